This design comes from an exercise in tuning for small area, a short achievable clock period and few clock cycles per item on the open sky130 flow, not from production work. In this exercise RTL edits were held to simulation tests only and were not proved equivalent to the original. Order is by start time. A run may have started before the one above it ended, and the first run may already hold edits. The series may have gaps, and a smaller design here may also do less where the tests do not look. The clock port is modelled as an ideal driver; clocking choices that lean on that would not hold on a real chip.

`flow/design.v`:
```
module data_mem_bank #(
  parameter int ADDR_W    = 8,
  parameter bit INIT_ZERO = 1
) (
  input  logic              clk,
  input  logic              rst_n,
  input  logic              req_valid,
  output logic              req_ready,
  input  logic              req_we,
  input  logic [2:0]        req_funct3,
  input  logic [ADDR_W-1:0] req_addr,
  input  logic [31:0]       req_wdata,
  output logic              resp_valid,
  input  logic              resp_ready,
  output logic [31:0]       resp_rdata,
  output logic              resp_err
);
  localparam int WORDS = 2 ** (ADDR_W - 2);
  typedef enum logic {EMPTY, FULL} state_t;
  state_t state;
  logic [31:0] mem [WORDS];
  logic              accept;
  logic [ADDR_W-3:0] word_idx;
  logic [1:0]        raw_lane;
  logic [1:0]        lane;
  logic [2:0]        f3;
  logic              is_half;
  logic              is_word;
  logic              bad_f3;
  logic              misalign;
  logic              acc_err;
  logic [3:0]        be;
  logic [31:0]       wd;
  logic [31:0]       rd_word;
  logic [7:0]        rd_byte;
  logic [15:0]       rd_half;
  logic [31:0]       ld_data;
  assign resp_valid = (state == FULL);
  assign req_ready  = (state == EMPTY) || resp_ready;
  assign accept     = req_valid && req_ready;
  assign word_idx   = req_addr[ADDR_W-1:2];
  assign raw_lane   = req_addr[1:0];
  assign f3         = req_funct3;
  always_comb begin
    is_half = (f3[1:0] == 2'b01);
    is_word = (f3[1:0] == 2'b10);
    bad_f3  = (f3[1:0] == 2'b11) || (f3 == 3'b110) || (req_we && f3[2]);
    misalign = 1'b0;
    acc_err = bad_f3 || misalign;
    if (is_word) begin
      lane = 2'b00;
    end else if (is_half) begin
      lane = {raw_lane[1], 1'b0};
    end else begin
      lane = raw_lane;
    end
  end
  always_comb begin
    be = 4'b0000;
    wd = req_wdata;
    case (f3[1:0])
      2'b00: begin
        be = 4'b0001 << lane;
        wd = {4{req_wdata[7:0]}};
      end
      2'b01: begin
        be = lane[1] ? 4'b1100 : 4'b0011;
        wd = {2{req_wdata[15:0]}};
      end
      default: begin
        be = 4'b1111;
        wd = req_wdata;
      end
    endcase
    if (acc_err || !req_we) begin
      be = 4'b0000;
    end
  end
  always_comb begin
    rd_word = mem[word_idx];
    case (lane)
      2'd0:    rd_byte = rd_word[7:0];
      2'd1:    rd_byte = rd_word[15:8];
      2'd2:    rd_byte = rd_word[23:16];
      default: rd_byte = rd_word[31:24];
    endcase
    rd_half = lane[1] ? rd_word[31:16] : rd_word[15:0];
    case (f3)
      3'b000:  ld_data = {{24{rd_byte[7]}}, rd_byte};
      3'b100:  ld_data = {24'h0, rd_byte};
      3'b001:  ld_data = {{16{rd_half[15]}}, rd_half};
      3'b101:  ld_data = {16'h0, rd_half};
      3'b010:  ld_data = rd_word;
      default: ld_data = 32'h0;
    endcase
    if (req_we || acc_err) begin
      ld_data = 32'h0;
    end
  end
  always_ff @(posedge clk) begin
    if (accept && rst_n) begin
      for (int b = 0; b < 4; b++) begin
        if (be[b]) begin
          mem[word_idx][b*8 +: 8] <= wd[b*8 +: 8];
        end
      end
    end
  end
  always_ff @(posedge clk or negedge rst_n) begin
    if (!rst_n) begin
      state      <= EMPTY;
      resp_rdata <= 32'h0;
      resp_err   <= 1'b0;
    end else if (accept) begin
      state      <= FULL;
      resp_rdata <= ld_data;
      resp_err   <= acc_err;
    end else if (state == FULL && resp_ready) begin
      state      <= EMPTY;
      resp_rdata <= 32'h0;
      resp_err   <= 1'b0;
    end
  end
endmodule
```
`flow/run.sh`:
```
#!/bin/bash
# synth_recipe.tcl (not shown) runs the flow's synth.tcl, then flattens the netlist and writes it again
# the make line also repeats each setting of config.mk as NAME=value (left out here)
make -C /OpenROAD-flow-scripts/flow DESIGN_CONFIG=/design/flow/config.mk WORK_HOME=/design/flow/orfs CLKGATE_MAP_FILE= SYNTH_SCRIPT=/design/flow/synth_recipe.tcl finish
```
`flow/config.mk`:
```
export PLATFORM = sky130hd
export DESIGN_NAME = data_mem_bank
export DESIGN_NICKNAME = data_mem_bank
export VERILOG_FILES = /design/flow/design.v
export SDC_FILE = /design/flow/constraint.sdc
export NUM_CORES = 4
export LEC_CHECK = 0
export CAP_MARGIN = 20
export CORE_MARGIN = 2
export CORE_UTILIZATION = 40
export SLEW_MARGIN = 20
```
`flow/constraint.sdc`:
```
create_clock -name core_clock -period 4.2 [get_ports {clk}]
set_input_delay 0.8400 -clock core_clock [delete_from_list [all_inputs] [get_ports {clk}]]
set_output_delay 0.8400 -clock core_clock [all_outputs]
set_load 0.01 [all_outputs]
```
==> results of run 1 <==
## registers in the layout, indices dropped and copies added (netlist names)
register and cells:
mem 2048, resp_rdata 32, resp_err 1, state 1
## final cells by class
cell class	instances	area, µm²
diodes	14	35.03
clock buffers	253	5404
clock inverters	125	1047
fillers	16840	104000
inverters	9	38.79
multi-input cells	2208	16980
flip-flops and latches	2082	62350
well taps	2656	3323
repair buffers	778	7072
## synth_stat cells, types with 25 or more instances
cell,number,area [µm²]
a22oi_1,339,2545
a221o_1,47,470.5
buf_4,35,262.8
a22o_1,57,499.2
nand2_1,203,762.0
mux2i_1,191,1912
a221oi_1,154,1349
nand4_1,30,187.7
buf_6,25,281.5
buf_1,30,112.6
dfrtp_1,34,850.8
o2bb2ai_1,26,227.7
buf_2,122,610.6
o22ai_1,47,294.0
a21oi_1,86,430.4
mux2_2,146,1644
clkbuf_1,111,416.7
nand3_1,33,165.2
edfxtp_1,2048,61500
a222oi_1,33,330.3
a31oi_1,43,269.0
nor2_1,355,1333
o21ai_0,73,365.4
mux4_2,85,1914
## worst register-to-register path, delay by kind of cell, from the launching register on
| kind | cells | cell delay (ns) |
|---|---|---|
| AO/OA/AOI/OAI | 5 | 1.36 |
| AND/OR/NAND/NOR | 2 | 0.93 |
| flip-flops | 1 | 0.38 |
| multiplexers | 1 | 0.28 |
| buffers and inverters | 1 | 0.24 |
## cell families after synthesis
logic type | synth area share, %
flip-flops | 77.18
buffers and inverters | 2.127
multiplexers | 6.818
AO/OA/AOI/OAI | 9.878
AND/OR/NAND/NOR | 3.996
## metal layers
layer	vias to the layer above	GRT usage (%)	share of wire, %
li1	20300	-	-
met1	26080	36.60	37
met2	3506	42.69	45
met3	774	7.094	11
met4	16	17.06	6.9
met5	-	0	0.048
## through the flow
step	worst slack, ns	std cells	hold slack (ns)	setup TNS (ns)	util (%)
5_1_grt	0.5994	8111	0.1090	0	48.04
6_report	0.5421	8125	0.08482	0	48.06
3_3_place_gp	-0.2428	7732	0.4723	-0.9144	44.81
4_1_cts	0.7074	8110	0.05651	0	48.03
3_5_place_dp	-0.2145	7732	0.4834	-0.5356	44.81
2_1_floorplan	0.4476	4622	0.5162	0	-
## worst min path at each step
stage,depth (start not counted),to
2_1_floorplan,2,resp_err
3_3_place_gp,2,resp_err
3_5_place_dp,2,resp_err
4_1_cts,2,state
5_1_grt,2,state
6_report,2,state
==> run_results.csv, run 1 <==
group,metric,value,unit
die,std_cell_rows,164,
setup_path,worstPathArrival,4.43,ns
die,die_h,453.4,µm
synthesis,synthesis.area,80780,µm²
clocking,cts.sink_count,2082,
sta,hold_violations,0,
placed_design,postPlaceCellArea,89750,µm²
routing,drtIter0Drc,8178,
synthesis,syn_inst,4622,
setup_path,cp.required,4.97,ns
setup_path,crit_fanout,27,
setup_path,crit_slowest_cell,"nor4_1",
setup_path,ff2ff_setup_slack,0.93,ns
synthesis,synth-edff-count,2048,
setup_path,critPathKind,"input port to register",
clocking,clock_latency,0.88,ns
setup_path,critPathBufInv,4,
clocking,cts_max_level,4,
clocking,post_cts_resized,0,
setup_path,endpoint_kind,"register",
sta,period_minus_slack,3.658,ns
die,design.core.area,200300,µm²
sta,rsz0062_at_grt,"false",
synthesis,synth_warnings,1,
clocking,cts_tree,"done",
setup_path,startpoint_type,"input port",
routing,drt-wirelength-per-cell,36.11,µm
sta,skew,0.04184,ns
grt,grt_pass1_vias,48580,
die,start_util,40.34,%
setup_path,cpPeakStageDelay,0.86,ns
placed_design,io_buffers,82,
grt,grt_max_degree,65,
grt,grt_usage,28.17,%
setup_path,cp.depth,12,
setup_path,crit_top_cell,"buf_12",
routing,dr.pass1.iters,7,
synthesis,ys_ff_latch,2082,
setup_path,crit_path_cell_trace,"buf_8 -> buf_12 -> nor2b_4 -> buf_12 -> a221o_1 -> a222oi_1 -> a2bb2oi_1 -> nor2_1 -> nor4_1 -> buf_4 -> o221ai_1 -> a21o_1",
setup_path,reg2reg_to,"resp_rdata[4]",
final_layout,final_common_cell,"edfxtp_1",
setup_path,crit_family,"compound AO/OA/AOI/OAI gates",
setup_path,crit_start,"req_addr[2]",
routing,wirelength,293.4,mm
job,drv_cap,0,
clocking,hold_buffers,0,
routing,ant_nets,0,
status,status,"timing/DRC/antenna clean",
placed_design,gp_congestion,0.9600,
clocking,post_cts_buffers,0,
sta,relSlewSlack,23.71,%
routing,post-route-drc-count,0,
die,ios,83,
setup_path,setup.worst_path.end,"resp_rdata[4]",
clocking,clk_pin_slew,0.07,ns
synthesis,synthArstFlopShare,1.633,%
sta,setup_violations,0,
min_path,hold_class,"input port to asynchronous set/reset pin",
clocking,cts_buffer_depth,3,
synthesis,synth-main-ff-cell,"edfxtp_1",
final_layout,nets,5332,
synthesis,seq_area_frac_synth,77.18,%
synthesis,avgSynthCellArea,17.48,µm²
grt,grt_pass1_wl,400.8,mm
sta,worst_pin_slew,1.140,ns
grt,antenna_found_initial,16,
setup_path,reg2reg_depth,9,
placed_design,dpl.hpwl,194.8,mm
final_layout,final_cell_mix,"2,048 x edfxtp_1, 610 x buf_4, 351 x nor2_1",
setup_path,r2r_start,"mem[55][4]",
sta,fmax,273.4,MHz
clocking,numCtsBuffers,205,
routing,avgViaCountPerCell,6.237,
routing,routed-via-count,50680,
die,die_w,453.4,µm
sta,maxSlewViolCount,0,
clocking,clockRootBuffer,"clkbuf_16",
die,die_area,205600,µm²
final_layout,drive_gt1_share,23.63,%
final_layout,fin_area,96240,µm²
grt,overflow,0,
synthesis,synth.distinct_cells,78,
final_layout,areaGrowthSynthToFinish,19.14,%
sta,period_share,87.09,%
Testbench counts, summed over its fixed seeds: cycles 177,624, items 160,000.
Power of run 1 is not shown: the default activity estimate is doubtful for this run.
==> run 2, diff against run 1 <==
==> flow/design.v (replaced) <==
module data_mem_bank #(
  parameter int ADDR_W    = 8,
  parameter bit INIT_ZERO = 1
) (
  input  logic              clk,
  input  logic              rst_n,
  input  logic              req_valid,
  output logic              req_ready,
  input  logic              req_we,
  input  logic [2:0]        req_funct3,
  input  logic [ADDR_W-1:0] req_addr,
  input  logic [31:0]       req_wdata,
  output logic              resp_valid,
  input  logic              resp_ready,
  output logic [31:0]       resp_rdata,
  output logic              resp_err
);
  localparam int WORDS = 2 ** (ADDR_W - 2);
  logic [31:0] mem [WORDS];
  logic              stall;
  logic              accept;
  logic [ADDR_W-3:0] word_idx;
  logic [1:0]        lane;
  logic [2:0]        f3;
  logic              acc_err;
  logic [3:0]        be;
  logic [31:0]       wd;
  logic              s1_v;
  logic [31:0]       s1_word;
  logic [1:0]        s1_lane;
  logic [2:0]        s1_f3;
  logic              s1_zero;
  logic              s1_err;
  logic [7:0]        rd_byte;
  logic [15:0]       rd_half;
  logic [31:0]       ld_data;
  assign stall      = resp_valid && !resp_ready;
  assign req_ready  = !stall;
  assign accept     = req_valid && !stall;
  assign word_idx   = req_addr[ADDR_W-1:2];
  assign f3         = req_funct3;
  always_comb begin
    acc_err = (f3[1:0] == 2'b11) || (f3 == 3'b110) || (req_we && f3[2]);
    case (f3[1:0])
      2'b10:   lane = 2'b00;
      2'b01:   lane = {req_addr[1], 1'b0};
      default: lane = req_addr[1:0];
    endcase
  end
  always_comb begin
    case (f3[1:0])
      2'b00: begin
        be = 4'b0001 << lane;
        wd = {4{req_wdata[7:0]}};
      end
      2'b01: begin
        be = lane[1] ? 4'b1100 : 4'b0011;
        wd = {2{req_wdata[15:0]}};
      end
      default: begin
        be = 4'b1111;
        wd = req_wdata;
      end
    endcase
    if (acc_err || !req_we) begin
      be = 4'b0000;
    end
  end
  always_ff @(posedge clk) begin
    if (accept && rst_n) begin
      for (int b = 0; b < 4; b++) begin
        if (be[b]) begin
          mem[word_idx][b*8 +: 8] <= wd[b*8 +: 8];
        end
      end
    end
  end
  always_ff @(posedge clk or negedge rst_n) begin
    if (!rst_n) begin
      s1_v <= 1'b0;
    end else if (!stall) begin
      s1_v <= req_valid;
    end
  end
  always_ff @(posedge clk) begin
    if (accept) begin
      s1_word <= mem[word_idx];
      s1_lane <= lane;
      s1_f3   <= f3;
      s1_zero <= req_we || acc_err;
      s1_err  <= acc_err;
    end
  end
  always_comb begin
    case (s1_lane)
      2'd0:    rd_byte = s1_word[7:0];
      2'd1:    rd_byte = s1_word[15:8];
      2'd2:    rd_byte = s1_word[23:16];
      default: rd_byte = s1_word[31:24];
    endcase
    rd_half = s1_lane[1] ? s1_word[31:16] : s1_word[15:0];
    case (s1_f3)
      3'b000:  ld_data = {{24{rd_byte[7]}}, rd_byte};
      3'b100:  ld_data = {24'h0, rd_byte};
      3'b001:  ld_data = {{16{rd_half[15]}}, rd_half};
      3'b101:  ld_data = {16'h0, rd_half};
      3'b010:  ld_data = s1_word;
      default: ld_data = 32'h0;
    endcase
    if (s1_zero) begin
      ld_data = 32'h0;
    end
  end
  always_ff @(posedge clk or negedge rst_n) begin
    if (!rst_n) begin
      resp_valid <= 1'b0;
      resp_rdata <= 32'h0;
      resp_err   <= 1'b0;
    end else if (!stall) begin
      resp_valid <= s1_v;
      resp_rdata <= ld_data;
      resp_err   <= s1_err;
    end
  end
endmodule
==> run_results.csv, run 2 <==
group,metric,value,unit
status,status,"timing/DRC/antenna clean",
final_layout,largest_register_ffs,2048,
setup_path,reg2reg_depth,7,
synthesis,synth_most_common_cell,"edfxtp_1",
sta,maxSlewViolCount,0,
synthesis,synth_top_area_share,76.72,%
final_layout,fin_cells,8255,
grt,gr-max-usage-layer,"met2",
sta,setup_violations,0,
setup_path,critPathKind,"input port to register",
setup_path,r2r_start,"mem[27][17]",
synthesis,synth-main-ff-cell,"edfxtp_1",
die,die_h,455.9,µm
synthesis,avgSynthCellArea,16.68,µm²
sta,fmax,270.3,MHz
synthesis,synth_warnings,1,
clocking,numCtsBuffers,211,
final_layout,areaGrowthSynthToFinish,17.62,%
routing,routed-via-count,54220,
routing,drtIter0Drc,9482,
die,die_w,455.9,µm
sta,relSlewSlack,19.42,%
setup_path,endpoint_kind,"register",
final_layout,nets,5430,
grt,antenna_found_initial,23,
setup_path,crit_path_cell_trace,"buf_6 -> nor2_4 -> buf_12 -> a22oi_1 -> o22ai_1 -> nor4_1 -> buf_4 -> o2111ai_1 -> buf_4 -> nand4b_1",
routing,avgViaCountPerCell,6.568,
grt,grt_pass1_vias,50320,
synthesis,syn_inst,4896,
sta,worst_pin_slew,1.204,ns
setup_path,ff2ff_setup_slack,1.18,ns
placed_design,io_buffers,82,
clocking,cts_max_level,4,
routing,wirelength,312.7,mm
setup_path,crit_top_cell,"buf_4",
setup_path,crit_family,"buffers and inverters",
clocking,clk_pin_slew,0.06,ns
synthesis,synth_comb_area_leader,"compound AO/OA/AOI/OAI gates",
synthesis,synth_commonest_cells,"2,087 x edfxtp_1, 425 x a22oi_1, 406 x nor2_1",
final_layout,drive_gt1_share,17.70,%
clocking,post_cts_resized,0,
min_path,hold_class,"input port to asynchronous set/reset pin",
placed_design,dpl.hpwl,213.1,mm
synthesis,yosys.area.top_type,"edfxtp_1",
synthesis,synth.distinct_cells,68,
placed_design,gp_congestion,0.9954,
grt,grt_util_met2,42.25,%
setup_path,worstPathArrival,4.27,ns
routing,post-route-drc-count,0,
clocking,cts_tree,"done",
sta,rsz0062_at_grt,"false",
synthesis,seq_area_frac_synth,77.79,%
die,die_area,207800,µm²
setup_path,cp.required,4.77,ns
synthesis,synthesis.area,81680,µm²
synthesis,synthSimpleGateAreaFrac,3.894,%
final_layout,largestRegisters,"mem (2048), resp_rdata (32), s1_word (32)",
routing,dr.pass1.iters,6,
synthesis,synthArstFlopShare,1.649,%
die,ios,83,
setup_path,startpoint_type,"input port",
synthesis,synth_compound_area_share,13.08,%
grt,use_met1,38.63,%
setup_path,cpPeakStageDelay,0.69,ns
die,start_util,40.33,%
clocking,clockRootBuffer,"clkbuf_16",
sta,hold_violations,0,
synthesis,synth_xor_area_share,0,%
grt,grt_pass1_wl,423.9,mm
synthesis,synthMuxAreaShare,2.840,%
final_layout,max_flop_register,"mem",
die,std_cell_rows,165,
clocking,hold_buffers,0,
grt,overflow,0,
sta,period_minus_slack,3.699,ns
clocking,cts_buffer_depth,3,
setup_path,critPathBufInv,4,
job,drv_cap,0,
synthesis,synth_fa_ha_area_share,0.06127,%
clocking,post_cts_buffers,0,
setup_path,reg2reg_to,"s1_word[17]",
final_layout,final_cell_mix,"2,087 x edfxtp_1, 496 x buf_4, 425 x a22oi_1",
final_layout,final_common_cell,"edfxtp_1",
clocking,cts.sink_count,2122,
clocking,clock_latency,0.88,ns
synthesis,ys_top_cells_by_area,"edfxtp_1 77%, a22oi_1 3.9%, a221oi_1 3.8%",
routing,ant_nets,0,
placed_design,place_inst,7837,
setup_path,crit_fanout,47,
grt,grt_usage,29.38,%
routing,drt-wirelength-per-cell,37.88,µm
die,design.core.area,202500,µm²
grt,grt_max_degree,70,
sta,period_share,88.07,%
synthesis,ys_ff_latch,2122,
synthesis,synth-edff-count,2087,
sta,skew,0.06205,ns
sta,fin_setup_tns,0,ns
grt,grt_use_met3,10.75,%
setup_path,crit_slowest_cell,"nor4_1",
==> run 2: how the worst max path moves through the flow <==
stage                              to        start  cells after the start  slack [ns]
after global placement    s1_word[17]  req_addr[2]                     10       -0.07
after floorplan            mem[24][0]   resp_ready                      9        0.42
final                     s1_word[17]  req_addr[2]                     10        0.50
after global routing      s1_word[17]  req_addr[2]                     10        0.67
after CTS                 s1_word[17]  req_addr[2]                     10        0.79
after detailed placement  s1_word[17]  req_addr[2]                     10       -0.10
==> run 2: cell type report <==
class	count	area, µm²
Clock inverter	132	1180
Sequential cell	2122	63550
Timing Repair Buffer	651	5967
Fill cell	17120	106500
Multi-Input combinational cell	2381	16420
Inverter	11	48.80
Tap cell	2672	3343
Clock buffer	262	5514
Antenna cell	24	60.06
==> run 2: per-layer routing <==
layer	part of all wire [%]	wire length [µm]	vias to the layer above
li1	-	-	21260
met1	36	113300	27490
met2	42	132600	4579
met3	15	46160	866
met4	6.5	20330	26
met5	0.11	332	-
==> run 2: cells by family after synthesis <==
| family | after synthesis |
|---|---|
| DFF | 2122 |
| AOI/OAI and AO/OA | 1436 |
| and+or+nand+nor | 738 |
| buffers and inverters | 393 |
| muxes | 203 |
| adders and majority gates | 4 |
==> run 2: per-stage QoR <==
stage	worst slack [ns]	hold WS [ns]	utilization, %	instance area (µm²)
5_1_grt	0.6725	0.4757	47.41	96020
2_1_floorplan	0.4225	0.4218	-	81680
3_3_place_gp	-0.06810	0.4466	44.10	89320
3_5_place_dp	-0.1029	0.4517	44.10	89320
4_1_cts	0.7921	0.4030	47.41	96010
6_report	0.5009	0.4290	47.44	96080
==> run 2: worst reg2reg max path, delay by kind of cell (launching register included) <==
family | cells | cell delay [ns]
flops | 1 | 0.36
compound gates | 3 | 1.04
simple gates | 2 | 0.84
buf+inv | 2 | 0.53
Testbench counts for the RTL of run 2, summed over its fixed seeds: cycles 177,631, items 160,000.
Power of run 2 is not shown: the default activity estimate is doubtful for this run.
==> run 3, diff against run 2 <==
--- a/flow/design.v
+++ b/flow/design.v
@@ -26,4 +26,6 @@
   logic [3:0]        be;
   logic [31:0]       wd;
+  logic [WORDS-1:0]  sel;
+  logic [31:0]       rd_word;
   logic              s1_v;
   logic [31:0]       s1_word;
@@ -67,9 +69,20 @@
     end
   end
+  always_comb begin
+    for (int w = 0; w < WORDS; w++) begin
+      sel[w] = (word_idx == w[ADDR_W-3:0]);
+    end
+  end
+  always_comb begin
+    rd_word = 32'h0;
+    for (int w = 0; w < WORDS; w++) begin
+      rd_word = rd_word | (mem[w] & {32{sel[w]}});
+    end
+  end
   always_ff @(posedge clk) begin
-    if (accept && rst_n) begin
+    for (int w = 0; w < WORDS; w++) begin
       for (int b = 0; b < 4; b++) begin
-        if (be[b]) begin
-          mem[word_idx][b*8 +: 8] <= wd[b*8 +: 8];
+        if (accept && rst_n && sel[w] && be[b]) begin
+          mem[w][b*8 +: 8] <= wd[b*8 +: 8];
         end
       end
@@ -85,5 +98,5 @@
   always_ff @(posedge clk) begin
     if (accept) begin
-      s1_word <= mem[word_idx];
+      s1_word <= rd_word;
       s1_lane <= lane;
       s1_f3   <= f3;
--- a/flow/config.mk
+++ b/flow/config.mk
@@ -8,4 +8,4 @@
 export CAP_MARGIN = 20
 export CORE_MARGIN = 2
-export CORE_UTILIZATION = 40
+export CORE_UTILIZATION = 60
 export SLEW_MARGIN = 20
==> run_results.csv, run 3 <==
group,metric,value,unit
synthesis,synthesis.area,79350,µm²
placed_design,dpl.hpwl,249.7,mm
clocking,clock_latency,0.88,ns
final_layout,largestRegisters,"mem (2048), resp_rdata (32), s1_word (32)",
synthesis,synth_top_area_share,78.98,%
routing,routed-via-count,57340,
setup_path,startpoint_type,"input port",
setup_path,critPathKind,"input port to register",
final_layout,nets,5383,
setup_path,crit_fanout,25,
final_layout,final_cell_mix,"2,087 x edfxtp_1, 738 x a22oi_1, 624 x buf_4",
sta,maxSlewViolCount,0,
placed_design,postPlaceCellArea,88450,µm²
final_layout,fin_area,95030,µm²
sta,period_share,90.56,%
sta,worst_slack,0.3965,ns
setup_path,worstPathArrival,4.37,ns
synthesis,synthArstFlopShare,1.649,%
grt,antenna_found_initial,31,
synthesis,synth.distinct_cells,76,
die,die_h,367.7,µm
synthesis,syn_inst,4584,
clocking,clk_pin_slew,0.06,ns
sta,period_minus_slack,3.804,ns
clocking,cts_buffer_depth,3,
die,start_util,60.44,%
die,design.core.area,131300,µm²
routing,avgViaCountPerCell,7.863,
routing,drt-wirelength-per-cell,50.28,µm
grt,overflow,0,
final_layout,fillers,8251,
sta,relSlewSlack,10.05,%
sta,fmax,262.9,MHz
final_layout,final_common_cell,"edfxtp_1",
synthesis,synth_warnings,2,
grt,grt_max_degree,65,
routing,wirelength,366.7,mm
die,die_area,135200,µm²
die,die_w,367.7,µm
synthesis,ys_ff_latch,2122,
final_layout,drive_gt1_share,21.94,%
die,ios,83,
sta,setup_violations,0,
synthesis,synth-edff-count,2087,
clocking,clockRootBuffer,"clkbuf_16",
synthesis,ys_top_cells_by_area,"edfxtp_1 79%, a22oi_1 7.0%, nor2_1 1.7%",
synthesis,avgSynthCellArea,17.31,µm²
clocking,numCtsBuffers,203,
sta,timing.hold.ws,0.01681,ns
sta,skew,0.04073,ns
sta,hold_violations,0,
setup_path,crit_start,"req_addr[4]",
setup_path,r2r_start,"resp_valid",
grt,grt_pass1_wl,476.3,mm
synthesis,yosys.area.top_type,"edfxtp_1",
setup_path,endpoint_kind,"register",
clocking,post_cts_buffers,0,
synthesis,seq_area_frac_synth,80.08,%
routing,post-route-drc-count,0,
routing,drtIter0Drc,13100,
grt,grt_usage,54.35,%
clocking,cts_max_level,4,
clocking,cts.sink_count,2122,
grt,grt_pass1_vias,51870,
synthesis,synth_most_common_cell,"edfxtp_1",
clocking,post_cts_resized,0,
final_layout,utilization,72.38,%
final_layout,largest_register_ffs,2048,
clocking,cts_tree,"done",
synthesis,synth_commonest_cells,"2,087 x edfxtp_1, 738 x a22oi_1, 359 x nor2_1",
synthesis,synth-main-ff-cell,"edfxtp_1",
setup_path,cp.required,4.76,ns
status,status,"timing/DRC/antenna clean",
sta,worst_pin_slew,1.344,ns
routing,dr.pass1.iters,10,
final_layout,areaGrowthSynthToFinish,19.75,%
job,drv_cap,0,
placed_design,pre_cts_ws,-0.2096,ns
min_path,hold_class,"input port to asynchronous set/reset pin",
final_layout,max_flop_register,"mem",
routing,ant_nets,0,
clocking,hold_buffers,0,
placed_design,io_buffers,82,
placed_design,gp_congestion,1.117,
sta,rsz0062_at_grt,"false",
die,std_cell_rows,133,
run 3: changes by cell type after synthesis, moves of 47 or more:
| cell | change |
|---|---|
| a22oi_1 | +313 |
| a221oi_1 | -293 |
| o22ai_1 | -164 |
| o21ai_0 | -138 |
| nand4_1 | +117 |
| buf_2 | -94 |
| mux2i_1 | -82 |
| nand2_1 | +62 |
| nor2_1 | -47 |
run 3: worst paths after layout:
check                                      end  slack (ns)  depth (start not counted)
worst max register to register      mem[53][2]        0.98                          6
worst max-delay path               s1_word[21]        0.40                          9
max in group asynchronous       resp_rdata[26]        3.88                          2
worst min register to register        resp_err        0.45                          2
worst min-delay path                      s1_v        0.02                          2
min in group core_clock               resp_err        0.45                          2
run 3: cell families after synthesis:
kind of cell / count (synthesis) / share of synthesized area, %
AOI/OAI and AO/OA: 1080 / 10.49
adders and majority gates: 4 / 0.06307
buffers and inverters: 279 / 1.608
DFF: 2122 / 80.08
muxes: 135 / 1.946
and+or+nand+nor: 964 / 5.815
run 3: worst max-delay path, cell delays in order:
cell	delay [ns]
buf_4	0.25
buf_4	0.25
nand4b_2	0.33
buf_4	0.31
nor2_4	0.17
buf_4	0.31
a221oi_1	0.79
nand3_1	0.34
or4_1	0.72
run 3: layer usage:
metal	track usage (%)	up-vias	part of all wire, %
met5	4.416	-	0.40
met4	37.16	39	9.2
met3	30.37	1690	20
met2	72.52	7089	40
met1	66.70	28070	31
li1	-	20460	-
run 3: metrics by stage:
step / setup TNS, ns / std cells
after detailed placement: -18.08 / 6881
after CTS: 0 / 7252
final: 0 / 7293
after floorplan: 0 / 4584
after global routing: 0 / 7256
after global placement: -42.29 / 6879
run 3: final cells by class:
type / count / area, µm² / share of cell area [%]
inverters: 9 / 33.78 / 0.03555
flip-flops and latches: 2122 / 63550 / 66.87
clock inverters: 128 / 1245 / 1.310
well taps: 1755 / 2196 / 2.311
multi-input cells: 2183 / 15100 / 15.89
repair buffers: 812 / 7580 / 7.976
diodes: 41 / 102.6 / 0.1080
clock buffers: 243 / 5230 / 5.504
Testbench counts for the RTL of run 3, summed over its fixed seeds: cycles 177,631, items 160,000.
Power of run 3 is not shown: the default activity estimate is doubtful for this run.
==> run 4, diff against run 3 <==
--- a/flow/design.v
+++ b/flow/design.v
@@ -128,8 +128,10 @@
     if (!rst_n) begin
       resp_valid <= 1'b0;
-      resp_rdata <= 32'h0;
-      resp_err   <= 1'b0;
     end else if (!stall) begin
       resp_valid <= s1_v;
+    end
+  end
+  always_ff @(posedge clk) begin
+    if (!stall) begin
       resp_rdata <= ld_data;
       resp_err   <= s1_err;
--- a/flow/config.mk
+++ b/flow/config.mk
@@ -9,3 +9,4 @@
 export CORE_MARGIN = 2
 export CORE_UTILIZATION = 60
+export SETUP_SLACK_MARGIN = 1.9
 export SLEW_MARGIN = 20
==> run_results.csv, run 4 <==
group,metric,value,unit
status,status,"timing/DRC/antenna clean",
die,design.core.area,137700,µm²
clocking,clock_latency,0.84,ns
die,start_util,60.55,%
sta,skew,0.01720,ns
synthesis,synthesis.area,83350,µm²
synthesis,synth.distinct_cells,54,
final_layout,final_cell_mix,"2,120 x edfxtp_1, 1,659 x nand3_1, 450 x nand4_1",
sta,hold_violations,0,
clocking,cts_buffer_depth,3,
synthesis,yosys.area.top_type,"edfxtp_1",
job,drv_cap,0,
synthesis,ys_ff_latch,2122,
clocking,cts_max_level,4,
grt,grt_max_degree,110,
grt,grt_pass1_wl,405.7,mm
sta,setup_violations,0,
clocking,hold_buffers,0,
setup_path,cp.required,4.78,ns
placed_design,dpl.hpwl,182.4,mm
die,die_area,141900,µm²
grt,grt_pass1_vias,53750,
grt,grt_usage,40.79,%
clocking,clockRootBuffer,"clkbuf_16",
setup_path,startpoint_type,"input port",
final_layout,fillers,8775,
synthesis,avgSynthCellArea,14.65,µm²
sta,period_share,56.29,%
grt,antenna_found_initial,10,
clocking,cts_tree,"done",
routing,avgViaCountPerCell,7.163,
synthesis,synth_commonest_cells,"2,120 x edfxtp_1, 1,703 x nand3_1, 450 x nand4_1",
placed_design,io_buffers,82,
final_layout,utilization,72.94,%
final_layout,max_flop_register,"mem",
sta,worst_pin_slew,1.002,ns
routing,m1WireLength,103.7,mm
sta,relSlewSlack,33.23,%
die,ios,83,
sta,timing.hold.ws,0.1911,ns
die,die_h,376.7,µm
routing,post-route-drc-count,0,
synthesis,synthArstFlopShare,0.09425,%
final_layout,areaGrowthSynthToFinish,20.46,%
grt,overflow,0,
routing,wl_met3,37.02,mm
routing,highest_layer,"met5",
routing,drt-wirelength-per-cell,36.55,µm
routing,routed-wl-met2,129.7,mm
final_layout,largestRegisters,"mem (2048), resp_rdata (32), s1_word (32)",
routing,drtIter0Drc,8773,
final_layout,drive_gt1_share,22.61,%
clocking,clk_pin_slew,0.06,ns
die,die_w,376.7,µm
setup_path,worstPathArrival,2.95,ns
sta,fmax,423.0,MHz
die,std_cell_rows,136,
min_path,hold_class,"input port to asynchronous set/reset pin",
routing,ant_nets,0,
synthesis,synth_most_common_cell,"edfxtp_1",
clocking,cts.sink_count,2122,
synthesis,synth-main-ff-cell,"edfxtp_1",
synthesis,synth_top_area_share,76.38,%
setup_path,crit_fanout,15,
final_layout,largest_register_ffs,2048,
synthesis,synth-edff-count,2120,
sta,period_minus_slack,2.364,ns
routing,routed-via-count,57030,
setup_path,endpoint_kind,"register",
synthesis,syn_inst,5689,
synthesis,synth_warnings,2,
synthesis,seq_area_frac_synth,76.44,%
setup_path,critPathKind,"input port to register",
final_layout,nets,6052,
routing,dr.pass1.iters,7,
synthesis,ys_top_cells_by_area,"edfxtp_1 76%, nand3_1 10%, nand4_1 3.4%",
sta,rsz0062_at_grt,"true",
routing,wirelength,291.0,mm
sta,maxSlewViolCount,0,
placed_design,gp_congestion,0.9422,
clocking,numCtsBuffers,207,
sta,fin_setup_tns,0,ns
final_layout,final_common_cell,"edfxtp_1",
run 4: cell count changes after synthesis, moves of 43 or more:
cell and delta:
a221oi_1 -56, a22oi_1 -720, a32o_1 +52, clkbuf_1 +185
mux2_2 +52, nand2_1 -187, nand3_1 +1669, nand4_1 +315
nor2_1 -89, nor3_1 -43, nor4_1 +93
run 4: what timing repair did:
action,CTS,global route
setup endpoints to repair,3301,1416
cloned,14,3
setup buffers,102,30
gates resized for setup,318,80
pin swaps,78,52
run 4: cell type report:
type | instances | area [µm²] | share of cell area [%]
Tap cell | 1794 | 2245 | 2.236
Timing Repair Buffer | 593 | 6764 | 6.737
Inverter | 9 | 57.56 | 0.05732
Multi-Input combinational cell | 3067 | 21180 | 21.10
Clock buffer | 268 | 5460 | 5.438
Antenna cell | 1 | 2.502 | 0.002492
Clock inverter | 107 | 982.2 | 0.9782
Sequential cell | 2122 | 63710 | 63.45
run 4: kinds of logic after synthesis:
family / share of synthesized area [%]
buffers and inverters: 2.477
adders and majority gates: 0.06005
AOI/OAI and AO/OA: 1.962
and+or+nand+nor: 17.05
DFF: 76.44
muxes: 2.018
run 4: per-layer routing:
metal	global-route usage, %	vias up
met4	24.16	12
met1	55.25	28770
met3	11.24	791
met5	0	-
met2	59.61	4172
li1	-	23280
run 4: worst max-delay path, cell delays in order:
cell and delay [ns]:
buf_16 0.16, and4bb_4 0.33, and2_1 0.32, buf_4 0.23, a22o_1 0.29, a2111oi_4 0.38
nand4_1 0.19, buf_4 0.18
run 4: per-stage QoR:
step | setup WS (ns) | instance area [µm²] | cells
after global placement | -0.1955 | 90520 | 7436
after detailed placement | -0.1155 | 90530 | 7436
after CTS | 1.814 | 99510 | 7927
final | 1.836 | 100400 | 7961
after global routing | 1.811 | 100400 | 7960
after floorplan | 1.479 | 86840 | 5689
run 4: final timing paths:
check                                   start  cells past startpoint  slack, ns           to
max in group asynchronous               rst_n                      1       3.87   resp_valid
worst min register to register         s1_err                      0       0.43     resp_err
worst max-delay path              req_addr[3]                      8       1.84  s1_word[23]
worst min-delay path                    rst_n                      1       0.19         s1_v
min in group core_clock         req_funct3[1]                      1       0.35     s1_f3[1]
worst max register to register     resp_valid                      7       1.91  mem[11][20]
Testbench counts for the RTL of run 4, summed over its fixed seeds: cycles 177,631, items 160,000.
Power of run 4 is not shown: the default activity estimate is doubtful for this run.
==> run 5, diff against run 4 <==
--- a/flow/config.mk
+++ b/flow/config.mk
@@ -6,7 +6,7 @@
 export NUM_CORES = 4
 export LEC_CHECK = 0
-export CAP_MARGIN = 20
+export CAP_MARGIN = 5
 export CORE_MARGIN = 2
-export CORE_UTILIZATION = 60
-export SETUP_SLACK_MARGIN = 1.9
-export SLEW_MARGIN = 20
+export CORE_UTILIZATION = 45
+export SETUP_SLACK_MARGIN = 2.05
+export SLEW_MARGIN = 5
==> run_results.csv, run 5 <==
group,metric,value,unit
synthesis,synth_comb_area_leader,"simple AND/OR/NAND/NOR gates",
final_layout,final_common_cell,"edfxtp_1",
placed_design,postPlaceCellArea,91620,µm²
sta,rsz0062_at_grt,"true",
routing,routed-via-count,59480,
synthesis,seq_area_frac_synth,76.44,%
synthesis,synth_xor_area_share,0,%
synthesis,ys_top_cells_by_area,"edfxtp_1 76%, nand3_1 10%, nand4_1 3.4%",
synthesis,synth_top_area_share,76.38,%
sta,setup_violations,0,
routing,avgViaCountPerCell,6.606,
synthesis,synth_most_common_cell,"edfxtp_1",
status,status,"timing/DRC/antenna clean",
final_layout,utilization,58.97,%
final_layout,largestRegisters,"mem (2048), resp_rdata (32), s1_word (32)",
sta,worst_pin_slew,1.030,ns
setup_path,ff2ff_setup_slack,1.92,ns
sta,hold_violations,0,
placed_design,place_inst,8112,
grt,antenna_found_initial,14,
setup_path,critPathKind,"input port to register",
clocking,clk_pin_slew,0.06,ns
sta,timing.hold.ws,0.1395,ns
synthesis,synth_commonest_cells,"2,120 x edfxtp_1, 1,703 x nand3_1, 450 x nand4_1",
setup_path,endpoint_kind,"register",
synthesis,syn_inst,5689,
die,design.core.area,183500,µm²
synthesis,avgSynthCellArea,14.65,µm²
final_layout,fin_cells,9004,
synthesis,ys_ff_latch,2122,
grt,grt_pass1_wl,420.8,mm
grt,grt_usage,31.67,%
synthesis,synth_compound_area_share,1.962,%
routing,dr.pass1.iters,6,
grt,grt_pass1_vias,54520,
final_layout,final_cell_mix,"2,120 x edfxtp_1, 1,626 x nand3_1, 450 x nand4_1",
synthesis,synthesis.area,83350,µm²
clocking,cts.sink_count,2122,
min_path,hold_class,"input port to asynchronous set/reset pin",
final_layout,max_flop_register,"mem",
setup_path,worstPathArrival,2.94,ns
final_layout,largest_register_ffs,2048,
routing,ant_nets,0,
placed_design,dpl.hpwl,187.3,mm
sta,fmax,417.2,MHz
die,die_w,434.4,µm
synthesis,synth_fa_ha_area_share,0.06005,%
synthesis,synth_warnings,2,
sta,period_share,57.06,%
synthesis,synthArstFlopShare,0.09425,%
placed_design,io_buffers,82,
setup_path,crit_start,"req_addr[5]",
routing,drt-wirelength-per-cell,34.81,µm
synthesis,synth-main-ff-cell,"edfxtp_1",
synthesis,synthMuxAreaShare,2.018,%
clocking,numCtsBuffers,212,
setup_path,reg2reg_depth,10,
die,die_area,188700,µm²
sta,skew,0.02902,ns
die,std_cell_rows,157,
final_layout,fin_area,108200,µm²
final_layout,nets,6413,
setup_path,startpoint_type,"input port",
clocking,clock_latency,0.89,ns
setup_path,cp.required,4.74,ns
synthesis,synth.distinct_cells,54,
die,die_h,434.4,µm
synthesis,yosys.area.top_type,"edfxtp_1",
synthesis,synth-edff-count,2120,
routing,post-route-drc-count,0,
sta,period_minus_slack,2.397,ns
setup_path,r2r_start,"resp_valid",
grt,overflow,0,
routing,drtIter0Drc,9634,
setup_path,crit_fanout,19,
clocking,clockRootBuffer,"clkbuf_16",
sta,maxSlewViolCount,0,
job,drv_cap,0,
clocking,cts_buffer_depth,3,
setup_path,reg2reg_to,"mem[6][21]",
routing,wirelength,313.4,mm
placed_design,gp_congestion,0.9097,
clocking,hold_buffers,0,
clocking,cts_max_level,4,
final_layout,areaGrowthSynthToFinish,29.81,%
die,ios,83,
sta,relSlewSlack,31.34,%
grt,grt_max_degree,100,
synthesis,synthSimpleGateAreaFrac,17.05,%
final_layout,drive_gt1_share,28.01,%
die,start_util,45.43,%
clocking,cts_tree,"done",
run 5: final cells by class:
cell class / count / area [µm²]
Clock inverter: 121 / 848.3
Sequential cell: 2122 / 63710
Timing Repair Buffer: 944 / 12790
Fill cell: 13730 / 75270
Clock buffer: 266 / 5634
Tap cell: 2464 / 3083
Antenna cell: 6 / 15.01
Inverter: 9 / 58.81
Multi-Input combinational cell: 3072 / 22060
run 5: cells by family after synthesis:
family          after synthesis
mux                         146
simple gates               2716
buf+inv                     505
fa+ha+maj                     4
compound gates              196
flops                      2122
run 5: worst max path at each step:
stage / endpoint / slack [ns] / depth (start not counted)
finish: s1_word[31] / 1.80 / 9
global route: req_ready / 1.74 / 3
CTS: req_ready / 1.75 / 3
detailed placement: s1_word[16] / -0.50 / 7
global placement: s1_word[19] / -0.43 / 7
floorplan: mem[22][10] / 1.48 / 9
run 5: critical path: stages:
cell       delay, ns
buf_16          0.14
buf_4           0.16
and4_4          0.31
buf_6           0.24
buf_4           0.18
nand3_1         0.08
nand2_1         0.15
a2111oi_4       0.46
nand4_1         0.32
run 5: metal layers:
metal | part of all wire (%) | GRT usage, % | wire length, µm | up-vias
met1 | 36 | 42.75 | 113300 | 30150
met5 | 0.062 | 0 | 193 | -
met4 | 6.0 | 16.21 | 18700 | 22
met2 | 45 | 48.17 | 142000 | 4461
met3 | 13 | 7.368 | 39220 | 798
li1 | - | - | - | 24050
run 5: per-stage QoR:
step / setup TNS [ns] / worst slack, ns
3_5_place_dp: -2.741 / -0.4985
3_3_place_gp: -1.964 / -0.4348
6_report: 0 / 1.803
2_1_floorplan: 0 / 1.479
5_1_grt: 0 / 1.738
4_1_cts: 0 / 1.749
run 5: timing repair:
action	4_1_cts	5_1_grt
endpoints found under the setup margin	3694	1705
endpoints found under the hold margin	0	0
pin swaps	144	259
setup buffers	205	233
cloned	28	33
resized for setup	410	407
Power of run 5 is not shown: the default activity estimate is doubtful for this run.
==> run 6, diff against run 5 <==
--- a/flow/design.v
+++ b/flow/design.v
@@ -74,10 +74,33 @@
     end
   end
-  always_comb begin
-    rd_word = 32'h0;
-    for (int w = 0; w < WORDS; w++) begin
-      rd_word = rd_word | (mem[w] & {32{sel[w]}});
+  logic [31:0] rd_l1_n [WORDS/2];
+  logic [31:0] rd_l2   [WORDS/8];
+  logic [31:0] rd_l3_n [WORDS/16];
+  for (genvar p = 0; p < WORDS / 2; p++) begin : g_l1
+    for (genvar k = 0; k < 32/4; k++) begin : g_nib
+      dmem_andor2_n u_l1 (
+        .a (mem[2*p][4*k +: 4]),   .sa (sel[2*p]),
+        .b (mem[2*p+1][4*k +: 4]), .sb (sel[2*p+1]),
+        .y_n (rd_l1_n[p][4*k +: 4])
+      );
     end
   end
+  for (genvar q = 0; q < WORDS / 8; q++) begin : g_l2
+    dmem_nand4 u_l2 (
+      .a (rd_l1_n[4*q]),   .b (rd_l1_n[4*q+1]),
+      .c (rd_l1_n[4*q+2]), .d (rd_l1_n[4*q+3]),
+      .y (rd_l2[q])
+    );
+  end
+  for (genvar h = 0; h < WORDS / 16; h++) begin : g_l3
+    dmem_nor2 u_l3 (
+      .a (rd_l2[2*h]), .b (rd_l2[2*h+1]),
+      .y_n (rd_l3_n[h])
+    );
+  end
+  dmem_nand4 u_l4 (
+    .a (rd_l3_n[0]), .b (rd_l3_n[1]), .c (rd_l3_n[2]), .d (rd_l3_n[3]),
+    .y (rd_word)
+  );
   always_ff @(posedge clk) begin
     for (int w = 0; w < WORDS; w++) begin
@@ -139,2 +162,27 @@
   end
 endmodule
+module dmem_andor2_n (
+  input  logic [3:0] a,
+  input  logic       sa,
+  input  logic [3:0] b,
+  input  logic       sb,
+  output logic [3:0] y_n
+);
+  assign y_n = ~((a & {4{sa}}) | (b & {4{sb}}));
+endmodule
+module dmem_nand4 (
+  input  logic [31:0] a,
+  input  logic [31:0] b,
+  input  logic [31:0] c,
+  input  logic [31:0] d,
+  output logic [31:0] y
+);
+  assign y = ~(a & b & c & d);
+endmodule
+module dmem_nor2 (
+  input  logic [31:0] a,
+  input  logic [31:0] b,
+  output logic [31:0] y_n
+);
+  assign y_n = ~(a | b);
+endmodule
==> flow/flow/run.sh (new file) <==
#!/bin/bash
# Standard ORFS layout with two changes: the floorplan-stage timing repair
# (which sees an ideal clock) is skipped in favour of the post-CTS repair,
# and CTS inserts no dummy loads.
set -euo pipefail
export REMOVE_ABC_BUFFERS=1
export CTS_ARGS="-sink_clustering_enable -repair_clock_nets -dont_use_dummy_load"
bash standard.sh finish > standard.log 2>&1
==> flow/standard.sh (new file) <==
#!/bin/bash
# synth_recipe.tcl (not shown) runs the flow's synth.tcl, then flattens the netlist and writes it again
# the make line also repeats each setting of config.mk as NAME=value (left out here)
make -C /OpenROAD-flow-scripts/flow DESIGN_CONFIG=/design/flow/config.mk WORK_HOME=/design/flow/orfs CLKGATE_MAP_FILE= SYNTH_SCRIPT=/design/flow/synth_recipe.tcl "${@:-finish}"
--- a/flow/config.mk
+++ b/flow/config.mk
@@ -9,4 +9,6 @@
 export CORE_MARGIN = 2
 export CORE_UTILIZATION = 45
-export SETUP_SLACK_MARGIN = 2.05
+export SETUP_SLACK_MARGIN = 1.85
 export SLEW_MARGIN = 5
+export SYNTH_HIERARCHICAL = 1
+export SYNTH_MINIMUM_KEEP_SIZE = 0
removed: flow/run.sh
==> run_results.csv, run 6 <==
group,metric,value,unit
routing,wirelength,241.4,mm
final_layout,utilization,57.64,%
synthesis,seq_area_frac_synth,82.10,%
final_layout,fillers,12590,
sta,period_share,66.64,%
die,die_w,419.3,µm
grt,overflow,0,
clocking,clk_pin_slew,0.06,ns
final_layout,max_flop_register,"mem",
sta,fmax,357.3,MHz
placed_design,postPlaceCellArea,85010,µm²
synthesis,synth_top_area_share,82.03,%
final_layout,nets,5125,
synthesis,ys_ff_latch,2122,
routing,dr.pass1.iters,6,
synthesis,syn_inst,4251,
synthesis,synth_most_common_cell,"edfxtp_1",
sta,timing.hold.ws,0.1902,ns
die,std_cell_rows,152,
sta,hold_violations,0,
routing,ant_nets,0,
die,ios,83,
job,drv_cap,0,
clocking,cts.sink_count,2122,
final_layout,final_cell_mix,"2,120 x edfxtp_1, 1,034 x a22oi_1, 295 x nand4_1",
routing,drt-wirelength-per-cell,32.69,µm
status,status,"timing/DRC/antenna clean",
clocking,numCtsBuffers,207,
setup_path,cp.required,4.69,ns
final_layout,drive_gt1_share,27.35,%
setup_path,crit_fanout,7,
grt,antenna_found_initial,12,
synthesis,synth-main-ff-cell,"edfxtp_1",
placed_design,io_buffers,82,
die,die_h,419.3,µm
clocking,cts_buffer_depth,3,
setup_path,endpoint_kind,"register",
synthesis,synthArstFlopShare,0.09425,%
routing,drtIter0Drc,6398,
placed_design,gp_congestion,0.9022,
min_path,hold_class,"input port to asynchronous set/reset pin",
die,design.core.area,171500,µm²
clocking,clockRootBuffer,"clkbuf_16",
clocking,cts_tree,"done",
placed_design,place_inst,6909,
setup_path,critPathKind,"register to register",
synthesis,synth-edff-count,2120,
die,die_area,175800,µm²
sta,rsz0062_at_grt,"true",
final_layout,final_common_cell,"edfxtp_1",
clocking,hold_buffers,0,
synthesis,avgSynthCellArea,18.26,µm²
grt,grt_pass1_vias,45590,
sta,maxSlewViolCount,0,
synthesis,synth_commonest_cells,"2,120 x edfxtp_1, 1,050 x a22oi_1, 295 x nand4_1",
routing,avgViaCountPerCell,6.441,
clocking,cts_max_level,4,
setup_path,startpoint_type,"register",
routing,routed-via-count,47570,
grt,grt_pass1_wl,336.7,mm
final_layout,largestRegisters,"mem (2048), resp_rdata (32), s1_word (32)",
routing,post-route-drc-count,0,
synthesis,ys_top_cells_by_area,"edfxtp_1 82%, a22oi_1 10%, nand4_1 2.4%",
sta,period_minus_slack,2.799,ns
synthesis,yosys.area.top_type,"edfxtp_1",
final_layout,areaGrowthSynthToFinish,27.43,%
synthesis,synth.distinct_cells,38,
sta,worst_pin_slew,0.9674,ns
final_layout,fin_cells,7386,
final_layout,fin_area,98890,µm²
clocking,clock_latency,0.87,ns
sta,setup_violations,0,
grt,grt_max_degree,67,
final_layout,largest_register_ffs,2048,
sta,skew,0.09234,ns
synthesis,synthesis.area,77600,µm²
sta,relSlewSlack,35.51,%
die,start_util,45.24,%
setup_path,worstPathArrival,3.29,ns
synthesis,synth_warnings,12,
grt,grt_usage,27.04,%
placed_design,dpl.hpwl,148.3,mm
-- run 6: changes by cell type after synthesis, moves of 52 or more --
cell,delta
buf_1,-52
a22oi_1,+1032
a32o_1,-54
nor3_1,+105
clkbuf_1,-247
buf_2,-69
a211oi_1,+128
mux2_2,-88
nand4_1,-155
nor4_1,-123
nand3_1,-1688
nor2_1,-75
-- run 6: Yosys stat by module, one instance, submodules excluded --
module	copies in the design	cells	flip-flops and latches	cell area [µm²]
dmem_nand4	9	32	0	200.2
data_mem_bank	1	2811	2122	67630
dmem_andor2_n	256	4	0	30.03
dmem_nor2	4	32	0	120.1
-- run 6: what timing repair did --
action                     in CTS  in global routing
setup buffers                 181                 47
cloned                         34                  3
setup endpoints to repair    3249               2362
pin swaps                     120                136
resized for setup             868                273
-- run 6: kinds of logic (layout without fill, tap and decap cells) --
logic type	count (synthesis)	count (layout)	share of synthesized area [%]
multiplexers	34	34	0.4901
adder cells (fa/ha/maj)	4	4	0.06449
AND/OR/NAND/NOR	732	732	4.845
other	0	5	0
buffers and inverters	125	944	0.6578
flip-flops	2122	2122	82.10
AO/OA/AOI/OAI	1234	1235	11.84
-- run 6: final timing paths --
check,slack [ns],cells after the start,start,end
min,0.19,1,rst_n,resp_valid
min reg2reg,0.43,0,s1_err,resp_err
max reg2reg,1.40,10,resp_valid,mem[57][9]
min in group core_clock,0.41,1,req_funct3[1],s1_f3[1]
max,1.40,10,resp_valid,mem[57][9]
max in group asynchronous,3.82,1,rst_n,resp_valid
-- run 6: area by class of cell --
type / instances / area [µm²] / share of cell area (%)
Antenna cell: 5 / 12.51 / 0.01265
Clock buffer: 207 / 5180 / 5.238
Inverter: 4 / 15.01 / 0.01518
Multi-Input combinational cell: 2005 / 17270 / 17.46
Sequential cell: 2122 / 63710 / 64.43
Tap cell: 2310 / 2890 / 2.923
Timing Repair Buffer: 733 / 9804 / 9.915
-- run 6: layer usage --
metal / track usage [%] / up-vias / share of wire, %
li1: - / 19690 / -
met1: 36.16 / 24840 / 38
met2: 43.04 / 2593 / 48
met3: 5.362 / 453 / 9.0
met4: 12.22 / 0 / 4.7
met5: 0 / - / 0
-- run 6: worst max-delay path, stage by stage (launching register included) --
cell      delay, ns
dfrtp_4        0.59
nand2b_4       0.12
buf_12         0.11
buf_12         0.13
buf_6          0.10
buf_6          0.09
or3b_4         0.45
buf_12         0.18
buf_16         0.17
a211oi_4       0.26
buf_6          0.19
-- run 6: stage by stage --
| step | TNS [ns] | setup slack [ns] |
|---|---|---|
| floorplan | -1204.53 | -0.9836 |
| global placement | 0 | 0.1178 |
| detailed placement | 0 | 0.03832 |
| CTS | 0 | 1.387 |
| global route | 0 | 1.417 |
| finish | 0 | 1.401 |
Testbench counts for the RTL of run 6, summed over its fixed seeds: cycles 177,631, items 160,000.
Power of run 6 is not shown: the default activity estimate is doubtful for this run.
==> run 7, diff against run 6 <==
--- a/flow/design.v
+++ b/flow/design.v
@@ -19,8 +19,11 @@
   logic [31:0] mem [WORDS];
   logic              stall;
-  logic              accept;
-  logic [ADDR_W-3:0] word_idx;
+  logic              s1_v;
+  logic              s1_we;
+  logic [2:0]        s1_f3;
+  logic [1:0]        s1_addr;
+  logic [WORDS-1:0]  s1_sel;
+  logic [31:0]       s1_wdata;
   logic [1:0]        lane;
-  logic [2:0]        f3;
   logic              acc_err;
   logic [3:0]        be;
@@ -28,50 +31,61 @@
   logic [WORDS-1:0]  sel;
   logic [31:0]       rd_word;
-  logic              s1_v;
-  logic [31:0]       s1_word;
-  logic [1:0]        s1_lane;
-  logic [2:0]        s1_f3;
-  logic              s1_zero;
-  logic              s1_err;
+  logic              s2_v;
+  logic [31:0]       s2_word;
+  logic [1:0]        s2_lane;
+  logic [2:0]        s2_f3;
+  logic              s2_zero;
+  logic              s2_err;
   logic [7:0]        rd_byte;
   logic [15:0]       rd_half;
   logic [31:0]       ld_data;
-  assign stall      = resp_valid && !resp_ready;
-  assign req_ready  = !stall;
-  assign accept     = req_valid && !stall;
-  assign word_idx   = req_addr[ADDR_W-1:2];
-  assign f3         = req_funct3;
+  assign stall     = resp_valid && !resp_ready;
+  assign req_ready = !stall;
+  always_ff @(posedge clk or negedge rst_n) begin
+    if (!rst_n) begin
+      s1_v <= 1'b0;
+    end else if (!stall) begin
+      s1_v <= req_valid;
+    end
+  end
+  always_ff @(posedge clk) begin
+    if (!stall) begin
+      s1_we    <= req_we;
+      s1_f3    <= req_funct3;
+      s1_addr  <= req_addr[1:0];
+      for (int w = 0; w < WORDS; w++) begin
+        s1_sel[w] <= (req_addr[ADDR_W-1:2] == w[ADDR_W-3:0]);
+      end
+      s1_wdata <= req_wdata;
+    end
+  end
   always_comb begin
-    acc_err = (f3[1:0] == 2'b11) || (f3 == 3'b110) || (req_we && f3[2]);
-    case (f3[1:0])
+    acc_err = (s1_f3[1:0] == 2'b11) || (s1_f3 == 3'b110) || (s1_we && s1_f3[2]);
+    case (s1_f3[1:0])
       2'b10:   lane = 2'b00;
-      2'b01:   lane = {req_addr[1], 1'b0};
-      default: lane = req_addr[1:0];
+      2'b01:   lane = {s1_addr[1], 1'b0};
+      default: lane = s1_addr[1:0];
     endcase
   end
   always_comb begin
-    case (f3[1:0])
+    case (s1_f3[1:0])
       2'b00: begin
         be = 4'b0001 << lane;
-        wd = {4{req_wdata[7:0]}};
+        wd = {4{s1_wdata[7:0]}};
       end
       2'b01: begin
         be = lane[1] ? 4'b1100 : 4'b0011;
-        wd = {2{req_wdata[15:0]}};
+        wd = {2{s1_wdata[15:0]}};
       end
       default: begin
         be = 4'b1111;
-        wd = req_wdata;
-      end
-    endcase
-    if (acc_err || !req_we) begin
+        wd = s1_wdata;
+      end
+    endcase
+    if (acc_err || !s1_we || !s1_v) begin
       be = 4'b0000;
     end
   end
-  always_comb begin
-    for (int w = 0; w < WORDS; w++) begin
-      sel[w] = (word_idx == w[ADDR_W-3:0]);
-    end
-  end
+  assign sel = s1_sel;
   logic [31:0] rd_l1_n [WORDS/2];
   logic [31:0] rd_l2   [WORDS/8];
@@ -106,5 +120,5 @@
     for (int w = 0; w < WORDS; w++) begin
       for (int b = 0; b < 4; b++) begin
-        if (accept && rst_n && sel[w] && be[b]) begin
+        if (rst_n && sel[w] && be[b]) begin
           mem[w][b*8 +: 8] <= wd[b*8 +: 8];
         end
@@ -114,35 +128,35 @@
   always_ff @(posedge clk or negedge rst_n) begin
     if (!rst_n) begin
-      s1_v <= 1'b0;
+      s2_v <= 1'b0;
     end else if (!stall) begin
-      s1_v <= req_valid;
-    end
-  end
-  always_ff @(posedge clk) begin
-    if (accept) begin
-      s1_word <= rd_word;
-      s1_lane <= lane;
-      s1_f3   <= f3;
-      s1_zero <= req_we || acc_err;
-      s1_err  <= acc_err;
+      s2_v <= s1_v;
+    end
+  end
+  always_ff @(posedge clk) begin
+    if (!stall) begin
+      s2_word <= rd_word;
+      s2_lane <= lane;
+      s2_f3   <= s1_f3;
+      s2_zero <= s1_we || acc_err;
+      s2_err  <= acc_err;
     end
   end
   always_comb begin
-    case (s1_lane)
-      2'd0:    rd_byte = s1_word[7:0];
-      2'd1:    rd_byte = s1_word[15:8];
-      2'd2:    rd_byte = s1_word[23:16];
-      default: rd_byte = s1_word[31:24];
-    endcase
-    rd_half = s1_lane[1] ? s1_word[31:16] : s1_word[15:0];
-    case (s1_f3)
+    case (s2_lane)
+      2'd0:    rd_byte = s2_word[7:0];
+      2'd1:    rd_byte = s2_word[15:8];
+      2'd2:    rd_byte = s2_word[23:16];
+      default: rd_byte = s2_word[31:24];
+    endcase
+    rd_half = s2_lane[1] ? s2_word[31:16] : s2_word[15:0];
+    case (s2_f3)
       3'b000:  ld_data = {{24{rd_byte[7]}}, rd_byte};
       3'b100:  ld_data = {24'h0, rd_byte};
       3'b001:  ld_data = {{16{rd_half[15]}}, rd_half};
       3'b101:  ld_data = {16'h0, rd_half};
-      3'b010:  ld_data = s1_word;
+      3'b010:  ld_data = s2_word;
       default: ld_data = 32'h0;
     endcase
-    if (s1_zero) begin
+    if (s2_zero) begin
       ld_data = 32'h0;
     end
@@ -152,5 +166,5 @@
       resp_valid <= 1'b0;
     end else if (!stall) begin
-      resp_valid <= s1_v;
+      resp_valid <= s2_v;
     end
   end
@@ -158,5 +172,5 @@
     if (!stall) begin
       resp_rdata <= ld_data;
-      resp_err   <= s1_err;
+      resp_err   <= s2_err;
     end
   end
==> flow/run.sh (new file) <==
#!/bin/bash
# synth_recipe.tcl (not shown) runs the flow's synth.tcl, then flattens the netlist and writes it again
# the make line also repeats each setting of config.mk as NAME=value (left out here)
make -C /OpenROAD-flow-scripts/flow DESIGN_CONFIG=/design/flow/config.mk WORK_HOME=/design/flow/orfs CLKGATE_MAP_FILE= SYNTH_SCRIPT=/design/flow/synth_recipe.tcl finish
removed: flow/flow/run.sh
removed: flow/standard.sh
==> run_results.csv, run 7 <==
group,metric,value,unit
final_layout,largestRegisters,"mem (2048), s1_sel (64)",
synthesis,synth-main-ff-cell,"edfxtp_1",
final_layout,nets,5146,
synthesis,syn_inst,4359,
placed_design,io_buffers,82,
synthesis,ys_top_cells_by_area,"edfxtp_1 83%, a22oi_1 9.8%, nand4_1 2.3%",
routing,wirelength,274.1,mm
sta,rsz0062_at_grt,"true",
setup_path,startpoint_type,"register",
setup_path,worstPathArrival,1.78,ns
final_layout,areaGrowthSynthToFinish,25.62,%
clocking,clockRootBuffer,"clkbuf_16",
grt,grt_max_degree,82,
die,die_w,426.3,µm
grt,grt_usage,28.20,%
grt,grt_pass1_vias,47130,
placed_design,gp_congestion,0.9314,
sta,timing.hold.ws,0.4228,ns
die,start_util,45.41,%
setup_path,cp.required,3.36,ns
routing,avgViaCountPerCell,6.579,
final_layout,drive_gt1_share,24.87,%
sta,relSlewSlack,19.18,%
clocking,cts_max_level,4,
sta,maxSlewViolCount,0,
synthesis,synth_commonest_cells,"2,222 x edfxtp_1, 1,049 x a22oi_1, 323 x nor2_1",
sta,period_share,62.39,%
clocking,cts_tree,"done",
clocking,hold_buffers,0,
grt,overflow,0,
setup_path,endpoint_kind,"primary output",
sta,setup_violations,0,
synthesis,synth_top_area_share,83.15,%
clocking,numCtsBuffers,215,
synthesis,ys_ff_latch,2225,
min_path,hold_class,"register to register",
synthesis,avgSynthCellArea,18.41,µm²
die,die_area,181700,µm²
routing,drt-wirelength-per-cell,35.91,µm
clocking,cts_buffer_depth,3,
setup_path,critPathKind,"register to primary output",
synthesis,synth_warnings,12,
synthesis,yosys.area.top_type,"edfxtp_1",
placed_design,pre_cts_ws,0.9512,ns
final_layout,final_common_cell,"edfxtp_1",
synthesis,synthArstFlopShare,0.1348,%
sta,fmax,381.6,MHz
sta,worst_slack,1.580,ns
die,std_cell_rows,154,
grt,antenna_found_initial,26,
routing,post-route-drc-count,0,
routing,routed-via-count,50220,
job,drv_cap,0,
sta,hold_violations,0,
clocking,clk_pin_slew,0.06,ns
final_layout,final_cell_mix,"2,222 x edfxtp_1, 1,041 x a22oi_1, 289 x nand4_1",
routing,dr.pass1.iters,6,
setup_path,crit_fanout,2,
sta,fin_setup_tns,0,ns
clocking,clock_latency,0.86,ns
die,ios,83,
routing,drtIter0Drc,8757,
placed_design,dpl.hpwl,159.8,mm
final_layout,largest_register_ffs,2048,
grt,grt_pass1_wl,357.1,mm
sta,skew,0.03139,ns
sta,worst_pin_slew,1.212,ns
status,status,"timing/DRC/antenna clean",
synthesis,synth-edff-count,2222,
clocking,cts.sink_count,2225,
final_layout,max_flop_register,"mem",
synthesis,synthesis.area,80240,µm²
die,die_h,426.3,µm
synthesis,synth_most_common_cell,"edfxtp_1",
routing,ant_nets,0,
sta,period_minus_slack,2.620,ns
synthesis,synth.distinct_cells,34,
die,design.core.area,176700,µm²
synthesis,seq_area_frac_synth,83.25,%
[run 7: changes by cell type in the layout (fill, tap and decap cells not counted), moves of 71 or more]
cell      previous run  this run
edfxtp_1          2120      2222
buf_6              241       125
a211oi_4           115         0
buf_12             191       105
nor3_4             128         0
nor2_4              42       137
a21oi_4              1        94
nor2_1              67       138
[run 7: path summary, 6_finish.rpt]
kind                               end  depth (start not counted)  slack, ns  startpoint
setup / recovery             req_ready                          3       1.58  resp_valid
setup reg to reg           mem[42][25]                          9       1.59    s1_f3[1]
hold / removal                resp_err                          0       0.42      s2_err
min in group asynchronous   resp_valid                          2       0.43       rst_n
max in group asynchronous   resp_valid                          2       2.98       rst_n
hold reg to reg               resp_err                          0       0.42      s2_err
[run 7: cell type report]
type                    count  area [µm²]
fillers                 12900       75890
flip-flops and latches   2225       66800
multi-input cells        2057       16800
repair buffers            591        7143
clock buffers             264        5692
well taps                2340        2928
clock inverters           138        1380
diodes                     14       35.03
inverters                   4       18.77
[run 7: worst max-delay path, stage by stage (launching register included)]
cell	delay [ns]
dfrtp_2	0.48
buf_6	0.15
nand2b_4	0.17
buf_6	0.13
[run 7: cells by family (layout without fill, tap and decap cells)]
kind of cell	after synthesis	count (layout)	synth area share, %
compound gates	1234	1235	11.05
fa+ha+maj	4	4	0.06237
buf+inv	85	997	0.4194
flops	2225	2225	83.25
mux	35	35	0.4880
other cells	0	14	0
simple gates	776	783	4.729
[run 7: layer usage]
| metal | track usage [%] | wire length [µm] | vias up |
|---|---|---|---|
| li1 | - | - | 20140 |
| met1 | 36.88 | 97090 | 25690 |
| met2 | 44.13 | 125900 | 3631 |
| met3 | 6.756 | 32650 | 733 |
| met4 | 14.46 | 18330 | 20 |
| met5 | 0 | 120 | - |
[run 7: timing repair]
action,in CTS,in global routing
gates cloned,10,28
gates resized for setup,881,159
endpoints found under the hold margin,0,0
setup endpoints to repair,3500,2498
setup buffers,196,92
pin swaps,36,65
[run 7: per-module statistics from Yosys (local to each module, per instance)]
module / flops+latches / times used
data_mem_bank: 2225 / 1
dmem_andor2_n: 0 / 256
dmem_nand4: 0 / 9
dmem_nor2: 0 / 4
[run 7: stage by stage]
| stage | utilization (%) | area (µm²) | cells |
|---|---|---|---|
| floorplan | - | 80330 | 4359 |
| global placement | 48.40 | 85520 | 6891 |
| detailed placement | 48.40 | 85520 | 6891 |
| CTS | 55.85 | 98690 | 7499 |
| global route | 57.04 | 100800 | 7625 |
| finish | 57.05 | 100800 | 7633 |
Testbench counts for the RTL of run 7, summed over its fixed seeds: cycles 177,641, items 160,000.
Power of run 7 is not shown: the default activity estimate is doubtful for this run.
==> run 8, diff against run 7 <==
--- a/flow/design.v
+++ b/flow/design.v
@@ -19,14 +19,17 @@
   logic [31:0] mem [WORDS];
   logic              stall;
+  logic              resp_empty;
+  logic              in_err;
+  logic [1:0]        in_lane;
+  logic [3:0]        in_be;
+  logic [31:0]       in_wd;
   logic              s1_v;
-  logic              s1_we;
+  logic [3:0]        s1_be;
+  logic [WORDS-1:0]  s1_sel;
+  logic [31:0]       s1_wd;
+  logic [1:0]        s1_lane;
   logic [2:0]        s1_f3;
-  logic [1:0]        s1_addr;
-  logic [WORDS-1:0]  s1_sel;
-  logic [31:0]       s1_wdata;
-  logic [1:0]        lane;
-  logic              acc_err;
-  logic [3:0]        be;
-  logic [31:0]       wd;
+  logic              s1_zero;
+  logic              s1_err;
   logic [WORDS-1:0]  sel;
   logic [31:0]       rd_word;
@@ -40,49 +43,59 @@
   logic [15:0]       rd_half;
   logic [31:0]       ld_data;
-  assign stall     = resp_valid && !resp_ready;
-  assign req_ready = !stall;
-  always_ff @(posedge clk or negedge rst_n) begin
-    if (!rst_n) begin
-      s1_v <= 1'b0;
-    end else if (!stall) begin
-      s1_v <= req_valid;
+  assign stall     = !resp_empty && !resp_ready;
+  assign req_ready = !resp_valid || resp_ready;
+  always_comb begin
+    in_err = (req_funct3[1:0] == 2'b11) || (req_funct3 == 3'b110) || (req_we && req_funct3[2]);
+    case (req_funct3[1:0])
+      2'b10:   in_lane = 2'b00;
+      2'b01:   in_lane = {req_addr[1], 1'b0};
+      default: in_lane = req_addr[1:0];
+    endcase
+    case (req_funct3[1:0])
+      2'b00: begin
+        in_be = 4'b0001 << in_lane;
+        in_wd = {4{req_wdata[7:0]}};
+      end
+      2'b01: begin
+        in_be = in_lane[1] ? 4'b1100 : 4'b0011;
+        in_wd = {2{req_wdata[15:0]}};
+      end
+      default: begin
+        in_be = 4'b1111;
+        in_wd = req_wdata;
+      end
+    endcase
+    if (in_err || !req_we || !req_valid) begin
+      in_be = 4'b0000;
+    end
+  end
+  always_ff @(posedge clk or negedge rst_n) begin
+    if (!rst_n) begin
+      s1_v  <= 1'b0;
+      s1_be <= 4'b0000;
+    end else if (!stall) begin
+      s1_v  <= req_valid;
+      s1_be <= in_be;
     end
   end
   always_ff @(posedge clk) begin
     if (!stall) begin
-      s1_we    <= req_we;
-      s1_f3    <= req_funct3;
-      s1_addr  <= req_addr[1:0];
       for (int w = 0; w < WORDS; w++) begin
         s1_sel[w] <= (req_addr[ADDR_W-1:2] == w[ADDR_W-3:0]);
       end
-      s1_wdata <= req_wdata;
-    end
-  end
-  always_comb begin
-    acc_err = (s1_f3[1:0] == 2'b11) || (s1_f3 == 3'b110) || (s1_we && s1_f3[2]);
-    case (s1_f3[1:0])
-      2'b10:   lane = 2'b00;
-      2'b01:   lane = {s1_addr[1], 1'b0};
-      default: lane = s1_addr[1:0];
-    endcase
-  end
-  always_comb begin
-    case (s1_f3[1:0])
-      2'b00: begin
-        be = 4'b0001 << lane;
-        wd = {4{s1_wdata[7:0]}};
-      end
-      2'b01: begin
-        be = lane[1] ? 4'b1100 : 4'b0011;
-        wd = {2{s1_wdata[15:0]}};
-      end
-      default: begin
-        be = 4'b1111;
-        wd = s1_wdata;
-      end
-    endcase
-    if (acc_err || !s1_we || !s1_v) begin
-      be = 4'b0000;
+      s1_wd   <= in_wd;
+      s1_lane <= in_lane;
+      s1_f3   <= req_funct3;
+      s1_zero <= req_we || in_err;
+      s1_err  <= in_err;
+    end
+  end
+  always_ff @(posedge clk) begin
+    for (int w = 0; w < WORDS; w++) begin
+      for (int b = 0; b < 4; b++) begin
+        if (s1_sel[w] && s1_be[b]) begin
+          mem[w][b*8 +: 8] <= s1_wd[b*8 +: 8];
+        end
+      end
     end
   end
@@ -117,13 +130,4 @@
     .y (rd_word)
   );
-  always_ff @(posedge clk) begin
-    for (int w = 0; w < WORDS; w++) begin
-      for (int b = 0; b < 4; b++) begin
-        if (rst_n && sel[w] && be[b]) begin
-          mem[w][b*8 +: 8] <= wd[b*8 +: 8];
-        end
-      end
-    end
-  end
   always_ff @(posedge clk or negedge rst_n) begin
     if (!rst_n) begin
@@ -136,8 +140,8 @@
     if (!stall) begin
       s2_word <= rd_word;
-      s2_lane <= lane;
+      s2_lane <= s1_lane;
       s2_f3   <= s1_f3;
-      s2_zero <= s1_we || acc_err;
-      s2_err  <= acc_err;
+      s2_zero <= s1_zero;
+      s2_err  <= s1_err;
     end
   end
@@ -169,4 +173,11 @@
     end
   end
+  always_ff @(posedge clk or negedge rst_n) begin
+    if (!rst_n) begin
+      resp_empty <= 1'b1;
+    end else if (!stall) begin
+      resp_empty <= !s2_v;
+    end
+  end
   always_ff @(posedge clk) begin
     if (!stall) begin
==> run_results.csv, run 8 <==
group,metric,value,unit
routing,dr.pass1.iters,6,
final_layout,final_cell_mix,"2,223 x edfxtp_1, 1,032 x a22oi_1, 289 x nand4_1",
routing,ant_nets,0,
grt,grt_max_degree,65,
die,die_h,427.1,µm
grt,grt_pass1_wl,309.8,mm
grt,grt_usage,23.85,%
setup_path,crit_slowest_cell,"edfxtp_1",
final_layout,seq_area,66970,µm²
synthesis,ys_ff_latch,2231,
clocking,cts_max_level,4,
synthesis,synth_most_common_cell,"edfxtp_1",
die,design.core.area,178200,µm²
placed_design,io_buffers,82,
synthesis,avgSynthCellArea,18.79,µm²
synthesis,synth-edff-count,2223,
setup_path,worstPathArrival,1.70,ns
clocking,cts.sink_count,2231,
final_layout,fillers,14080,
setup_path,critPathKind,"register to primary output",
final_layout,final_common_cell,"edfxtp_1",
synthesis,ys_top_cells_by_area,"edfxtp_1 83%, a22oi_1 9.6%, nand4_1 2.2%",
sta,fin_setup_tns,0,ns
placed_design,dpl.hpwl,136.0,mm
sta,worst_pin_slew,1.177,ns
grt,overflow,0,
setup_path,cp.required,3.36,ns
synthesis,synth-main-ff-cell,"edfxtp_1",
setup_path,startpoint_type,"register",
synthesis,synth_warnings,12,
routing,wirelength,219.7,mm
grt,grt_pass1_vias,42860,
routing,drt-wirelength-per-cell,30.12,µm
sta,rsz0062_at_grt,"true",
synthesis,synthArstFlopShare,0.3586,%
clocking,clock_latency,0.86,ns
sta,skew,0.03386,ns
routing,avgViaCountPerCell,6.135,
synthesis,synthSimpleGateAreaFrac,5.699,%
sta,period_share,60.44,%
final_layout,multi_input_area,13500,µm²
final_layout,nets,4803,
final_layout,drive_gt1_share,12.72,%
final_layout,max_flop_register,"mem",
die,die_area,182400,µm²
sta,maxSlewViolCount,0,
die,std_cell_rows,155,
setup_path,endpoint_kind,"primary output",
min_path,hold_class,"input port to asynchronous set/reset pin",
routing,post-route-drc-count,0,
synthesis,synthesis.area,80550,µm²
synthesis,syn_inst,4286,
synthesis,synthMuxAreaShare,0.5514,%
die,die_w,427.1,µm
synthesis,synth_commonest_cells,"2,223 x edfxtp_1, 1,032 x a22oi_1, 289 x nand4_1",
sta,hold_violations,0,
final_layout,areaGrowthSynthToFinish,15.09,%
die,start_util,45.19,%
setup_path,crit_path_cell_trace,"buf_2",
job,drv_cap,0,
clocking,cts_tree,"done",
synthesis,synth_top_area_share,82.87,%
setup_path,cpPeakStageDelay,0.63,ns
synthesis,synth_xor_area_share,0,%
final_layout,largest_register_ffs,2048,
sta,setup_violations,0,
routing,routed-via-count,44750,
clocking,clk_pin_slew,0.06,ns
setup_path,crit_fanout,1,
clocking,cts_buffer_depth,3,
final_layout,largestRegisters,"mem (2048), s1_sel (64)",
synthesis,synth_fa_ha_area_share,0.06213,%
sta,period_minus_slack,2.538,ns
placed_design,gp_congestion,0.8605,
die,ios,83,
status,status,"timing/DRC/antenna clean",
clocking,clockRootBuffer,"clkbuf_16",
setup_path,crit_family,"flip-flops",
synthesis,synth_comb_area_leader,"compound AO/OA/AOI/OAI gates",
synthesis,seq_area_frac_synth,83.12,%
synthesis,yosys.area.top_type,"edfxtp_1",
sta,relSlewSlack,21.56,%
sta,fmax,393.9,MHz
routing,drtIter0Drc,5084,
clocking,numCtsBuffers,211,
synthesis,synth_compound_area_share,10.25,%
synthesis,synth.distinct_cells,39,
grt,antenna_found_initial,19,
setup_path,critPathBufInv,1,
==> run 8: cell count changes after synthesis, sizes merged, moves of 7 or more <==
cell,before,now
a21oi,161,35
mux2i,14,32
nand3,71,6
and2,0,256
buf,15,8
nor2,323,224
o22ai,0,8
a22oi,1049,1032
clkbuf,66,47
mux2,20,11
a211oi,0,8
nand2,68,51
==> run 8: worst paths after layout <==
path / startpoint / endpoint / slack (ns) / cells after the start
worst max-delay path: resp_rdata[19] / resp_rdata[19] / 1.66 / 1
worst min-delay path: rst_n / s1_v / 0.27 / 1
worst max register to register: s1_sel[7] / s2_word[13] / 1.80 / 5
worst min register to register: s1_f3[2] / s2_f3[2] / 0.42 / 0
max in group asynchronous: rst_n / resp_empty / 3.62 / 1
min in group core_clock: s1_f3[2] / s2_f3[2] / 0.42 / 0
==> run 8: stage by stage <==
step	setup slack, ns	std cells	utilization (%)	cell area [µm²]	hold WS [ns]
4_1_cts	1.611	7279	51.93	92550	0.2306
3_5_place_dp	0.9159	6815	47.84	85260	0.4106
2_1_floorplan	0.1200	4286	-	80560	0.3816
3_3_place_gp	0.9290	6815	47.84	85260	0.4056
5_1_grt	1.653	7289	52.01	92690	0.2698
6_report	1.662	7294	52.02	92710	0.2696
==> run 8: area by class of cell <==
type / count / share of cell area, %
antenna: 9 / 0.02429
clock buffer: 265 / 5.937
clock inverter: 127 / 1.073
inverter: 5 / 0.02429
multi-input combinational: 1995 / 14.57
sequential: 2231 / 72.23
tap: 2355 / 3.178
timing repair buffer: 307 / 2.961
==> run 8: routing by layer <==
metal,routed length [µm],global-route usage (%),vias to the layer above
met2,107300,38.78,1831
li1,-,-,19110
met5,34,0,-
met1,88570,32.51,23470
met3,16800,4.343,330
met4,6971,8.181,6
==> run 8: what timing repair did <==
item,in CTS,in global routing
setup buffers,72,6
hold buffers,0,0
endpoints found under the setup margin,110,32
resized for setup,179,19
pin swaps,0,0
==> run 8: cell families after synthesis <==
logic type	Yosys count
simple gates	844
flops	2231
buf+inv	60
fa+ha+maj	4
mux	43
compound gates	1104
==> run 8: modules after synthesis, one instance, submodules excluded <==
| module | copies in the design | area, µm² | cells | flops+latches |
|---|---|---|---|---|
| data_mem_bank | 1 | 70580 | 2846 | 2231 |
| dmem_andor2_n | 256 | 30.03 | 4 | 0 |
| dmem_nand4 | 9 | 200.2 | 32 | 0 |
| dmem_nor2 | 4 | 120.1 | 32 | 0 |
Testbench counts for the RTL of run 8, summed over its fixed seeds: cycles 177,641, items 160,000.
Power of run 8 is not shown: the default activity estimate is doubtful for this run.
==> run 9, diff against run 8 <==
--- a/flow/design.v
+++ b/flow/design.v
@@ -26,5 +26,6 @@
   logic              s1_v;
   logic [3:0]        s1_be;
-  logic [WORDS-1:0]  s1_sel;
+  logic [7:0]        s1_hi;
+  logic [7:0]        s1_lo;
   logic [31:0]       s1_wd;
   logic [1:0]        s1_lane;
@@ -81,6 +82,7 @@
   always_ff @(posedge clk) begin
     if (!stall) begin
-      for (int w = 0; w < WORDS; w++) begin
-        s1_sel[w] <= (req_addr[ADDR_W-1:2] == w[ADDR_W-3:0]);
+      for (int i = 0; i < 8; i++) begin
+        s1_hi[i] <= (req_addr[ADDR_W-1:5] == i[2:0]);
+        s1_lo[i] <= (req_addr[4:2] == i[2:0]);
       end
       s1_wd   <= in_wd;
@@ -94,5 +96,5 @@
     for (int w = 0; w < WORDS; w++) begin
       for (int b = 0; b < 4; b++) begin
-        if (s1_sel[w] && s1_be[b]) begin
+        if (sel[w] && s1_be[b]) begin
           mem[w][b*8 +: 8] <= s1_wd[b*8 +: 8];
         end
@@ -100,5 +102,9 @@
     end
   end
-  assign sel = s1_sel;
+  always_comb begin
+    for (int w = 0; w < WORDS; w++) begin
+      sel[w] = s1_hi[w / 8] && s1_lo[w % 8];
+    end
+  end
   logic [31:0] rd_l1_n [WORDS/2];
   logic [31:0] rd_l2   [WORDS/8];
==> run_results.csv, run 9 <==
group,metric,value,unit
routing,routed-via-count,44240,
final_layout,multi_input_area,14210,µm²
synthesis,seq_area_frac_synth,82.67,%
die,die_h,423.7,µm
synthesis,synth-main-ff-cell,"edfxtp_1",
final_layout,final_cell_mix,"2,175 x edfxtp_1, 987 x a22oi_1, 288 x nand4_1",
routing,wirelength,213.4,mm
routing,drt-wirelength-per-cell,29.86,µm
sta,period_minus_slack,2.388,ns
status,status,"timing/DRC/antenna clean",
placed_design,dpl.hpwl,133.4,mm
sta,timing.hold.ws,0.3336,ns
sta,maxSlewViolCount,0,
synthesis,syn_inst,4245,
setup_path,cpPeakStageDelay,0.50,ns
die,die_area,179500,µm²
sta,rsz0062_at_grt,"true",
final_layout,seq_area,65520,µm²
clocking,clockRootBuffer,"clkbuf_16",
synthesis,synth_commonest_cells,"2,175 x edfxtp_1, 1,045 x a22oi_1, 288 x nand4_1",
synthesis,ys_top_cells_by_area,"edfxtp_1 82%, a22oi_1 9.9%, nand4_1 2.3%",
final_layout,largest_register_ffs,2048,
synthesis,yosys.area.top_type,"edfxtp_1",
sta,worst_pin_slew,1.138,ns
setup_path,crit_slowest_cell,"edfxtp_1",
routing,post-route-drc-count,0,
clocking,cts_buffer_depth,3,
sta,fin_setup_tns,0,ns
grt,overflow,0,
sta,relSlewSlack,24.12,%
grt,grt_pass1_vias,42710,
setup_path,crit_path_cell_trace,"buf_12 -> and2_2 -> a22oi_1 -> nand4_1 -> nor2_2 -> nand4_1",
final_layout,max_flop_register,"mem",
final_layout,nets,4673,
setup_path,cp.required,4.79,ns
final_layout,fin_area,91540,µm²
grt,grt_max_degree,66,
die,die_w,423.7,µm
synthesis,synth-edff-count,2175,
synthesis,avgSynthCellArea,18.67,µm²
final_layout,fillers,13880,
sta,hold_violations,0,
synthesis,synth_most_common_cell,"edfxtp_1",
synthesis,synth_top_area_share,82.41,%
sta,skew,0.05577,ns
synthesis,synthArstFlopShare,0.3665,%
job,drv_cap,0,
clocking,clk_pin_slew,0.06,ns
die,std_cell_rows,154,
setup_path,crit_fanout,31,
setup_path,critPathKind,"register to register",
setup_path,crit_top_cell,"nand4_1",
routing,drtIter0Drc,5382,
placed_design,postPlaceCellArea,83620,µm²
clocking,numCtsBuffers,212,
setup_path,endpoint_kind,"register",
routing,ant_nets,0,
final_layout,areaGrowthSynthToFinish,15.51,%
placed_design,io_buffers,82,
die,design.core.area,175500,µm²
setup_path,startpoint_type,"register",
clocking,cts_tree,"done",
grt,grt_pass1_wl,302.3,mm
clocking,clock_latency,0.86,ns
min_path,hold_class,"input port to asynchronous set/reset pin",
grt,antenna_found_initial,17,
clocking,hold_buffers,0,
synthesis,synth.distinct_cells,41,
routing,avgViaCountPerCell,6.191,
clocking,cts.sink_count,2183,
placed_design,gp_congestion,0.8580,
die,ios,83,
synthesis,ys_ff_latch,2183,
sta,period_share,56.86,%
synthesis,synth_warnings,12,
sta,fmax,418.7,MHz
routing,dr.pass1.iters,5,
grt,grt_usage,23.19,%
sta,setup_violations,0,
final_layout,drive_gt1_share,15.08,%
final_layout,final_common_cell,"edfxtp_1",
setup_path,worstPathArrival,2.98,ns
clocking,cts_max_level,4,
die,start_util,45.15,%
synthesis,synthesis.area,79250,µm²
run 9: modules after synthesis (local to each module, per instance):
module / cells / times used / cell area, µm² / flip-flops and latches
data_mem_bank: 2805 / 1 / 69280 / 2183
dmem_nand4: 32 / 9 / 200.2 / 0
dmem_nor2: 32 / 4 / 120.1 / 0
dmem_andor2_n: 4 / 256 / 30.03 / 0
run 9: per-stage QoR:
stage	setup slack, ns	util, %	std cells
after floorplan	0.8454	-	4245
after global placement	1.128	47.64	6688
after detailed placement	1.086	47.64	6688
after CTS	1.768	51.75	7109
after global routing	1.818	52.13	7130
final	1.812	52.15	7147
run 9: area by class of cell:
| type | instances | area share (%) |
|---|---|---|
| diodes | 20 | 0.05467 |
| clock buffers | 260 | 6.015 |
| clock inverters | 120 | 0.9609 |
| inverters | 6 | 0.02870 |
| multi-input cells | 1952 | 15.53 |
| flip-flops and latches | 2183 | 71.58 |
| well taps | 2340 | 3.198 |
| repair buffers | 266 | 2.635 |
run 9: kinds of logic after synthesis:
group | count (synthesis) | synth area share (%)
AOI/OAI and AO/OA | 1104 | 10.36
adders and majority gates | 4 | 0.06316
buffers and inverters | 111 | 0.5526
DFF | 2183 | 82.67
and+or+nand+nor | 823 | 5.944
muxes | 20 | 0.4089
run 9: metal layers:
layer / part of all wire, % / global-route usage, % / wire (µm)
met1: 40 / 32.16 / 86030
met2: 49 / 37.87 / 105000
met3: 7.6 / 3.645 / 16320
met4: 2.8 / 7.177 / 5972
met5: 0 / 0 / 0
run 9: repair_timing:
action,4_1_cts,5_1_grt
gates cloned,2,5
setup buffers,39,13
pin swaps,28,75
setup endpoints to repair,100,88
resized for setup,321,130
run 9: worst paths after layout:
kind | startpoint | to | slack [ns] | depth (start not counted)
worst max-delay path | s1_lo[6] | s2_word[20] | 1.81 | 6
max in group asynchronous | rst_n | s1_be[3] | 3.49 | 1
min in group core_clock | s2_v | resp_empty | 0.41 | 1
worst min-delay path | rst_n | s1_be[0] | 0.33 | 1
worst max register to register | s1_lo[6] | s2_word[20] | 1.81 | 6
worst min register to register | s2_v | resp_empty | 0.41 | 1
run 9: critical path: cells and delay by family, from the launching register on:
family                 cells  cell delay, ns
AO/OA/AOI/OAI              1            0.26
buffers and inverters      1            0.23
flip-flops                 1            0.50
AND/OR/NAND/NOR            4            1.06
Testbench counts for the RTL of run 9, summed over its fixed seeds: cycles 177,641, items 160,000.
Power of run 9 is not shown: the default activity estimate is doubtful for this run.
==> run 10, diff against run 9 <==
--- a/flow/config.mk
+++ b/flow/config.mk
@@ -8,5 +8,5 @@
 export CAP_MARGIN = 5
 export CORE_MARGIN = 2
-export CORE_UTILIZATION = 45
+export CORE_UTILIZATION = 60
 export SETUP_SLACK_MARGIN = 1.85
 export SLEW_MARGIN = 5
==> run_results.csv, run 10 <==
group,metric,value,unit
synthesis,synthSimpleGateAreaFrac,5.944,%
synthesis,synth-main-ff-cell,"edfxtp_1",
routing,dr.pass1.iters,6,
synthesis,syn_inst,4245,
grt,antenna_found_initial,31,
status,status,"timing/DRC/antenna clean",
routing,ant_nets,0,
final_layout,multi_input_area,14500,µm²
clocking,cts.sink_count,2183,
synthesis,synthMuxAreaShare,0.4089,%
grt,overflow,0,
setup_path,crit_start,"s1_lo[2]",
sta,hold_violations,0,
sta,skew,0.02195,ns
clocking,clk_pin_slew,0.06,ns
sta,relSlewSlack,31.28,%
routing,avgViaCountPerCell,7.062,
setup_path,startpoint_type,"register",
placed_design,dpl.hpwl,140.9,mm
die,die_area,135000,µm²
grt,grt_max_degree,129,
clocking,hold_buffers,0,
routing,wirelength,241.9,mm
synthesis,synth_commonest_cells,"2,175 x edfxtp_1, 1,045 x a22oi_1, 288 x nand4_1",
synthesis,synth-edff-count,2175,
sta,fin_setup_tns,0,ns
routing,post-route-drc-count,0,
routing,routed-via-count,46880,
grt,grt_usage,34.73,%
synthesis,ys_ff_latch,2183,
final_layout,final_common_cell,"edfxtp_1",
die,start_util,60.36,%
clocking,cts_tree,"done",
synthesis,avgSynthCellArea,18.67,µm²
clocking,numCtsBuffers,209,
grt,grt_pass1_vias,43160,
synthesis,synthArstFlopShare,0.3665,%
placed_design,gp_congestion,0.8880,
sta,fmax,410.8,MHz
sta,rsz0062_at_grt,"true",
final_layout,nets,4754,
setup_path,r2r_start,"s1_lo[2]",
synthesis,seq_area_frac_synth,82.67,%
final_layout,max_flop_register,"mem",
final_layout,seq_area,65530,µm²
sta,period_minus_slack,2.434,ns
final_layout,largest_register_ffs,2048,
sta,maxSlewViolCount,0,
placed_design,io_buffers,82,
sta,timing.hold.ws,0.3852,ns
grt,grt_pass1_wl,327.2,mm
synthesis,synth_compound_area_share,10.36,%
setup_path,critPathKind,"register to register",
synthesis,synth_warnings,12,
die,die_w,367.4,µm
setup_path,crit_fanout,10,
synthesis,synthesis.area,79250,µm²
synthesis,synth_fa_ha_area_share,0.06315,%
synthesis,synth_xor_area_share,0,%
sta,worst_pin_slew,1.031,ns
sta,setup_violations,0,
die,ios,83,
final_layout,final_cell_mix,"2,175 x edfxtp_1, 988 x a22oi_1, 288 x nand4_1",
synthesis,synth_top_area_share,82.41,%
die,std_cell_rows,133,
setup_path,worstPathArrival,2.96,ns
final_layout,areaGrowthSynthToFinish,15.80,%
die,design.core.area,131300,µm²
routing,drt-wirelength-per-cell,36.44,µm
sta,period_share,57.96,%
setup_path,endpoint_kind,"register",
final_layout,drive_gt1_share,15.89,%
synthesis,synth.distinct_cells,41,
synthesis,synth_comb_area_leader,"compound AO/OA/AOI/OAI gates",
clocking,clockRootBuffer,"clkbuf_16",
routing,drtIter0Drc,7387,
clocking,clock_latency,0.82,ns
final_layout,fillers,8384,
synthesis,ys_top_cells_by_area,"edfxtp_1 82%, a22oi_1 9.9%, nand4_1 2.3%",
die,die_h,367.4,µm
synthesis,yosys.area.top_type,"edfxtp_1",
setup_path,cp.required,4.73,ns
clocking,cts_max_level,4,
min_path,hold_class,"input port to asynchronous set/reset pin",
clocking,cts_buffer_depth,3,
synthesis,synth_most_common_cell,"edfxtp_1",
job,drv_cap,0,
==> run 10: cell families (layout without fill, tap and decap cells) <==
group,Yosys count,after routing
flops,2183,2183
mux,20,20
compound gates,1104,1104
other cells,0,12
fa+ha+maj,4,4
buf+inv,111,703
simple gates,823,858
==> run 10: worst max-delay path, cell delays in order, from the launching register on <==
cell and delay, ns:
edfxtp_1 0.39, buf_4 0.19, buf_4 0.17, and2_4 0.20, buf_4 0.18, a22oi_2 0.24, nand4_1 0.26, nor2_4 0.36
nand4_1 0.14
==> run 10: area by class of cell <==
type                            count  share of cell area, %
Multi-Input combinational cell   1986                  15.80
Inverter                            6                0.02863
Tap cell                         1755                  2.393
Antenna cell                       12                0.03272
Clock buffer                      276                  6.216
Sequential cell                  2183                  71.40
Clock inverter                    105                 0.8998
Timing Repair Buffer              316                  3.227
==> run 10: Yosys stat by module (local to each module, per instance) <==
module | cells inside | copies in the design | area, µm² | flops+latches
dmem_nor2 | 32 | 4 | 120.1 | 0
data_mem_bank | 2805 | 1 | 69280 | 2183
dmem_nand4 | 32 | 9 | 200.2 | 0
dmem_andor2_n | 4 | 256 | 30.03 | 0
==> run 10: path summary, 6_finish.rpt <==
kind / endpoint / slack [ns] / cells past startpoint
worst max-delay path: s2_word[25] / 1.77 / 8
worst min-delay path: resp_valid / 0.39 / 1
worst max register to register: s2_word[25] / 1.77 / 8
worst min register to register: resp_empty / 0.41 / 1
max in group asynchronous: s1_be[3] / 3.40 / 1
min in group core_clock: resp_empty / 0.41 / 1
==> run 10: metal layers <==
metal	GRT usage (%)	vias to the layer above	routed length, µm
met5	0.6766	-	245
met4	11.91	20	9058
met3	8.127	452	29600
met2	53.31	3110	113200
met1	49.61	24140	89790
li1	-	19160	-
==> run 10: through the flow <==
stage                     worst slack [ns]  cells  cell area (µm²)  util [%]
final                                1.766   6639            91770     69.90
after global routing                 1.788   6629            91750     69.88
after CTS                            1.744   6571            90840     69.19
after detailed placement            0.8154   6131            83160     63.34
after global placement              0.7487   6131            83160     63.34
after floorplan                     0.8454   4245            79260         -
==> run 10: timing repair <==
action | CTS | global route
setup buffers | 42 | 35
gates resized for setup | 318 | 104
cloned | 17 | 21
hold endpoints to repair | 0 | 0
endpoints found under the setup margin | 110 | 64
pin swaps | 54 | 87
Power of run 10 is not shown: the default activity estimate is doubtful for this run.
==> run 11, diff against run 10 <==
--- a/flow/config.mk
+++ b/flow/config.mk
@@ -8,5 +8,7 @@
 export CAP_MARGIN = 5
 export CORE_MARGIN = 2
-export CORE_UTILIZATION = 60
+export CORE_UTILIZATION = 45
+export CTS_CLUSTER_DIAMETER = 100
+export CTS_CLUSTER_SIZE = 30
 export SETUP_SLACK_MARGIN = 1.85
 export SLEW_MARGIN = 5
==> run_results.csv, run 11 <==
group,metric,value,unit
status,status,"timing/DRC/antenna clean",
setup_path,endpoint_kind,"register",
setup_path,cp.required,4.71,ns
grt,antenna_found_initial,18,
synthesis,synth.distinct_cells,41,
synthesis,synth-main-ff-cell,"edfxtp_1",
synthesis,synthesis.area,79250,µm²
final_layout,max_flop_register,"mem",
final_layout,fin_area,87820,µm²
min_path,hold_class,"input port to asynchronous set/reset pin",
die,start_util,45.15,%
grt,grt_pass1_wl,296.3,mm
routing,post-route-drc-count,0,
sta,worst_pin_slew,1.122,ns
synthesis,synth_commonest_cells,"2,175 x edfxtp_1, 1,045 x a22oi_1, 288 x nand4_1",
sta,period_share,56.66,%
clocking,cts_max_level,3,
placed_design,dpl.hpwl,133.4,mm
die,ios,83,
routing,highest_layer,"met5",
final_layout,areaGrowthSynthToFinish,10.81,%
clocking,cts_tree,"done",
synthesis,synth-edff-count,2175,
die,design.core.area,175500,µm²
placed_design,postPlaceCellArea,83620,µm²
grt,grt_max_degree,66,
sta,relSlewSlack,25.17,%
routing,routed-wl-met2,104.6,mm
sta,setup_violations,0,
clocking,cts_buffer_depth,3,
synthesis,avgSynthCellArea,18.67,µm²
synthesis,synth_top_area_share,82.41,%
routing,wl_met3,14.89,mm
sta,rsz0062_at_grt,"true",
synthesis,syn_inst,4245,
routing,routed-via-count,43290,
final_layout,final_common_cell,"edfxtp_1",
synthesis,synth_most_common_cell,"edfxtp_1",
sta,skew,0.04976,ns
final_layout,nets,4556,
synthesis,yosys.area.top_type,"edfxtp_1",
setup_path,worstPathArrival,2.89,ns
clocking,cts.sink_count,2183,
synthesis,ys_top_cells_by_area,"edfxtp_1 82%, a22oi_1 9.9%, nand4_1 2.3%",
synthesis,synthArstFlopShare,0.3665,%
job,drv_cap,0,
synthesis,synth_warnings,12,
sta,fin_setup_tns,0,ns
final_layout,final_cell_mix,"2,175 x edfxtp_1, 981 x a22oi_1, 288 x nand4_1",
routing,drtIter0Drc,5324,
synthesis,seq_area_frac_synth,82.67,%
die,die_h,423.7,µm
placed_design,gp_congestion,0.8580,
final_layout,drive_gt1_share,11.63,%
final_layout,fillers,14180,
sta,maxSlewViolCount,0,
routing,avgViaCountPerCell,6.304,
grt,grt_usage,22.65,%
grt,overflow,0,
die,die_w,423.7,µm
final_layout,fin_cells,6867,
die,std_cell_rows,154,
final_layout,largest_register_ffs,2048,
routing,drt-wirelength-per-cell,30.58,µm
placed_design,place_inst,6688,
setup_path,crit_fanout,20,
grt,grt_pass1_vias,41290,
sta,fmax,420.2,MHz
placed_design,io_buffers,82,
clocking,numCtsBuffers,84,
clocking,clock_latency,0.76,ns
synthesis,ys_ff_latch,2183,
routing,dr.pass1.iters,6,
routing,ant_nets,0,
routing,wirelength,210.0,mm
setup_path,critPathKind,"register to register",
sta,period_minus_slack,2.380,ns
clocking,clockRootBuffer,"clkbuf_16",
sta,hold_violations,0,
die,die_area,179500,µm²
routing,m1WireLength,85.32,mm
clocking,clk_pin_slew,0.12,ns
setup_path,startpoint_type,"register",
-- run 11: cell counts after synthesis --
No cell type changed its count.
-- run 11: per-stage QoR --
step / util (%) / setup slack, ns / hold WS, ns
after detailed placement: 47.64 / 1.086 / 0.4083
after floorplan: - / 0.8454 / 0.3816
after global routing: 50.02 / 1.824 / 0.3977
after CTS: 49.58 / 1.842 / 0.3748
after global placement: 47.64 / 1.128 / 0.4032
final: 50.03 / 1.820 / 0.4119
-- run 11: critical path: stages (launching register included) --
cell and delay [ns]:
edfxtp_1 0.47, buf_12 0.22, and2_4 0.24, buf_4 0.23, a22oi_1 0.29, nand4_1 0.28, nor2_2 0.26, nand4_1 0.10
-- run 11: routing by layer --
layer,vias to the layer above,global-route usage (%)
li1,18490,-
met1,22890,31.86
met2,1700,37.89
met3,219,2.645
met4,2,5.534
met5,-,0
-- run 11: timing repair --
item | in CTS | in global routing
setup endpoints to repair | 102 | 89
gates resized for setup | 256 | 148
pin swaps | 33 | 59
setup buffers | 44 | 19
hold buffers | 0 | 0
gates cloned | 2 | 5
hold endpoints to repair | 0 | 0
-- run 11: cell type report --
cell class / count / area (µm²) / share of cell area [%]
timing repair buffer: 277 / 2719 / 3.096
multi-input combinational: 1952 / 14240 / 16.22
tap: 2340 / 2928 / 3.334
antenna: 5 / 12.51 / 0.01425
sequential: 2183 / 65520 / 74.62
clock buffer: 96 / 2232 / 2.542
inverter: 6 / 26.28 / 0.02992
clock inverter: 8 / 130.1 / 0.1482
-- run 11: modules after synthesis (local to each module, per instance) --
module | area (µm²) | cells inside | times used
dmem_nor2 | 120.1 | 32 | 4
data_mem_bank | 69280 | 2805 | 1
dmem_andor2_n | 30.03 | 4 | 256
dmem_nand4 | 200.2 | 32 | 9
-- run 11: kinds of logic (layout without fill, tap and decap cells) --
kind of cell | Yosys count | in the layout | synth area share, %
fa+ha+maj | 4 | 4 | 0.06316
buf+inv | 111 | 387 | 0.5526
other cells | 0 | 5 | 0
flops | 2183 | 2183 | 82.67
mux | 20 | 20 | 0.4089
simple gates | 823 | 824 | 5.944
compound gates | 1104 | 1104 | 10.36
-- run 11: worst paths after layout --
check	start	endpoint	slack (ns)	depth (start not counted)
worst max-delay path	s1_lo[4]	s2_word[23]	1.82	7
worst min-delay path	rst_n	s1_be[2]	0.41	1
worst max register to register	s1_lo[4]	s2_word[23]	1.82	7
worst min register to register	s2_v	resp_empty	0.44	1
max in group asynchronous	rst_n	s1_be[3]	3.41	1
min in group core_clock	s2_v	resp_empty	0.44	1
Power of run 11 is not shown: the default activity estimate is doubtful for this run.
==> run 12, diff against run 11 <==
--- a/flow/design.v
+++ b/flow/design.v
@@ -26,6 +26,5 @@
   logic              s1_v;
   logic [3:0]        s1_be;
-  logic [7:0]        s1_hi;
-  logic [7:0]        s1_lo;
+  logic [WORDS-1:0]  s1_sel;
   logic [31:0]       s1_wd;
   logic [1:0]        s1_lane;
@@ -82,7 +81,6 @@
   always_ff @(posedge clk) begin
     if (!stall) begin
-      for (int i = 0; i < 8; i++) begin
-        s1_hi[i] <= (req_addr[ADDR_W-1:5] == i[2:0]);
-        s1_lo[i] <= (req_addr[4:2] == i[2:0]);
+      for (int w = 0; w < WORDS; w++) begin
+        s1_sel[w] <= (req_addr[ADDR_W-1:2] == w[ADDR_W-3:0]);
       end
       s1_wd   <= in_wd;
@@ -96,5 +94,5 @@
     for (int w = 0; w < WORDS; w++) begin
       for (int b = 0; b < 4; b++) begin
-        if (sel[w] && s1_be[b]) begin
+        if (s1_sel[w] && s1_be[b]) begin
           mem[w][b*8 +: 8] <= s1_wd[b*8 +: 8];
         end
@@ -102,9 +100,5 @@
     end
   end
-  always_comb begin
-    for (int w = 0; w < WORDS; w++) begin
-      sel[w] = s1_hi[w / 8] && s1_lo[w % 8];
-    end
-  end
+  assign sel = s1_sel;
   logic [31:0] rd_l1_n [WORDS/2];
   logic [31:0] rd_l2   [WORDS/8];
==> run_results.csv, run 12 <==
group,metric,value,unit
routing,wirelength,216.4,mm
final_layout,largestRegisters,"mem (2048), s1_sel (64)",
die,die_h,427.1,µm
setup_path,crit_path_cell_trace,"clkbuf_2",
grt,overflow,0,
synthesis,syn_inst,4286,
synthesis,synthMuxAreaShare,0.5514,%
synthesis,synth-main-ff-cell,"edfxtp_1",
synthesis,synth_most_common_cell,"edfxtp_1",
die,die_area,182400,µm²
synthesis,synth_warnings,12,
sta,worst_pin_slew,1.171,ns
clocking,cts_buffer_depth,3,
sta,period_share,58.79,%
synthesis,synthesis.area,80550,µm²
synthesis,seq_area_frac_synth,83.12,%
clocking,cts_tree,"done",
final_layout,final_cell_mix,"2,223 x edfxtp_1, 1,032 x a22oi_1, 289 x nand4_1",
placed_design,dpl.hpwl,136.0,mm
synthesis,synthSimpleGateAreaFrac,5.699,%
synthesis,synth-edff-count,2223,
setup_path,crit_family,"flip-flops",
final_layout,nets,4680,
sta,worst_slack,1.731,ns
routing,post-route-drc-count,0,
clocking,clk_pin_slew,0.12,ns
final_layout,areaGrowthSynthToFinish,9.912,%
final_layout,seq_area,66970,µm²
sta,rsz0062_at_grt,"true",
sta,period_minus_slack,2.469,ns
synthesis,synth_compound_area_share,10.25,%
synthesis,ys_top_cells_by_area,"edfxtp_1 83%, a22oi_1 9.6%, nand4_1 2.2%",
setup_path,cp.depth,1,
die,std_cell_rows,155,
clocking,clock_latency,0.76,ns
synthesis,synth_top_area_share,82.87,%
synthesis,synth.distinct_cells,39,
grt,antenna_found_initial,17,
final_layout,fillers,14450,
clocking,clockRootBuffer,"clkbuf_16",
placed_design,gp_congestion,0.8605,
job,drv_cap,0,
setup_path,crit_fanout,1,
grt,grt_usage,23.35,%
synthesis,synth_xor_area_share,0,%
sta,relSlewSlack,21.96,%
setup_path,r2r_start,"s1_sel[28]",
setup_path,cp.required,3.36,ns
status,status,"timing/DRC/antenna clean",
sta,skew,0.04998,ns
setup_path,critPathBufInv,1,
sta,fmax,405.0,MHz
setup_path,crit_slowest_cell,"edfxtp_1",
setup_path,startpoint_type,"register",
routing,avgViaCountPerCell,6.258,
routing,ant_nets,0,
routing,routed-via-count,43820,
synthesis,yosys.area.top_type,"edfxtp_1",
final_layout,drive_gt1_share,8.966,%
synthesis,synth_comb_area_leader,"compound AO/OA/AOI/OAI gates",
die,die_w,427.1,µm
final_layout,largest_register_ffs,2048,
synthesis,avgSynthCellArea,18.79,µm²
clocking,numCtsBuffers,84,
synthesis,synth_commonest_cells,"2,223 x edfxtp_1, 1,032 x a22oi_1, 289 x nand4_1",
synthesis,synthArstFlopShare,0.3586,%
sta,fin_setup_tns,0,ns
setup_path,endpoint_kind,"primary output",
die,ios,83,
sta,setup_violations,0,
placed_design,io_buffers,82,
final_layout,max_flop_register,"mem",
setup_path,critPathKind,"register to primary output",
setup_path,worstPathArrival,1.63,ns
die,start_util,45.19,%
min_path,hold_class,"input port to asynchronous set/reset pin",
setup_path,reg2reg_depth,5,
clocking,cts_max_level,3,
setup_path,cpPeakStageDelay,0.65,ns
clocking,cts.sink_count,2231,
placed_design,pre_cts_ws,0.9159,ns
routing,dr.pass1.iters,5,
die,design.core.area,178200,µm²
setup_path,crit_start,"resp_rdata[19]",
synthesis,ys_ff_latch,2231,
sta,hold_violations,0,
final_layout,final_common_cell,"edfxtp_1",
grt,grt_pass1_wl,303.6,mm
grt,grt_max_degree,65,
final_layout,multi_input_area,13480,µm²
grt,grt_pass1_vias,41420,
sta,maxSlewViolCount,0,
synthesis,synth_fa_ha_area_share,0.06213,%
routing,drt-wirelength-per-cell,30.91,µm
routing,drtIter0Drc,5362,
-- run 12: metrics by stage --
stage / hold WS (ns) / utilization (%) / std cells / instance area (µm²)
after floorplan: 0.3816 / - / 4286 / 80560
after global routing: 0.3692 / 49.67 / 6998 / 88520
after global placement: 0.4056 / 47.84 / 6815 / 85260
after CTS: 0.3431 / 49.58 / 6984 / 88360
after detailed placement: 0.4106 / 47.84 / 6815 / 85260
final: 0.3689 / 49.67 / 7002 / 88530
-- run 12: what timing repair did --
action                     in CTS  in global routing
hold buffers                    0                  0
setup endpoints to repair     108                 50
resized for setup             117                 21
setup buffers                  71                 11
-- run 12: layout make-up --
type,count,area share (%)
Multi-Input combinational cell,1995,15.23
Sequential cell,2231,75.64
Inverter,5,0.02544
Clock inverter,3,0.03816
Antenna cell,7,0.01979
Clock buffer,95,2.445
Timing Repair Buffer,311,3.272
Tap cell,2355,3.328
-- run 12: layer usage --
metal	vias to the layer above	track usage, %	wire length, µm
li1	18650	-	-
met1	23060	32.13	85940
met2	1830	38.59	106300
met3	276	3.767	17270
met4	2	6.725	6883
met5	-	0	8
-- run 12: cells by family after synthesis --
kind of cell	count (synthesis)
AO/OA/AOI/OAI	1104
AND/OR/NAND/NOR	844
adder cells (fa/ha/maj)	4
buffers and inverters	60
multiplexers	43
flip-flops	2231
-- run 12: worst reg2reg max path, cell delays in order (launching register included) --
cell and delay (ns):
edfxtp_1 0.64, buf_4 0.36, a22oi_1 0.30, nand4_1 0.21, nor2_1 0.51, nand4_1 0.14
-- run 12: Yosys stat by module, one instance, submodules excluded --
module,cells,copies in the design
dmem_andor2_n,4,256
dmem_nor2,32,4
dmem_nand4,32,9
data_mem_bank,2846,1
-- run 12: final timing paths --
check / to / slack (ns)
setup / recovery: resp_rdata[19] / 1.73
hold / removal: s1_be[0] / 0.37
setup reg to reg: s2_word[23] / 1.78
hold reg to reg: s2_f3[2] / 0.44
max in group asynchronous: resp_empty / 3.52
min in group core_clock: s2_f3[2] / 0.44
Testbench counts for the RTL of run 12, summed over its fixed seeds: cycles 177,641, items 160,000.
Power of run 12 is not shown: the default activity estimate is doubtful for this run.
==> run 13, diff against run 12 <==
--- a/flow/design.v
+++ b/flow/design.v
@@ -26,5 +26,6 @@
   logic              s1_v;
   logic [3:0]        s1_be;
-  logic [WORDS-1:0]  s1_sel;
+  logic [7:0]        s1_hi;
+  logic [7:0]        s1_lo;
   logic [31:0]       s1_wd;
   logic [1:0]        s1_lane;
@@ -81,6 +82,7 @@
   always_ff @(posedge clk) begin
     if (!stall) begin
-      for (int w = 0; w < WORDS; w++) begin
-        s1_sel[w] <= (req_addr[ADDR_W-1:2] == w[ADDR_W-3:0]);
+      for (int i = 0; i < 8; i++) begin
+        s1_hi[i] <= (req_addr[ADDR_W-1:5] == i[2:0]);
+        s1_lo[i] <= (req_addr[4:2] == i[2:0]);
       end
       s1_wd   <= in_wd;
@@ -94,5 +96,5 @@
     for (int w = 0; w < WORDS; w++) begin
       for (int b = 0; b < 4; b++) begin
-        if (s1_sel[w] && s1_be[b]) begin
+        if (sel[w] && s1_be[b]) begin
           mem[w][b*8 +: 8] <= s1_wd[b*8 +: 8];
         end
@@ -100,5 +102,9 @@
     end
   end
-  assign sel = s1_sel;
+  always_comb begin
+    for (int w = 0; w < WORDS; w++) begin
+      sel[w] = s1_hi[w / 8] && s1_lo[w % 8];
+    end
+  end
   logic [31:0] rd_l1_n [WORDS/2];
   logic [31:0] rd_l2   [WORDS/8];
--- a/flow/config.mk
+++ b/flow/config.mk
@@ -11,5 +11,5 @@
 export CTS_CLUSTER_DIAMETER = 100
 export CTS_CLUSTER_SIZE = 30
-export SETUP_SLACK_MARGIN = 1.85
+export SETUP_SLACK_MARGIN = 2.0
 export SLEW_MARGIN = 5
 export SYNTH_HIERARCHICAL = 1
==> run_results.csv, run 13 <==
group,metric,value,unit
synthesis,syn_inst,4245,
sta,worst_pin_slew,1.151,ns
grt,grt_pass1_vias,42060,
grt,grt_usage,23.79,%
synthesis,yosys.area.top_type,"edfxtp_1",
clocking,clk_pin_slew,0.12,ns
final_layout,nets,4642,
setup_path,cp.required,4.71,ns
die,die_area,179500,µm²
synthesis,ys_top_cells_by_area,"edfxtp_1 82%, a22oi_1 9.9%, nand4_1 2.3%",
clocking,cts.sink_count,2183,
sta,hold_violations,0,
routing,avgViaCountPerCell,6.368,
final_layout,fin_cells,6960,
job,drv_cap,0,
setup_path,endpoint_kind,"register",
grt,grt_util_met2,40.01,%
routing,wirelength,222.2,mm
synthesis,synth.distinct_cells,41,
routing,ant_nets,0,
routing,dr.pass1.iters,5,
die,design.core.area,175500,µm²
setup_path,worstPathArrival,2.85,ns
sta,relSlewSlack,23.25,%
die,start_util,45.15,%
placed_design,dpl.hpwl,133.4,mm
final_layout,final_common_cell,"edfxtp_1",
sta,fmax,426.6,MHz
synthesis,avgSynthCellArea,18.67,µm²
sta,period_minus_slack,2.344,ns
die,ios,83,
setup_path,reg2reg_depth,8,
routing,routed-via-count,44320,
placed_design,place_inst,6688,
setup_path,critPathKind,"register to register",
synthesis,synthArstFlopShare,0.3665,%
synthesis,synth-edff-count,2175,
min_path,hold_class,"input port to asynchronous set/reset pin",
routing,post-route-drc-count,0,
synthesis,synth-main-ff-cell,"edfxtp_1",
final_layout,areaGrowthSynthToFinish,13.55,%
final_layout,drive_gt1_share,17.84,%
sta,rsz0062_at_grt,"true",
clocking,cts_buffer_depth,3,
clocking,cts_tree,"done",
synthesis,synth_warnings,12,
clocking,clock_latency,0.76,ns
sta,skew,0.05234,ns
setup_path,r2r_start,"s1_lo[0]",
synthesis,synth_commonest_cells,"2,175 x edfxtp_1, 1,045 x a22oi_1, 288 x nand4_1",
die,die_w,423.7,µm
status,status,"timing/DRC/antenna clean",
clocking,numCtsBuffers,84,
sta,fin_setup_tns,0,ns
synthesis,synth_most_common_cell,"edfxtp_1",
synthesis,synthesis.area,79250,µm²
grt,grt_use_met3,3.039,%
grt,gr-max-usage-layer,"met2",
die,die_h,423.7,µm
placed_design,io_buffers,82,
clocking,cts_max_level,3,
sta,timing.hold.ws,0.4041,ns
final_layout,largest_register_ffs,2048,
final_layout,final_cell_mix,"2,175 x edfxtp_1, 839 x a22oi_1, 288 x nand4_1",
sta,maxSlewViolCount,0,
final_layout,max_flop_register,"mem",
grt,antenna_found_initial,15,
routing,drtIter0Drc,5662,
setup_path,ff2ff_setup_slack,1.86,ns
grt,grt_max_degree,66,
placed_design,gp_congestion,0.8580,
grt,grt_pass1_wl,307.9,mm
setup_path,startpoint_type,"register",
clocking,clockRootBuffer,"clkbuf_16",
setup_path,crit_fanout,6,
sta,setup_violations,0,
setup_path,reg2reg_to,"s2_word[18]",
synthesis,ys_ff_latch,2183,
synthesis,seq_area_frac_synth,82.67,%
clocking,hold_buffers,0,
grt,overflow,0,
die,std_cell_rows,154,
sta,period_share,55.82,%
synthesis,synth_top_area_share,82.41,%
grt,use_met1,32.68,%
routing,drt-wirelength-per-cell,31.92,µm
## run 13: cell types whose count changed in the layout (fill, tap and decap cells not counted), moves of 28 or more
cell,delta
nor2_4,+58
nor2_1,-148
mux2i_1,-30
a22oi_1,-193
buf_6,+28
and3_1,+252
edfxtp_1,-48
and2_1,-247
and2_4,+63
a22oi_2,+206
## run 13: repair_timing
action,in CTS,in global routing
cloned,29,14
gates resized for setup,607,157
setup endpoints to repair,492,165
setup buffers,82,31
pin swaps,154,136
## run 13: per-module statistics from Yosys (local to each module, per instance)
module | area, µm² | flip-flops and latches | times used | cells
dmem_nor2 | 120.1 | 0 | 4 | 32
dmem_nand4 | 200.2 | 0 | 9 | 32
data_mem_bank | 69280 | 2183 | 1 | 2805
dmem_andor2_n | 30.03 | 0 | 256 | 4
## run 13: layout make-up
| cell class | instances | area (µm²) |
|---|---|---|
| Tap cell | 2340 | 2928 |
| Multi-Input combinational cell | 1963 | 15210 |
| Timing Repair Buffer | 352 | 3902 |
| Clock buffer | 96 | 2232 |
| Sequential cell | 2183 | 65530 |
| Inverter | 6 | 26.28 |
| Clock inverter | 8 | 130.1 |
| Fill cell | 13990 | 85550 |
| Antenna cell | 12 | 30.03 |
## run 13: worst max path at each step
| stage | from | to | cells after the start | slack [ns] |
|---|---|---|---|---|
| 5_1_grt | s1_lo[0] | s2_word[18] | 8 | 1.85 |
| 4_1_cts | resp_rdata[26] | resp_rdata[26] | 1 | 1.90 |
| 2_1_floorplan | resp_ready | resp_err | 2 | 0.85 |
| 3_3_place_gp | req_funct3[0] | s1_wd[20] | 6 | 1.13 |
| 3_5_place_dp | s1_hi[7] | s2_word[27] | 6 | 1.09 |
| 6_report | s1_lo[0] | s2_word[18] | 8 | 1.86 |
## run 13: routing by layer
| layer | share of wire (%) | wire length [µm] |
|---|---|---|
| met5 | 0.013 | 29 |
| met4 | 3.2 | 7188 |
| met3 | 7.5 | 16670 |
| met2 | 50 | 111500 |
| met1 | 39 | 86780 |
## run 13: logic make-up (layout without fill, tap and decap cells)
kind of cell / after synthesis / count (layout) / share of synthesized area [%]
simple gates: 823 / 835 / 5.944
buf+inv: 111 / 462 / 0.5526
compound gates: 1104 / 1104 / 10.36
fa+ha+maj: 4 / 4 / 0.06316
flops: 2183 / 2183 / 82.67
mux: 20 / 20 / 0.4089
other cells: 0 / 12 / 0
## run 13: metrics by stage
stage                     util (%)  setup WS, ns  area (µm²)
after detailed placement     47.64         1.086       83620
after global routing         51.25         1.845       89970
after CTS                    50.60         1.895       88830
after global placement       47.64         1.128       83620
after floorplan                  -        0.8454       79260
final                        51.26         1.856       89980
## run 13: worst max-delay path, cell delays in order, from the launching register on
cell and delay (ns):
edfxtp_1 0.50, buf_6 0.18, buf_16 0.15, and2_4 0.21
buf_12 0.16, a22oi_2 0.22, nand4_1 0.26, nor2_2 0.29
nand4_1 0.11
Testbench counts for the RTL of run 13, summed over its fixed seeds: cycles 177,641, items 160,000.
Power of run 13 is not shown: the default activity estimate is doubtful for this run.
==> run 14, diff against run 13 <==
--- a/flow/design.v
+++ b/flow/design.v
@@ -26,6 +26,5 @@
   logic              s1_v;
   logic [3:0]        s1_be;
-  logic [7:0]        s1_hi;
-  logic [7:0]        s1_lo;
+  logic [WORDS-1:0]  s1_sel;
   logic [31:0]       s1_wd;
   logic [1:0]        s1_lane;
@@ -82,7 +81,6 @@
   always_ff @(posedge clk) begin
     if (!stall) begin
-      for (int i = 0; i < 8; i++) begin
-        s1_hi[i] <= (req_addr[ADDR_W-1:5] == i[2:0]);
-        s1_lo[i] <= (req_addr[4:2] == i[2:0]);
+      for (int w = 0; w < WORDS; w++) begin
+        s1_sel[w] <= (req_addr[ADDR_W-1:2] == w[ADDR_W-3:0]);
       end
       s1_wd   <= in_wd;
@@ -96,5 +94,5 @@
     for (int w = 0; w < WORDS; w++) begin
       for (int b = 0; b < 4; b++) begin
-        if (sel[w] && s1_be[b]) begin
+        if (s1_sel[w] && s1_be[b]) begin
           mem[w][b*8 +: 8] <= s1_wd[b*8 +: 8];
         end
@@ -102,9 +100,5 @@
     end
   end
-  always_comb begin
-    for (int w = 0; w < WORDS; w++) begin
-      sel[w] = s1_hi[w / 8] && s1_lo[w % 8];
-    end
-  end
+  assign sel = s1_sel;
   logic [31:0] rd_l1_n [WORDS/2];
   logic [31:0] rd_l2   [WORDS/8];
--- a/flow/config.mk
+++ b/flow/config.mk
@@ -9,7 +9,7 @@
 export CORE_MARGIN = 2
 export CORE_UTILIZATION = 45
-export CTS_CLUSTER_DIAMETER = 100
-export CTS_CLUSTER_SIZE = 30
-export SETUP_SLACK_MARGIN = 2.0
+export CTS_CLUSTER_DIAMETER = 90
+export CTS_CLUSTER_SIZE = 26
+export SETUP_SLACK_MARGIN = 1.85
 export SLEW_MARGIN = 5
 export SYNTH_HIERARCHICAL = 1
==> run_results.csv, run 14 <==
group,metric,value,unit
placed_design,dpl.hpwl,136.0,mm
synthesis,synth_commonest_cells,"2,223 x edfxtp_1, 1,032 x a22oi_1, 289 x nand4_1",
routing,wirelength,216.8,mm
sta,rsz0062_at_grt,"true",
synthesis,synth_warnings,12,
setup_path,cpPeakStageDelay,0.63,ns
grt,grt_pass1_vias,41440,
final_layout,max_flop_register,"mem",
clocking,numCtsBuffers,96,
clocking,cts_tree,"done",
setup_path,worstPathArrival,1.61,ns
synthesis,synth_top_area_share,82.87,%
clocking,clock_latency,0.76,ns
sta,period_share,58.38,%
final_layout,final_common_cell,"edfxtp_1",
placed_design,gp_congestion,0.8605,
synthesis,synthesis.area,80550,µm²
synthesis,yosys.area.top_type,"edfxtp_1",
status,status,"timing/DRC/antenna clean",
synthesis,synth-main-ff-cell,"edfxtp_1",
setup_path,ff2ff_setup_slack,1.83,ns
routing,dr.pass1.iters,5,
routing,post-route-drc-count,0,
sta,relSlewSlack,18.77,%
final_layout,largestRegisters,"mem (2048), s1_sel (64)",
setup_path,endpoint_kind,"primary output",
synthesis,syn_inst,4286,
grt,overflow,0,
synthesis,synth.distinct_cells,39,
min_path,hold_class,"input port to asynchronous set/reset pin",
routing,drt-wirelength-per-cell,30.90,µm
die,design.core.area,178200,µm²
final_layout,drive_gt1_share,9.491,%
sta,hold_violations,0,
sta,period_minus_slack,2.452,ns
die,die_h,427.1,µm
final_layout,fillers,14390,
grt,grt_pass1_wl,304.0,mm
sta,worst_pin_slew,1.218,ns
synthesis,synth-edff-count,2223,
setup_path,startpoint_type,"register",
placed_design,io_buffers,82,
synthesis,synthArstFlopShare,0.3586,%
setup_path,cp.required,3.36,ns
clocking,cts_buffer_depth,3,
final_layout,nets,4689,
setup_path,critPathKind,"register to primary output",
setup_path,crit_family,"flip-flops",
setup_path,crit_path_cell_trace,"buf_2",
grt,antenna_found_initial,19,
routing,avgViaCountPerCell,6.229,
die,die_area,182400,µm²
sta,skew,0.03678,ns
die,start_util,45.19,%
die,die_w,427.1,µm
sta,setup_violations,0,
routing,routed-via-count,43700,
final_layout,largest_register_ffs,2048,
sta,fin_setup_tns,0,ns
setup_path,crit_slowest_cell,"edfxtp_1",
grt,grt_max_degree,65,
synthesis,ys_ff_latch,2231,
clocking,clockRootBuffer,"clkbuf_16",
clocking,clk_pin_slew,0.10,ns
synthesis,seq_area_frac_synth,83.12,%
final_layout,final_cell_mix,"2,223 x edfxtp_1, 1,032 x a22oi_1, 289 x nand4_1",
setup_path,critPathBufInv,1,
final_layout,multi_input_area,13500,µm²
die,std_cell_rows,155,
job,drv_cap,0,
final_layout,areaGrowthSynthToFinish,10.30,%
final_layout,seq_area,66970,µm²
sta,maxSlewViolCount,0,
synthesis,ys_top_cells_by_area,"edfxtp_1 83%, a22oi_1 9.6%, nand4_1 2.2%",
grt,grt_usage,23.37,%
sta,fmax,407.9,MHz
synthesis,synth_most_common_cell,"edfxtp_1",
routing,drtIter0Drc,5387,
routing,ant_nets,0,
die,ios,83,
clocking,cts.sink_count,2231,
synthesis,avgSynthCellArea,18.79,µm²
clocking,cts_max_level,3,
setup_path,crit_fanout,1,
run 14: what timing repair did:
| action | in CTS | in global routing |
|---|---|---|
| hold buffers | 0 | 0 |
| endpoints found under the setup margin | 121 | 42 |
| resized for setup | 142 | 21 |
| setup buffers | 64 | 15 |
run 14: final cells by class:
type / count / share of cell area [%]
Antenna cell: 3 / 0.008450
Clock buffer: 109 / 2.807
Clock inverter: 9 / 0.1084
Inverter: 5 / 0.02535
Multi-Input combinational cell: 1995 / 15.19
Sequential cell: 2231 / 75.37
Tap cell: 2355 / 3.316
Timing Repair Buffer: 308 / 3.169
run 14: path summary, 6_finish.rpt:
| path | from | end | cells past startpoint |
|---|---|---|---|
| setup / recovery | resp_rdata[19] | resp_rdata[19] | 1 |
| hold / removal | rst_n | s2_v | 1 |
| setup reg to reg | s1_sel[7] | s2_word[13] | 5 |
| hold reg to reg | s1_f3[2] | s2_f3[2] | 0 |
| max in group asynchronous | rst_n | resp_empty | 1 |
| min in group core_clock | s1_f3[2] | s2_f3[2] | 0 |
run 14: per-layer routing:
metal,vias to the layer above,track usage [%],part of all wire (%)
met5,-,0,0.012
met4,4,6.320,3.1
met3,290,3.600,7.8
met2,1684,38.68,49
met1,23040,32.38,40
li1,18680,-,-
run 14: stage by stage:
stage	hold slack [ns]	std cells	setup WS, ns	cell area (µm²)	utilization, %
floorplan	0.3816	4286	0.1200	80560	-
global placement	0.4056	6815	0.9290	85260	47.84
detailed placement	0.4106	6815	0.9159	85260	47.84
CTS	0.3158	6997	1.601	88600	49.71
global route	0.3521	7014	1.746	88840	49.85
finish	0.3596	7015	1.748	88850	49.85
run 14: logic make-up (layout without fill, tap and decap cells):
family	Yosys count	in the layout	share of synthesized area (%)
flops	2231	2231	83.12
compound gates	1104	1104	10.25
simple gates	844	844	5.699
buf+inv	60	431	0.3169
mux	43	43	0.5514
fa+ha+maj	4	4	0.06214
other cells	0	3	0
run 14: Yosys stat by module, one instance, submodules excluded:
module,flops+latches,times used
dmem_andor2_n,0,256
dmem_nand4,0,9
dmem_nor2,0,4
data_mem_bank,2231,1
Testbench counts for the RTL of run 14, summed over its fixed seeds: cycles 177,641, items 160,000.
Power of run 14 is not shown: the default activity estimate is doubtful for this run.
==> run 15, diff against run 14 <==
--- a/flow/config.mk
+++ b/flow/config.mk
@@ -9,6 +9,7 @@
 export CORE_MARGIN = 2
 export CORE_UTILIZATION = 45
-export CTS_CLUSTER_DIAMETER = 90
-export CTS_CLUSTER_SIZE = 26
+export CTS_CLUSTER_DIAMETER = 100
+export CTS_CLUSTER_SIZE = 30
+export PLACE_DENSITY = 0.75
 export SETUP_SLACK_MARGIN = 1.85
 export SLEW_MARGIN = 5
==> run_results.csv, run 15 <==
group,metric,value,unit
status,status,"timing/DRC/antenna clean",
setup_path,ff2ff_setup_slack,1.86,ns
clocking,clock_latency,0.74,ns
synthesis,seq_area_frac_synth,83.12,%
synthesis,synth_most_common_cell,"edfxtp_1",
routing,routed-via-count,43780,
synthesis,ys_ff_latch,2231,
sta,period_minus_slack,2.342,ns
grt,grt_pass1_vias,41860,
synthesis,synthArstFlopShare,0.3586,%
job,drv_cap,0,
synthesis,syn_inst,4286,
die,die_area,182400,µm²
synthesis,synth.distinct_cells,39,
sta,hold_violations,0,
die,die_h,427.1,µm
synthesis,ys_top_cells_by_area,"edfxtp_1 83%, a22oi_1 9.6%, nand4_1 2.2%",
clocking,cts_max_level,3,
grt,antenna_found_initial,2,
placed_design,gp_congestion,0.9169,
setup_path,reg2reg_depth,5,
die,die_w,427.1,µm
setup_path,endpoint_kind,"register",
sta,rsz0062_at_grt,"false",
setup_path,worstPathArrival,2.72,ns
clocking,clockRootBuffer,"clkbuf_16",
setup_path,critPathKind,"register to register",
grt,grt_usage,20.61,%
clocking,hold_buffers,0,
routing,wirelength,191.9,mm
setup_path,cp.required,4.58,ns
placed_design,io_buffers,82,
synthesis,avgSynthCellArea,18.79,µm²
routing,dr.pass1.iters,5,
grt,grt_max_degree,177,
setup_path,r2r_start,"s1_sel[16]",
final_layout,max_flop_register,"mem",
grt,grt_pass1_wl,278.3,mm
die,start_util,45.19,%
synthesis,synthesis.area,80550,µm²
clocking,cts_tree,"done",
routing,drtIter0Drc,6098,
setup_path,reg2reg_to,"s2_word[23]",
final_layout,largestRegisters,"mem (2048), s1_sel (64)",
routing,ant_nets,0,
final_layout,areaGrowthSynthToFinish,9.564,%
routing,post-route-drc-count,0,
setup_path,startpoint_type,"register",
die,design.core.area,178200,µm²
synthesis,synth-main-ff-cell,"edfxtp_1",
routing,avgViaCountPerCell,6.271,
final_layout,drive_gt1_share,7.957,%
final_layout,largest_register_ffs,2048,
synthesis,yosys.area.top_type,"edfxtp_1",
final_layout,final_common_cell,"edfxtp_1",
clocking,cts_buffer_depth,3,
die,ios,83,
setup_path,crit_fanout,30,
clocking,numCtsBuffers,84,
placed_design,dpl.hpwl,124.4,mm
sta,relSlewSlack,3.123,%
sta,skew,0.03338,ns
die,std_cell_rows,155,
sta,maxSlewViolCount,0,
sta,fin_setup_tns,0,ns
clocking,clk_pin_slew,0.11,ns
sta,fmax,426.9,MHz
min_path,hold_class,"input port to asynchronous set/reset pin",
sta,worst_pin_slew,1.453,ns
final_layout,fillers,13900,
sta,period_share,55.77,%
synthesis,synth-edff-count,2223,
final_layout,final_cell_mix,"2,223 x edfxtp_1, 1,032 x a22oi_1, 289 x nand4_1",
synthesis,synth_commonest_cells,"2,223 x edfxtp_1, 1,032 x a22oi_1, 289 x nand4_1",
routing,drt-wirelength-per-cell,27.49,µm
sta,setup_violations,0,
grt,overflow,0,
synthesis,synth_top_area_share,82.87,%
clocking,cts.sink_count,2231,
synthesis,synth_warnings,12,
final_layout,nets,4665,
## run 15: worst max-delay path, stage by stage (launching register included)
cell	delay [ns]
edfxtp_1	0.48
buf_4	0.31
a22oi_1	0.22
nand4_1	0.14
nor2_1	0.44
nand4_1	0.40
## run 15: worst max-delay path by stage
stage | startpoint | endpoint | slack, ns | depth (start not counted)
floorplan | resp_ready | resp_err | 0.12 | 2
global placement | req_funct3[1] | s1_wd[20] | 0.96 | 5
detailed placement | req_funct3[1] | s1_wd[17] | 0.86 | 5
CTS | resp_rdata[25] | resp_rdata[25] | 1.85 | 1
global route | resp_ready | req_ready | 1.86 | 3
finish | s1_sel[16] | s2_word[23] | 1.86 | 5
## run 15: layout make-up
type	instances	area (µm²)	area share [%]
Multi-Input combinational cell	1995	13390	15.18
Clock buffer	95	2207	2.501
Antenna cell	1	2.502	0.002835
Timing Repair Buffer	296	2684	3.041
Inverter	5	22.52	0.02552
Tap cell	2355	2947	3.339
Sequential cell	2231	66960	75.88
Clock inverter	3	33.78	0.03828
## run 15: repair_timing
item | CTS | global route
setup buffers | 75 | 22
endpoints found under the setup margin | 94 | 48
endpoints found under the hold margin | 0 | 0
resized for setup | 82 | 15
gates cloned | 0 | 0
## run 15: logic make-up after synthesis
| group | Yosys count | synth area share (%) |
|---|---|---|
| compound gates | 1104 | 10.25 |
| buf+inv | 60 | 0.3169 |
| simple gates | 844 | 5.699 |
| mux | 43 | 0.5514 |
| fa+ha+maj | 4 | 0.06214 |
| flops | 2231 | 83.12 |
## run 15: per-layer routing
metal	track usage, %	up-vias	wire [µm]
li1	-	18600	-
met1	27.44	22600	71370
met2	34.31	2296	94950
met3	3.749	284	19310
met4	6.884	2	6293
met5	0	-	14
## run 15: modules after synthesis (local to each module, per instance)
module | area (µm²) | copies in the design
dmem_nand4 | 200.2 | 9
data_mem_bank | 70580 | 1
dmem_nor2 | 120.1 | 4
dmem_andor2_n | 30.03 | 256
## run 15: stage by stage
| step | cells | utilization, % | instance area, µm² | hold WS (ns) | setup slack (ns) |
|---|---|---|---|---|---|
| 2_1_floorplan | 4286 | - | 80560 | 0.3816 | 0.1200 |
| 3_3_place_gp | 6785 | 47.69 | 84990 | 0.4066 | 0.9639 |
| 3_5_place_dp | 6785 | 47.69 | 84990 | 0.4075 | 0.8572 |
| 4_1_cts | 6958 | 49.36 | 87970 | 0.3442 | 1.852 |
| 5_1_grt | 6981 | 49.52 | 88250 | 0.3949 | 1.855 |
| 6_report | 6981 | 49.52 | 88250 | 0.3777 | 1.858 |
Power of run 15 is not shown: the default activity estimate is doubtful for this run.

afterwards: timing with drivers on the ports:
The results above use ideal ports. As a check the final layouts listed here were re-extracted and re-timed, cells and wires unchanged.
Step 1 sets driving cells, clkbuf_16 on the clock port and buf_2 on the other inputs (assumed; they add their load-dependent delay and slew).
Step 2 also shifts input and output timing later by t, the mid clock arrival at the registers, as if the neighbouring blocks saw the same clock.
Slacks: no drivers / after step 1 / after step 2; pairs: no drivers / after step 1.
| run | t (ns) | slack for setup (ns) | worst hold slack (ns) | clock arrival spread, ns | slew at the worst register clock pin (ns) |
|---|---|---|---|---|---|
| run 1 | 0.946 | 0.542 / 0.574 / -0.372 | 0.085 / 0.017 / 0.496 | 0.046 / 0.046 | 0.07 / 0.07 |
| run 2 | 0.940 | 0.501 / 0.553 / -0.387 | 0.429 / 0.367 / 0.465 | 0.068 / 0.068 | 0.07 / 0.07 |
| run 3 | 0.947 | 0.396 / 0.449 / -0.498 | 0.017 / -0.030 / 0.447 | 0.045 / 0.046 | 0.07 / 0.07 |
| run 4 | 0.905 | 1.836 / 1.742 / 0.836 | 0.191 / 0.142 / 0.429 | 0.025 / 0.025 | 0.07 / 0.07 |
| run 5 | 0.950 | 1.803 / 1.644 / 0.694 | 0.139 / 0.093 / 0.420 | 0.031 / 0.032 | 0.07 / 0.07 |
| run 6 | 0.913 | 1.401 / 1.360 / 0.696 | 0.190 / 0.126 / 0.427 | 0.106 / 0.107 | 0.07 / 0.07 |
| run 7 | 0.934 | 1.580 / 1.488 / 1.076 | 0.423 / 0.423 / 0.423 | 0.032 / 0.031 | 0.07 / 0.07 |
| run 8 | 0.923 | 1.662 / 1.581 / 1.073 | 0.270 / 0.217 / 0.424 | 0.042 / 0.042 | 0.07 / 0.07 |
| run 9 | 0.917 | 1.812 / 1.789 / 1.236 | 0.334 / 0.273 / 0.413 | 0.060 / 0.060 | 0.07 / 0.07 |
| run 10 | 0.891 | 1.766 / 1.704 / 1.050 | 0.385 / 0.393 / 0.410 | 0.029 / 0.030 | 0.07 / 0.07 |
| run 11 | 0.808 | 1.820 / 1.816 / 1.264 | 0.412 / 0.360 / 0.436 | 0.055 / 0.055 | 0.12 / 0.12 |
| run 12 | 0.820 | 1.731 / 1.642 / 1.273 | 0.369 / 0.308 / 0.439 | 0.051 / 0.051 | 0.12 / 0.12 |
| run 13 | 0.810 | 1.856 / 1.856 / 1.365 | 0.404 / 0.352 / 0.427 | 0.062 / 0.062 | 0.12 / 0.12 |
| run 14 | 0.833 | 1.748 / 1.660 / 1.250 | 0.360 / 0.300 / 0.434 | 0.038 / 0.038 | 0.11 / 0.11 |
| run 15 | 0.811 | 1.858 / 1.798 / 1.334 | 0.378 / 0.318 / 0.432 | 0.037 / 0.037 | 0.11 / 0.11 |
With both steps, setup timing fails in run 1, run 2 and run 3, where it was met with ideal ports. For run 5, which loses most, drivers alone change the setup slack by -0.159 ns; drivers and shift together by -1.109 ns.
